What follows belongs to an exercise in optimizing a design on an open flow for small area, a short achievable clock period and few clock cycles; a production flow would make more cautious choices. Function was checked by simulation only, so behaviour that the tests miss may differ from the original. Runs are listed by start time; runs that overlapped did not see each other's results, and the first one shown may already differ from the original design. The series may have gaps, and a smaller design here may also do less where the tests do not look. Power is estimated from default activity; no workload was simulated.

==> flow/design.v <==
`default_nettype none
package plmv_pkg;
	localparam int MAX_LABELS = 16;
	localparam int LBL_W = (MAX_LABELS > 1) ? $clog2(MAX_LABELS) : 1;
	localparam int COUNT_BITS = 24;
	localparam int SMP_W = 16;
	localparam int LAB_W = 6;
	localparam int LCNT_W = 7;
	localparam logic [LCNT_W-1:0] LCNT_RESET = 7'd16;
	localparam int SUM_W = 40;
	localparam int SQ_W = 56;
	localparam int DIV_NUM_W = 56;
	localparam int DIV_CNT_W = $clog2(DIV_NUM_W);
	localparam int MEAN_W = 24;
	localparam int VAR_W = 30;
	localparam int CNT_OUT_W = 24;
	localparam int QMAG_W = 17;
	localparam int Q_W = 18;
	localparam int QQ_W = 32;
	localparam logic [COUNT_BITS-1:0] TALLY_MAX = '1;
	typedef struct packed {
		logic load_in;
		logic acc;
		logic load_entry;
		logic div_start;
		logic div_var;
		logic post_mdiv;
		logic make_qr;
		logic mul1;
		logic mul2;
		logic sub;
		logic post_vdiv;
		logic mul3;
		logic fin;
		logic out_load;
		logic idx_clr;
		logic idx_inc;
		logic clear_store;
	} plmv_cmd_t;
	typedef struct packed {
		logic frame_end;
		logic n_zero;
		logic n_lt2;
		logic idx_last;
		logic div_done;
		logic div_busy;
		logic out_free;
	} plmv_sts_t;
endpackage
`default_nettype wire
`default_nettype none
import plmv_pkg::*;
module plmv_div (
	input  wire logic                              clk,
	input  wire logic                              arst_n,
	input  wire logic                              start,
	input  wire logic [plmv_pkg::DIV_NUM_W-1:0]    num,
	input  wire logic [plmv_pkg::COUNT_BITS-1:0]   den,
	output logic                                   busy,
	output logic                                   done,
	output logic [plmv_pkg::DIV_NUM_W-1:0]         quo,
	output logic [plmv_pkg::COUNT_BITS-1:0]        rem
);
	logic                   busy_q;
	logic                   done_q;
	logic [DIV_CNT_W-1:0]   cnt_q;
	logic [DIV_NUM_W-1:0]   quo_q;
	logic [COUNT_BITS-1:0]  rem_q;
	logic [COUNT_BITS:0]    trial;
	logic                   ge;
	logic [COUNT_BITS:0]    diff;
	assign trial = {rem_q, quo_q[DIV_NUM_W-1]};
	assign ge = trial >= {1'b0, den};
	assign diff = trial - {1'b0, den};
	always_ff @(posedge clk or negedge arst_n) begin
		if (!arst_n) begin
			busy_q <= 1'b0;
			done_q <= 1'b0;
			cnt_q <= '0;
		end else begin
			done_q <= 1'b0;
			if (start) begin
				busy_q <= 1'b1;
				cnt_q <= '0;
			end else if (busy_q) begin
				if (cnt_q == DIV_CNT_W'(DIV_NUM_W - 1)) begin
					busy_q <= 1'b0;
					done_q <= 1'b1;
				end
				cnt_q <= cnt_q + 1'b1;
			end
		end
	end
	always_ff @(posedge clk) begin
		if (start) begin
			quo_q <= num;
			rem_q <= '0;
		end else if (busy_q) begin
			quo_q <= {quo_q[DIV_NUM_W-2:0], ge};
			rem_q <= ge ? diff[COUNT_BITS-1:0] : trial[COUNT_BITS-1:0];
		end
	end
	assign busy = busy_q;
	assign done = done_q;
	assign quo = quo_q;
	assign rem = rem_q;
endmodule
`default_nettype wire
`default_nettype none
import plmv_pkg::*;
module plmv_ctrl (
	input  wire logic                 clk,
	input  wire logic                 arst_n,
	input  wire logic                 in_valid,
	output logic                      in_ready,
	input  wire plmv_pkg::plmv_sts_t  sts,
	output plmv_pkg::plmv_cmd_t       cmd
);
	typedef enum logic [3:0] {
		ST_IDLE, ST_ACC, ST_LOAD, ST_MDIV, ST_MWAIT, ST_QR, ST_MUL1, ST_MUL2,
		ST_SUB, ST_VDIV, ST_VWAIT, ST_MUL3, ST_FIN, ST_OUT
	} state_t;
	state_t state_q;
	state_t state_d;
	always_comb begin
		cmd = '0;
		state_d = state_q;
		in_ready = 1'b0;
		case (state_q)
			ST_IDLE: begin
				in_ready = 1'b1;
				if (in_valid) begin
					cmd.load_in = 1'b1;
					state_d = ST_ACC;
				end
			end
			ST_ACC: begin
				cmd.acc = 1'b1;
				if (sts.frame_end) begin
					cmd.idx_clr = 1'b1;
					state_d = ST_LOAD;
				end else begin
					state_d = ST_IDLE;
				end
			end
			ST_LOAD: begin
				cmd.load_entry = 1'b1;
				state_d = ST_MDIV;
			end
			ST_MDIV: begin
				if (sts.n_zero) begin
					state_d = ST_OUT;
				end else begin
					cmd.div_start = 1'b1;
					state_d = ST_MWAIT;
				end
			end
			ST_MWAIT: begin
				if (sts.div_done) begin
					cmd.post_mdiv = 1'b1;
					state_d = sts.n_lt2 ? ST_OUT : ST_QR;
				end
			end
			ST_QR: begin
				cmd.make_qr = 1'b1;
				state_d = ST_MUL1;
			end
			ST_MUL1: begin
				cmd.mul1 = 1'b1;
				state_d = ST_MUL2;
			end
			ST_MUL2: begin
				cmd.mul2 = 1'b1;
				state_d = ST_SUB;
			end
			ST_SUB: begin
				cmd.sub = 1'b1;
				state_d = ST_VDIV;
			end
			ST_VDIV: begin
				cmd.div_start = 1'b1;
				cmd.div_var = 1'b1;
				state_d = ST_VWAIT;
			end
			ST_VWAIT: begin
				cmd.div_var = 1'b1;
				if (sts.div_done) begin
					cmd.post_vdiv = 1'b1;
					state_d = ST_MUL3;
				end
			end
			ST_MUL3: begin
				cmd.mul3 = 1'b1;
				state_d = ST_FIN;
			end
			ST_FIN: begin
				cmd.fin = 1'b1;
				state_d = ST_OUT;
			end
			ST_OUT: begin
				if (sts.out_free) begin
					cmd.out_load = 1'b1;
					if (sts.idx_last) begin
						cmd.clear_store = 1'b1;
						state_d = ST_IDLE;
					end else begin
						cmd.idx_inc = 1'b1;
						state_d = ST_LOAD;
					end
				end
			end
			default: begin
				state_d = ST_IDLE;
			end
		endcase
	end
	always_ff @(posedge clk or negedge arst_n) begin
		if (!arst_n) begin
			state_q <= ST_IDLE;
		end else begin
			state_q <= state_d;
		end
	end
endmodule
`default_nettype wire
`default_nettype none
import plmv_pkg::*;
module plmv_datapath (
	input  wire logic                       clk,
	input  wire logic                       arst_n,
	input  wire plmv_pkg::plmv_cmd_t        cmd,
	output plmv_pkg::plmv_sts_t             sts,
	input  wire logic signed [15:0]         sample,
	input  wire logic [5:0]                 class_label,
	input  wire logic                       counted,
	input  wire logic                       frame_end,
	input  wire logic                       cfg_valid,
	input  wire logic [6:0]                 cfg_data,
	output logic                            res_valid,
	input  wire logic                       res_ready,
	output logic [5:0]                      out_label,
	output logic signed [23:0]              mean_value,
	output logic [29:0]                     variance_value,
	output logic                            variance_infinite,
	output logic [23:0]                     sample_count,
	output logic                            last_label
);
	logic signed [SUM_W-1:0]  sum_mem [MAX_LABELS];
	logic [SQ_W-1:0]          sq_mem [MAX_LABELS];
	logic [COUNT_BITS-1:0]    tally_mem [MAX_LABELS];
	logic [MAX_LABELS-1:0]    vld_q;
	logic [LCNT_W-1:0]        lcnt_q;
	logic [LCNT_W-1:0]        eff;
	logic signed [SMP_W-1:0]  smp_q;
	logic [LAB_W-1:0]         lab_q;
	logic                     cnt_q;
	logic                     fe_q;
	logic [LBL_W-1:0]         idx_q;
	logic [LBL_W-1:0]         rd_addr;
	logic signed [SUM_W-1:0]  sum_rd;
	logic [SQ_W-1:0]          sq_rd;
	logic [COUNT_BITS-1:0]    tally_rd;
	logic                     hit;
	logic signed [31:0]       sqr;
	logic                     neg_q;
	logic [SUM_W-1:0]         mag_q;
	logic [SQ_W-1:0]          sq_w_q;
	logic [COUNT_BITS-1:0]    n_q;
	logic [MEAN_W-1:0]        mean_q;
	logic [VAR_W-1:0]         var_q;
	logic [QMAG_W-1:0]        qmag_q;
	logic [COUNT_BITS-1:0]    rraw_q;
	logic signed [Q_W-1:0]    q_q;
	logic [COUNT_BITS-1:0]    r_q;
	logic [QQ_W-1:0]          qq_q;
	logic signed [Q_W+COUNT_BITS:0] qr_q;
	logic [COUNT_BITS+QQ_W-1:0] nqq_q;
	logic [DIV_NUM_W-1:0]     t_q;
	logic [DIV_NUM_W-1:0]     a_q;
	logic [COUNT_BITS-1:0]    b_q;
	logic [2*COUNT_BITS-1:0]  bn_q;
	logic [2*COUNT_BITS-1:0]  rr_q;
	logic [DIV_NUM_W-1:0]     div_num;
	logic [DIV_NUM_W-1:0]     div_quo;
	logic [COUNT_BITS-1:0]    div_rem;
	logic                     div_busy;
	logic                     div_done;
	logic [COUNT_BITS+7:0]    kn;
	logic [COUNT_BITS+8:0]    rsum;
	logic [MEAN_W-1:0]        q256;
	logic [Q_W-1:0]           qpos;
	logic signed [2*Q_W-1:0]  qq_full;
	logic signed [Q_W+COUNT_BITS:0] qr_full;
	logic [COUNT_BITS+QQ_W-1:0] nqq_full;
	logic signed [SQ_W+1:0]   t_full;
	logic                     idx_last;
	assign eff = (lcnt_q == '0) ? LCNT_W'(1) :
		(lcnt_q > LCNT_W'(MAX_LABELS)) ? LCNT_W'(MAX_LABELS) : lcnt_q;
	assign rd_addr = cmd.acc ? lab_q[LBL_W-1:0] : idx_q;
	assign sum_rd = vld_q[rd_addr] ? sum_mem[rd_addr] : '0;
	assign sq_rd = vld_q[rd_addr] ? sq_mem[rd_addr] : '0;
	assign tally_rd = vld_q[rd_addr] ? tally_mem[rd_addr] : '0;
	assign hit = cnt_q && (LCNT_W'(lab_q) < eff) && (tally_rd != TALLY_MAX);
	assign sqr = smp_q * smp_q;
	assign idx_last = (LCNT_W'(idx_q) + LCNT_W'(1)) == eff;
	always_ff @(posedge clk or negedge arst_n) begin
		if (!arst_n) begin
			lcnt_q <= LCNT_RESET;
		end else if (cfg_valid) begin
			lcnt_q <= cfg_data;
		end
	end
	always_ff @(posedge clk) begin
		if (cmd.load_in) begin
			smp_q <= sample;
			lab_q <= class_label;
			cnt_q <= counted;
			fe_q <= frame_end;
		end
	end
	always_ff @(posedge clk or negedge arst_n) begin
		if (!arst_n) begin
			vld_q <= '0;
			idx_q <= '0;
		end else begin
			if (cmd.clear_store)
				vld_q <= '0;
			else if (cmd.acc && hit)
				vld_q[rd_addr] <= 1'b1;
			if (cmd.idx_clr)
				idx_q <= '0;
			else if (cmd.idx_inc)
				idx_q <= idx_q + 1'b1;
		end
	end
	always_ff @(posedge clk) begin
		if (cmd.acc && hit) begin
			sum_mem[rd_addr] <= sum_rd + SUM_W'(smp_q);
			sq_mem[rd_addr] <= sq_rd + SQ_W'($unsigned(sqr));
			tally_mem[rd_addr] <= tally_rd + 1'b1;
		end
	end
	plmv_div u_div (
		.clk    (clk),
		.arst_n (arst_n),
		.start  (cmd.div_start),
		.num    (div_num),
		.den    (n_q),
		.busy   (div_busy),
		.done   (div_done),
		.quo    (div_quo),
		.rem    (div_rem)
	);
	assign div_num = cmd.div_var ? t_q : DIV_NUM_W'({mag_q, 8'b0});
	assign kn = div_quo[7:0] * n_q;
	assign rsum = (COUNT_BITS+9)'(kn) + (COUNT_BITS+9)'(div_rem);
	assign q256 = div_quo[MEAN_W-1:0];
	assign qpos = Q_W'(qmag_q);
	assign qq_full = q_q * q_q;
	assign qr_full = q_q * $signed({1'b0, r_q});
	assign nqq_full = n_q * qq_q;
	assign t_full = $signed((SQ_W+2)'(sq_w_q)) - $signed((SQ_W+2)'(nqq_q))
		- ((SQ_W+2)'(qr_q) <<< 1);
	always_ff @(posedge clk) begin
		if (cmd.load_entry) begin
			neg_q <= sum_rd[SUM_W-1];
			mag_q <= sum_rd[SUM_W-1] ? $unsigned(-sum_rd) : $unsigned(sum_rd);
			sq_w_q <= sq_rd;
			n_q <= tally_rd;
			mean_q <= '0;
			var_q <= '0;
		end
		if (cmd.post_mdiv) begin
			mean_q <= neg_q ? -q256 : q256;
			qmag_q <= div_quo[QMAG_W+7:8];
			rraw_q <= rsum[COUNT_BITS+7:8];
		end
		if (cmd.make_qr) begin
			if (neg_q && rraw_q != '0) begin
				q_q <= $signed(~qpos);
				r_q <= n_q - rraw_q;
			end else if (neg_q) begin
				q_q <= $signed(-qpos);
				r_q <= '0;
			end else begin
				q_q <= $signed(qpos);
				r_q <= rraw_q;
			end
		end
		if (cmd.mul1) begin
			qq_q <= qq_full[QQ_W-1:0];
			qr_q <= qr_full;
		end
		if (cmd.mul2)
			nqq_q <= nqq_full;
		if (cmd.sub)
			t_q <= t_full[DIV_NUM_W-1:0];
		if (cmd.post_vdiv) begin
			a_q <= div_quo;
			b_q <= div_rem;
		end
		if (cmd.mul3) begin
			bn_q <= b_q * n_q;
			rr_q <= r_q * r_q;
		end
		if (cmd.fin)
			var_q <= (bn_q < rr_q && a_q != '0) ? VAR_W'(a_q - 1'b1) : VAR_W'(a_q);
	end
	always_ff @(posedge clk or negedge arst_n) begin
		if (!arst_n) begin
			res_valid <= 1'b0;
		end else if (cmd.out_load) begin
			res_valid <= 1'b1;
		end else if (res_ready) begin
			res_valid <= 1'b0;
		end
	end
	always_ff @(posedge clk) begin
		if (cmd.out_load) begin
			out_label <= 6'(idx_q);
			mean_value <= $signed(mean_q);
			variance_value <= var_q;
			variance_infinite <= n_q < COUNT_BITS'(2);
			sample_count <= CNT_OUT_W'(n_q);
			last_label <= idx_last;
		end
	end
	assign sts.frame_end = fe_q;
	assign sts.n_zero = n_q == '0;
	assign sts.n_lt2 = n_q < COUNT_BITS'(2);
	assign sts.idx_last = idx_last;
	assign sts.div_done = div_done;
	assign sts.div_busy = div_busy;
	assign sts.out_free = !res_valid || res_ready;
endmodule
`default_nettype wire
`default_nettype none
import plmv_pkg::*;
module per_label_mean_variance (
	input  wire logic               clk,
	input  wire logic               arst_n,
	input  wire logic               s_valid,
	output logic                    s_ready,
	input  wire logic signed [15:0] s_sample,
	input  wire logic [5:0]         s_label,
	input  wire logic               s_counted,
	input  wire logic               s_frame_end,
	output logic                    r_valid,
	input  wire logic               r_ready,
	output logic [5:0]              r_label,
	output logic signed [23:0]      r_mean,
	output logic [29:0]             r_variance,
	output logic                    r_variance_infinite,
	output logic [23:0]             r_count,
	output logic                    r_last,
	input  wire logic               cfg_valid,
	output logic                    cfg_ready,
	input  wire logic [6:0]         cfg_label_count
);
	plmv_pkg::plmv_cmd_t cmd;
	plmv_pkg::plmv_sts_t sts;
	logic      in_ready;
	assign cfg_ready = 1'b1;
	assign s_ready = in_ready;
	plmv_ctrl u_ctrl (
		.clk      (clk),
		.arst_n   (arst_n),
		.in_valid (s_valid),
		.in_ready (in_ready),
		.sts      (sts),
		.cmd      (cmd)
	);
	plmv_datapath u_dp (
		.clk               (clk),
		.arst_n            (arst_n),
		.cmd               (cmd),
		.sts               (sts),
		.sample            (s_sample),
		.class_label       (s_label),
		.counted           (s_counted),
		.frame_end         (s_frame_end),
		.cfg_valid         (cfg_valid),
		.cfg_data          (cfg_label_count),
		.res_valid         (r_valid),
		.res_ready         (r_ready),
		.out_label         (r_label),
		.mean_value        (r_mean),
		.variance_value    (r_variance),
		.variance_infinite (r_variance_infinite),
		.sample_count      (r_count),
		.last_label        (r_last)
	);
endmodule
`default_nettype wire
==> flow/run.sh <==
#!/bin/bash
# synth_recipe.tcl (not shown) runs the flow's synth.tcl, then flattens the netlist and writes it again
# the make line also repeats each setting of config.mk as NAME=value (left out here)
make -C /OpenROAD-flow-scripts/flow DESIGN_CONFIG=/design/flow/config.mk WORK_HOME=/design/flow/orfs CLKGATE_MAP_FILE= SYNTH_SCRIPT=/design/flow/synth_recipe.tcl finish
==> flow/config.mk <==
export PLATFORM = sky130hd
export DESIGN_NAME = per_label_mean_variance
export DESIGN_NICKNAME = per_label_mean_variance
export VERILOG_FILES = /design/flow/design.v
export SDC_FILE = /design/flow/constraint.sdc
export NUM_CORES = 4
export LEC_CHECK = 0
export CAP_MARGIN = 20
export CORE_MARGIN = 2
export CORE_UTILIZATION = 40
export PLACE_DENSITY = 0.6
export SLEW_MARGIN = 20
==> flow/constraint.sdc <==
create_clock -name core_clock -period 13.0 [get_ports {clk}]
set_input_delay 2.6000 -clock core_clock [delete_from_list [all_inputs] [get_ports {clk}]]
set_output_delay 2.6000 -clock core_clock [all_outputs]
set_load 0.01 [all_outputs]
==> results of run 1 <==
placed cells by master, fill, tap and decap left out, types with 40 or more instances in the layout:
cell type / count
edfxtp_1: 2703
a311oi_1: 209
clkbuf_1: 45
nor2_1: 487
clkinv_1: 67
and2_1: 884
a21o_1: 195
nand2_1: 3409
and3_1: 226
nor3_1: 150
fa_1: 2615
ha_1: 1149
nor2b_1: 79
o21bai_1: 47
o21a_1: 64
clkbuf_16: 305
xnor2_1: 331
xor2_1: 182
o22ai_1: 40
o21ai_0: 256
a211oi_1: 62
a21oi_1: 385
xnor2_2: 44
a31oi_1: 149
nand3_1: 628
buf_4: 289
inv_1: 3138
nor4_1: 40
mux2i_1: 378
nand2b_1: 103
nand4_1: 52
clkdlybuf4s50_1: 120
layer usage:
metal,GRT usage,part of all wire
met5,0,0.000096
met4,0.0765,0.039
met3,0.0281,0.071
met2,0.374,0.47
met1,0.312,0.42
stage by stage:
| step | setup slack [ns] | hold slack (ns) | utilization | cell area [um^2] | instances |
|---|---|---|---|---|---|
| floorplan | 1.62 | 0.400 | - | 214000 | 19500 |
| global placement | 1.95 | 0.401 | 0.419 | 224000 | 26000 |
| detailed placement | 1.96 | 0.405 | 0.420 | 224000 | 26000 |
| CTS | 1.90 | 0.408 | 0.438 | 233000 | 26600 |
| global route | 1.26 | 0.419 | 0.438 | 234000 | 26600 |
| finish | 1.90 | 0.410 | 0.438 | 234000 | 26600 |
kinds of logic after synthesis:
logic type	synth area share
buffers and inverters	0.0738
adder cells (fa/ha/maj)	0.311
flip-flops	0.386
other	0.0000350
AND/OR/NAND/NOR	0.133
multiplexers	0.0209
AO/OA/AOI/OAI	0.0524
XOR/XNOR	0.0232
sequential cells by signal (all words and copies together), names as in the netlist, 30 cells and up:
signal / count
u_dp.var_q: 30
u_dp.a_q: 56
u_dp.sum_mem: 640
u_dp.tally_mem: 384
u_dp.variance_value: 30
u_dp.qr_q: 43
u_dp.bn_q: 48
u_dp.sq_mem: 896
u_dp.rr_q: 47
u_dp.t_q: 56
u_dp.sq_w_q: 56
u_dp.mag_q: 40
u_dp.qq_q: 31
u_dp.u_div.quo_q: 56
u_dp.nqq_q: 56
worst reg2reg max path: cells and delay by family (launching register included):
family / cells / cell delay, ns
xor gates and xnor gates: 2 / 0.96
buffers and inverters: 5 / 1.04
AOI/OAI and AO/OA: 10 / 2.67
adders and majority gates: 8 / 3.42
and+or+nand+nor: 10 / 1.85
DFF: 1 / 0.85
cell type report:
type / count / area [um^2]
inverters: 3151 / 11800
fillers: 49900 / 299000
flip-flops and latches: 2767 / 82700
clock buffers: 352 / 7830
well taps: 7020 / 8780
multi-input cells: 12700 / 117000
diodes: 7 / 17.5
repair buffers: 445 / 4070
clock inverters: 187 / 1910
final timing paths:
path | end | start | slack (ns) | cells after the start
worst max-delay path | u_dp.sq_mem[1][40] | u_dp.smp_q[1] | 1.90 | 35
worst min-delay path | u_dp.mean_value[1] | u_dp.mean_q[1] | 0.41 | 0
worst max register to register | u_dp.sq_mem[1][40] | u_dp.smp_q[1] | 1.90 | 35
worst min register to register | u_dp.mean_value[1] | u_dp.mean_q[1] | 0.41 | 0
max in group asynchronous | u_dp.u_div.cnt_q[1] | arst_n | 10.43 | 2
min in group asynchronous | u_dp.vld_q[5] | arst_n | 1.90 | 2
==> impl_metrics.toml, run 1 <==
[logic_synthesis]
netlist_top_cells_count = "3411 x nand2_1, 3140 x inv_1, 2703 x edfxtp_1"
synthCells = 19500
synth.distinct_cells = 100
ys_ff_latch = 2767
seq_area_frac_synth = 0.386
synth.avg_cell_area_um2 = 11.0
ys.flop_type = "edfxtp_1"
synth_edf_count = 2703
yosys.area.top_type = "edfxtp_1"
syn_area_um2 = 214000
synth_area_leaders = "edfxtp_1 38%, fa_1 24%, ha_1 6.7%"
async_reset_ff_frac = 0.0145
yosysMostFrequentCell = "nand2_1"
ys_warn_count = 3
synth_top_area_share = 0.379

[global_route]
grt_pass1_wl_um = 935000
grt_max_degree = 175
grt.total_usage = 0.227
grt_pass1_vias = 147000
antenna_found_initial = 35
overflow = 0

[sta]
tns_ns = 0
post-route-period-util = 0.853
max_clock_freq_ghz = 0.0901
rsz0062_at_grt = "false"
setup_viol = 0
fin_worst_skew_ns = 0.124
fin_crit_ns = 11.10
finalMaxSlewViolations = 0
hold_viol_final = 0
worst_slew_pin_slew_ns = 1.21
slew_headroom = 0.187

[placed_design]
port_buffers = 121
gp_congestion = 0.878
dp_hpwl_um = 419000

[cts]
cts_sinks = 2767
postCtsSetupBuffers = 0
cts_max_path_buffers = 4
root_buffer = "clkbuf_16"
ctsResizeCount = 0
clkTransAtPathRegs_ns = 0.07
cts_buffers = 299
hold_buffers = 0
clk_latency_ns = 0.99
cts_tree = "built"
htree_levels = 5

[critical_path]
cp_slowest_cell = "edfxtp_1"
critPathBufInv = 5
worstSetupPathType = "reg -> reg"
arrival_ns = 11.73
critPathMostFrequentCell = "fa_1"
startpoint_type = "flop"
max_stage_delay_ns = 0.85
worstPathRequired_ns = 13.64
critPathCaptureType = "flop"
crit_family = "adder cells"
crit_fanout = 16

[floorplan]
die-area_um2 = 542000
fp.dieH_um = 736
initial_utilization = 0.402
std_cell_rows = 268
core_um2 = 533000
boundaryPins = 125
die_x_um = 736

[finish]
final_nets = 23100
drive_above_1_share = 0.0502
syn_to_final_growth_pct = 9.05

[routing]
drt-total-wl_um = 616000
drtAntennaViolNets = 0
wl_per_cell_um = 23.1
vias_per_cell = 5.37
vias = 143000
post-route-drc-count = 0
drt-initial-drc-count = 12800
drtPass1Iterations = 6

[run]
cap_violations = 0

[status]
status = "finished clean"

[hold_path]
holdCritPathClass = "reg -> reg"
Testbench counts, summed over its fixed seeds: cycles 162,704.
Power of run 1 is not shown: the default activity estimate is doubtful for this run.
==> run 2, diff against run 1 <==
==> flow/design.v (replaced) <==
`default_nettype none
package plmv_pkg;
	localparam int NLAB = 16;        
	localparam int CNT_W = 24;       
	localparam int MAG_W = 39;       
	localparam int SQ_W = 54;        
	localparam int W_W = 48;         
	localparam int Q_W = 56;         
	localparam int MDIV_N = 24;                  
	localparam int PASS_T0 = MDIV_N;             
	localparam int PASS_LAT = 4;                 
	localparam int TDIV_N = 31;                  
	localparam int TDIV_T0 = PASS_T0 + PASS_LAT + 1;
	localparam int OUT_T0 = TDIV_T0 + TDIV_N;
	localparam int QRD_LAG = 3;                  
endpackage
`default_nettype wire
`default_nettype none
import plmv_pkg::*;
module plmv_div (
	input  wire logic [23:0] rem,
	input  wire logic        inbit,
	input  wire logic [23:0] den,
	output logic             ge,
	output logic [23:0]      rem_next
);
	logic [24:0] trial;
	logic [25:0] diff;
	assign trial = {rem, inbit};
	assign diff = {1'b0, trial} - {2'b0, den};
	assign ge = ~diff[25];
	assign rem_next = ge ? diff[23:0] : trial[23:0];
endmodule
`default_nettype wire
`default_nettype none
import plmv_pkg::*;
module plmv_datapath (
	input  wire logic               clk,
	input  wire logic               arst_n,
	input  wire logic               s_valid,
	output logic                    s_ready,
	input  wire logic signed [15:0] s_sample,
	input  wire logic [5:0]         s_label,
	input  wire logic               s_counted,
	input  wire logic               s_frame_end,
	output logic                    r_valid,
	input  wire logic               r_ready,
	output logic [5:0]              r_label,
	output logic signed [23:0]      r_mean,
	output logic [29:0]             r_variance,
	output logic                    r_variance_infinite,
	output logic [23:0]             r_count,
	output logic                    r_last,
	input  wire logic               cfg_valid,
	input  wire logic [6:0]         cfg_label_count
);
	logic [6:0] lcnt_q;
	logic [4:0] eff;
	always_ff @(posedge clk or negedge arst_n) begin
		if (!arst_n) lcnt_q <= 7'd16;
		else if (cfg_valid) lcnt_q <= cfg_label_count;
	end
	assign eff = (lcnt_q == 7'd0) ? 5'd1 : (lcnt_q > 7'd16) ? 5'd16 : lcnt_q[4:0];
	logic [23:0]      wh_q [NLAB];
	logic [23:0]      wl_q [NLAB];
	logic [23:0]      qh_q [NLAB];
	logic [31:0]      ql_q [NLAB];
	logic [CNT_W-1:0] n_q  [NLAB];
	logic [NLAB-1:0]  sgn_q;
	logic [NLAB-1:0]  vld_q;
	logic            rd_mode_q, rd_mode_d;
	logic [6:0]      g_q, g_d;
	logic            mdiv_q, passw_q, pass_rd_q, outw_q;
	logic [NLAB-1:0] tdiv_q;
	logic [NLAB-1:0] p_oh_q, pq_oh_q;
	logic [3:0]      p_idx_q;
	logic [4:0]      oidx_q;
	logic [NLAB-1:0] oidx_oh_q;
	logic            rdy_q;
	logic            stall_out;
	logic            hold3;
	logic            adv;
	logic            issue;
	logic            done;
	logic            b_fe;
	assign s_ready = rdy_q;
	assign stall_out = r_valid & ~r_ready;
	assign adv = !stall_out && !hold3;
	assign issue = outw_q && (oidx_q < eff) && adv;
	always_comb begin
		rd_mode_d = rd_mode_q;
		g_d = g_q;
		if (!rd_mode_q) begin
			if (b_fe) begin
				rd_mode_d = 1'b1;
				g_d = '0;
			end
		end else if (done) begin
			rd_mode_d = 1'b0;
		end else if (g_q != '1) begin
			g_d = g_q + 1'b1;
		end
	end
	always_ff @(posedge clk or negedge arst_n) begin
		if (!arst_n) begin
			rd_mode_q <= 1'b0;
			g_q <= '0;
			mdiv_q <= 1'b0;
			passw_q <= 1'b0;
			pass_rd_q <= 1'b0;
			outw_q <= 1'b0;
			tdiv_q <= '0;
			p_oh_q <= '0;
			pq_oh_q <= '0;
			p_idx_q <= '0;
			oidx_q <= '0;
			oidx_oh_q <= 16'd1;
			rdy_q <= 1'b1;
		end else begin
			rd_mode_q <= rd_mode_d;
			g_q <= g_d;
			mdiv_q <= rd_mode_d && (g_d < 7'(MDIV_N));
			passw_q <= rd_mode_d && (g_d < 7'(OUT_T0));
			pass_rd_q <= rd_mode_d && (g_d >= 7'(PASS_T0)) && (g_d < 7'(PASS_T0 + NLAB));
			outw_q <= rd_mode_d && (g_d >= 7'(OUT_T0));
			for (int i = 0; i < NLAB; i++) begin
				tdiv_q[i] <= rd_mode_d && (g_d >= 7'(TDIV_T0 + i)) && (g_d < 7'(TDIV_T0 + i + TDIV_N));
				p_oh_q[i] <= g_d == 7'(PASS_T0 + i);
				pq_oh_q[i] <= g_d == 7'(PASS_T0 + QRD_LAG + i);
			end
			p_idx_q <= 4'(g_d - 7'(PASS_T0));
			if (s_valid && rdy_q && s_frame_end)
				rdy_q <= 1'b0;
			if (issue) begin
				oidx_q <= oidx_q + 1'b1;
				oidx_oh_q <= {oidx_oh_q[NLAB-2:0], oidx_oh_q[NLAB-1]};
			end
			if (done) begin
				oidx_q <= '0;
				oidx_oh_q <= 16'd1;
				rdy_q <= 1'b1;
			end
		end
	end
	logic               i_v, i_cnt, i_fe;
	logic [5:0]         i_lab;
	logic signed [15:0] i_smp;
	always_ff @(posedge clk or negedge arst_n) begin
		if (!arst_n) i_v <= 1'b0;
		else i_v <= s_valid & rdy_q;
	end
	always_ff @(posedge clk) begin
		i_smp <= s_sample;
		i_lab <= s_label;
		i_cnt <= s_counted;
		i_fe <= s_frame_end;
	end
	logic               a_hit, a_fe;
	logic [NLAB-1:0]    a_oh;
	logic [15:0]        a_hh, a_ll;
	logic signed [16:0] a_hl;
	logic signed [16:0] a_px, a_nx;
	logic signed [16:0] xh, xl, hh_p, hl_p, ll_p;
	assign xh = 17'(i_smp[15:8]) - (i_smp[15] ? 17'sd256 : 17'sd0);
	assign xl = {9'b0, i_smp[7:0]};
	assign hh_p = xh * xh;
	assign hl_p = xh * xl;
	assign ll_p = xl * xl;
	always_ff @(posedge clk or negedge arst_n) begin
		if (!arst_n) begin
			a_hit <= 1'b0;
			a_fe <= 1'b0;
		end else begin
			a_hit <= i_v & i_cnt & ({1'b0, i_lab} < {2'b0, eff});
			a_fe <= i_v & i_fe;
		end
	end
	always_ff @(posedge clk) begin
		for (int i = 0; i < NLAB; i++)
			a_oh[i] <= i_lab[3:0] == 4'(i);
		a_hh <= hh_p[15:0];
		a_hl <= hl_p;
		a_ll <= ll_p[15:0];
		a_px <= $signed({i_smp[15], i_smp});
		a_nx <= -$signed({i_smp[15], i_smp});
	end
	logic [NLAB-1:0]  o1_oh, o2_oh;
	logic [NLAB-1:0]  s_wh, s_wl, s_qh, s_ql, s_n, s_s;
	logic [23:0]      rd_wh, rd_wl, rd_qh;
	logic [31:0]      rd_ql;
	logic [CNT_W-1:0] rd_n;
	logic             rd_s;
	always_comb begin
		if (!rd_mode_q) begin
			s_wh = a_oh;
			s_wl = a_oh;
			s_qh = a_oh;
			s_ql = a_oh;
			s_n = a_oh;
			s_s = a_oh;
		end else if (passw_q) begin
			s_wh = p_oh_q;
			s_wl = p_oh_q;
			s_n = p_oh_q;
			s_qh = pq_oh_q;
			s_ql = pq_oh_q;
			s_s = p_oh_q;
		end else begin
			s_wh = o1_oh;
			s_wl = oidx_oh_q;
			s_qh = oidx_oh_q;
			s_ql = o2_oh;
			s_n = o1_oh;
			s_s = o2_oh;
		end
	end
	always_comb begin
		rd_wh = '0;
		rd_wl = '0;
		rd_qh = '0;
		rd_ql = '0;
		rd_n = '0;
		rd_s = 1'b0;
		for (int i = 0; i < NLAB; i++) begin
			rd_wh = rd_wh | ({24{s_wh[i] & vld_q[i]}} & wh_q[i]);
			rd_wl = rd_wl | ({24{s_wl[i] & vld_q[i]}} & wl_q[i]);
			rd_qh = rd_qh | ({24{s_qh[i] & vld_q[i]}} & qh_q[i]);
			rd_ql = rd_ql | ({32{s_ql[i] & vld_q[i]}} & ql_q[i]);
			rd_n = rd_n | ({CNT_W{s_n[i] & vld_q[i]}} & n_q[i]);
			rd_s = rd_s | (s_s[i] & vld_q[i] & sgn_q[i]);
		end
	end
	logic               b_hit, b_sat;
	logic [NLAB-1:0]    b_oh;
	logic [30:0]        b_sq;
	logic signed [16:0] b_xe, b_nxe;
	logic [MAG_W-1:0]   b_mag;
	logic               b_sgn;
	logic [SQ_W-1:0]    b_sqs;
	logic [CNT_W-1:0]   b_n;
	logic signed [31:0] sq_full;
	logic               c_we;
	logic [MAG_W-1:0]   c_mag;
	logic               c_sgn;
	logic [SQ_W-1:0]    c_sqs;
	logic [CNT_W-1:0]   c_n;
	logic               fwd;
	logic               sgn_b;
	assign sq_full = ($signed({16'b0, a_hh}) <<< 16) + ($signed({{15{a_hl[16]}}, a_hl}) <<< 9)
		+ $signed({16'b0, a_ll});
	assign fwd = c_we && ((b_oh & a_oh) != '0);
	assign sgn_b = fwd ? c_sgn : rd_s;
	always_ff @(posedge clk or negedge arst_n) begin
		if (!arst_n) begin
			b_hit <= 1'b0;
			b_fe <= 1'b0;
		end else begin
			b_hit <= a_hit;
			b_fe <= a_fe;
		end
	end
	always_ff @(posedge clk) begin
		b_oh <= a_oh;
		b_sq <= sq_full[30:0];
		b_xe <= sgn_b ? a_nx : a_px;
		b_nxe <= sgn_b ? a_px : a_nx;
		b_sgn <= sgn_b;
		if (fwd) begin
			b_mag <= c_mag;
			b_sqs <= c_sqs;
			b_n <= c_n;
			b_sat <= b_n == 24'hfffffe;
		end else begin
			b_mag <= {rd_wh[22:0], rd_wl[23:8]};
			b_sqs <= {rd_qh[21:0], rd_ql};
			b_n <= rd_n;
			b_sat <= rd_n == 24'hffffff;
		end
	end
	logic signed [40:0] t1;
	logic signed [16:0] t2;
	logic               tneg;
	assign t1 = $signed({2'b0, b_mag}) + 41'(b_xe);
	assign t2 = b_nxe - $signed(b_mag[16:0]);
	assign tneg = t1[40];
	assign c_we = b_hit && !b_sat;
	assign c_mag = tneg ? {22'b0, t2} : t1[MAG_W-1:0];
	assign c_sgn = b_sgn ^ tneg;
	assign c_sqs = b_sqs + {23'b0, b_sq};
	assign c_n = b_n + 1'b1;
	logic             p1_v, p2_v, p3_v, p4_v;
	logic [3:0]       p1_idx, p2_idx, p3_idx;
	logic [NLAB-1:0]  p4_oh;
	logic [23:0]      p1_rm, p2_rm;
	logic [7:0]       p1_f8;
	logic [15:0]      p1_q0, p2_q0, p3_q0;
	logic [23:0]      p1_n;
	logic [31:0]      p2_kn;
	logic [23:0]      p3_r0, p4_r0;
	logic [31:0]      p4_ph, p4_pl;
	logic [SQ_W-1:0]  p4_Q;
	logic [31:0]      p3_sum;
	logic [SQ_W-1:0]  p_t;
	assign p3_sum = p2_kn + {8'b0, p2_rm};
	assign p_t = p4_Q - {13'b0, p4_ph, 9'b0} - {21'b0, p4_pl, 1'b0};
	always_ff @(posedge clk or negedge arst_n) begin
		if (!arst_n) begin
			p1_v <= 1'b0;
			p2_v <= 1'b0;
			p3_v <= 1'b0;
			p4_v <= 1'b0;
		end else begin
			p1_v <= pass_rd_q;
			p2_v <= p1_v;
			p3_v <= p2_v;
			p4_v <= p3_v;
		end
	end
	always_ff @(posedge clk) begin
		p1_idx <= p_idx_q;
		p1_rm <= rd_wh;
		p1_f8 <= rd_wl[7:0];
		p1_q0 <= rd_wl[23:8];
		p1_n <= rd_n;
		p2_idx <= p1_idx;
		p2_rm <= p1_rm;
		p2_q0 <= p1_q0;
		p2_kn <= p1_f8 * p1_n;
		p3_idx <= p2_idx;
		p3_q0 <= p2_q0;
		p3_r0 <= p3_sum[31:8];
		for (int i = 0; i < NLAB; i++)
			p4_oh[i] <= p3_idx == 4'(i);
		p4_r0 <= p3_r0;
		p4_ph <= p3_q0[15:8] * p3_r0;
		p4_pl <= p3_q0[7:0] * p3_r0;
		p4_Q <= {rd_qh[21:0], rd_ql};
	end
	logic [23:0] bus_wh, bus_qh;
	logic [31:0] bus_ql;
	assign bus_wh = p4_v ? {1'b0, p_t[53:31]} : {1'b0, c_mag[38:16]};
	assign bus_qh = p4_v ? p4_r0 : {2'b0, c_sqs[53:32]};
	assign bus_ql = p4_v ? {p_t[30:0], 1'b0} : c_sqs[31:0];
	for (genvar i = 0; i < NLAB; i++) begin : g_slot
		logic        we_acc, we;
		logic        ge;
		logic [23:0] rem_next;
		assign we_acc = c_we && b_oh[i];
		assign we = we_acc || (p4_v && p4_oh[i]);
		plmv_div u_div (
			.rem      (wh_q[i]),
			.inbit    (mdiv_q ? wl_q[i][23] : ql_q[i][31]),
			.den      (n_q[i]),
			.ge       (ge),
			.rem_next (rem_next)
		);
		always_ff @(posedge clk) begin
			if (we)
				wh_q[i] <= bus_wh;
			else if (mdiv_q || tdiv_q[i])
				wh_q[i] <= rem_next;
			if (we_acc)
				wl_q[i] <= {c_mag[15:0], 8'b0};
			else if (mdiv_q)
				wl_q[i] <= {wl_q[i][22:0], ge};
			if (we)
				qh_q[i] <= bus_qh;
			if (we)
				ql_q[i] <= bus_ql;
			else if (tdiv_q[i])
				ql_q[i] <= {ql_q[i][30:0], ge};
			if (we_acc) begin
				n_q[i] <= c_n;
				sgn_q[i] <= c_sgn;
			end
		end
		always_ff @(posedge clk or negedge arst_n) begin
			if (!arst_n)
				vld_q[i] <= 1'b0;
			else if (done)
				vld_q[i] <= 1'b0;
			else if (we_acc)
				vld_q[i] <= 1'b1;
		end
	end
	logic             o1_v, o2_v, o3_v;
	logic [3:0]       o1_idx, o2_idx, o3_idx;
	logic             o1_last, o2_last, o3_last;
	logic [23:0]      o1_qm, o2_qm, o3_qm;
	logic [23:0]      o1_r0, o2_r0, o3_r0;
	logic [31:0]      o2_r0f8;
	logic [23:0]      o2_b, o2_n, o3_b, o3_n;
	logic [15:0]      o2_qhh, o2_qhl, o2_qll;
	logic [31:0]      o3_qq, o3_a;
	logic             o3_s;
	logic             o3_cf, o3_und;
	logic [32:0]      d_c;
	logic [33:0]      d1_c;
	assign d_c = {1'b0, o2_b, 8'b0} - {1'b0, o2_r0f8};
	assign d1_c = {2'b0, o2_b, 8'b0} - {2'b0, o2_r0f8} - {10'b0, o2_n};
	always_ff @(posedge clk or negedge arst_n) begin
		if (!arst_n) begin
			o1_v <= 1'b0;
			o2_v <= 1'b0;
			o3_v <= 1'b0;
		end else if (adv) begin
			o1_v <= issue;
			o2_v <= o1_v;
			o3_v <= o2_v;
		end
	end
	always_ff @(posedge clk) begin
		if (adv) begin
			o1_idx <= oidx_q[3:0];
			o1_oh <= oidx_oh_q;
			o1_last <= (oidx_q == eff - 5'd1);
			o1_qm <= rd_wl;
			o1_r0 <= rd_qh;
			o2_idx <= o1_idx;
			o2_oh <= o1_oh;
			o2_last <= o1_last;
			o2_qm <= o1_qm;
			o2_r0 <= o1_r0;
			o2_b <= rd_wh;
			o2_n <= rd_n;
			o2_r0f8 <= o1_r0 * o1_qm[7:0];
			o2_qhh <= o1_qm[23:16] * o1_qm[23:16];
			o2_qhl <= o1_qm[23:16] * o1_qm[15:8];
			o2_qll <= o1_qm[15:8] * o1_qm[15:8];
			o3_idx <= o2_idx;
			o3_last <= o2_last;
			o3_qm <= o2_qm;
			o3_r0 <= o2_r0;
			o3_b <= o2_b;
			o3_n <= o2_n;
			o3_a <= rd_ql;
			o3_s <= rd_s;
			o3_qq <= {o2_qhh, 16'b0} + {7'b0, o2_qhl, 9'b0} + {16'b0, o2_qll};
			o3_cf <= d_c[32];
			o3_und <= !d_c[32] && d1_c[33] && (o2_r0 != '0);
		end
	end
	logic               sl_busy, sl_done, sl_av;
	logic [4:0]         sl_k;
	logic signed [49:0] sl_acc;
	logic signed [25:0] sl_add;
	logic               sl_c;
	assign hold3 = o3_v && o3_und && !sl_done;
	assign sl_c = sl_acc > 50'sd0;
	always_ff @(posedge clk or negedge arst_n) begin
		if (!arst_n) begin
			sl_busy <= 1'b0;
			sl_done <= 1'b0;
			sl_av <= 1'b0;
		end else if (hold3) begin
			if (!sl_busy) begin
				sl_busy <= 1'b1;
				sl_av <= 1'b0;
			end else begin
				sl_av <= 1'b1;
				if (sl_av && sl_k == 5'd31) begin
					sl_busy <= 1'b0;
					sl_done <= 1'b1;
				end
			end
		end else if (adv) begin
			sl_done <= 1'b0;
		end
	end
	always_ff @(posedge clk) begin
		if (hold3) begin
			if (!sl_busy) begin
				sl_k <= 5'd23;
				sl_acc <= '0;
			end else begin
				sl_k <= sl_k - 1'b1;
				sl_add <= (o3_r0[sl_k] ? $signed({2'b0, o3_r0}) : 26'sd0)
					- (o3_b[sl_k] ? $signed({2'b0, o3_n}) : 26'sd0);
				if (sl_av)
					sl_acc <= (sl_acc <<< 1) + 50'(sl_add);
			end
		end
	end
	logic        corr;
	logic [31:0] v0, v1;
	logic [23:0] mean_c;
	assign corr = o3_und ? sl_c : o3_cf;
	assign v0 = o3_a - o3_qq;
	assign v1 = o3_a - o3_qq - 32'd1;
	assign mean_c = o3_s ? -o3_qm : o3_qm;
	assign done = o3_v && o3_last && adv;
	always_ff @(posedge clk or negedge arst_n) begin
		if (!arst_n) r_valid <= 1'b0;
		else if (!stall_out) r_valid <= o3_v && !hold3;
	end
	always_ff @(posedge clk) begin
		if (!stall_out) begin
			r_label <= {2'b0, o3_idx};
			r_mean <= (o3_n == '0) ? 24'd0 : mean_c;
			r_variance <= (o3_n < 24'd2) ? 30'd0 : (corr ? v1[29:0] : v0[29:0]);
			r_variance_infinite <= o3_n < 24'd2;
			r_count <= o3_n;
			r_last <= o3_last;
		end
	end
endmodule
`default_nettype wire
`default_nettype none
import plmv_pkg::*;
module per_label_mean_variance (
	input  wire logic               clk,
	input  wire logic               arst_n,
	input  wire logic               s_valid,
	output logic                    s_ready,
	input  wire logic signed [15:0] s_sample,
	input  wire logic [5:0]         s_label,
	input  wire logic               s_counted,
	input  wire logic               s_frame_end,
	output logic                    r_valid,
	input  wire logic               r_ready,
	output logic [5:0]              r_label,
	output logic signed [23:0]      r_mean,
	output logic [29:0]             r_variance,
	output logic                    r_variance_infinite,
	output logic [23:0]             r_count,
	output logic                    r_last,
	input  wire logic               cfg_valid,
	output logic                    cfg_ready,
	input  wire logic [6:0]         cfg_label_count
);
	assign cfg_ready = 1'b1;
	plmv_datapath u_dp (
		.clk                 (clk),
		.arst_n              (arst_n),
		.s_valid             (s_valid),
		.s_ready             (s_ready),
		.s_sample            (s_sample),
		.s_label             (s_label),
		.s_counted           (s_counted),
		.s_frame_end         (s_frame_end),
		.r_valid             (r_valid),
		.r_ready             (r_ready),
		.r_label             (r_label),
		.r_mean              (r_mean),
		.r_variance          (r_variance),
		.r_variance_infinite (r_variance_infinite),
		.r_count             (r_count),
		.r_last              (r_last),
		.cfg_valid           (cfg_valid),
		.cfg_label_count     (cfg_label_count)
	);
endmodule
`default_nettype wire
==> flow/flow/run.sh (new file) <==
#!/bin/bash
# standard layout, with repair_timing aiming past the 13 ns constraint
set -euo pipefail
bash standard.sh SETUP_SLACK_MARGIN=8 finish > flow_make.log 2>&1
==> flow/standard.sh (new file) <==
#!/bin/bash
# synth_recipe.tcl (not shown) runs the flow's synth.tcl, then flattens the netlist and writes it again
# the make line also repeats each setting of config.mk as NAME=value (left out here)
make -C /OpenROAD-flow-scripts/flow DESIGN_CONFIG=/design/flow/config.mk WORK_HOME=/design/flow/orfs CLKGATE_MAP_FILE= SYNTH_SCRIPT=/design/flow/synth_recipe.tcl "${@:-finish}"
removed: flow/run.sh
==> impl_metrics.toml, run 2 <==
[status]
status = "finished clean"

[sta]
hold_viol_final = 0
post-route-period-util = 0.419
slew_headroom = 0.104
fin_worst_skew_ns = 0.0932
rsz0062_at_grt = "true"
tns_ns = 0
fin_crit_ns = 5.45
worst_slew_pin_slew_ns = 1.33
max_clock_freq_ghz = 0.183
setup_viol = 0
finalMaxSlewViolations = 0

[cts]
clk_latency_ns = 1.06
cts_sinks = 3428
root_buffer = "clkbuf_16"
cts_tree = "built"
cts_max_path_buffers = 4
htree_levels = 5
cts_buffers = 388
clkTransAtPathRegs_ns = 0.06
hold_buffers = 0

[floorplan]
fp.dieH_um = 717
std_cell_rows = 261
die_x_um = 717
initial_utilization = 0.402
die-area_um2 = 514000
boundaryPins = 125
core_um2 = 506000

[logic_synthesis]
netlist_top_cells_count = "2523 x edfxtp_1, 1648 x inv_1, 1454 x nor2_1"
yosys.area.top_type = "edfxtp_1"
synth_edf_count = 2523
synth.avg_cell_area_um2 = 10.7
synth.distinct_cells = 107
synthCells = 19000
ys.flop_type = "edfxtp_1"
ys_warn_count = 11
yosysMostFrequentCell = "edfxtp_1"
synth_top_area_share = 0.373
ys_ff_latch = 3428
syn_area_um2 = 203000
seq_area_frac_synth = 0.465
synth_area_leaders = "edfxtp_1 37%, dfxtp_1 7.8%, fa_1 7.8%"
async_reset_ff_frac = 0.0318

[routing]
drtPass1Iterations = 9
vias_per_cell = 6.09
drtAntennaViolNets = 0
wl_per_cell_um = 29.7
drt-initial-drc-count = 21400
post-route-drc-count = 0
drt-total-wl_um = 786000
vias = 161000

[finish]
drive_above_1_share = 0.114
syn_to_final_growth_pct = 14.8
final_common_cell = "edfxtp_1"
utilization = 0.461
multi_input_area_um2 = 103000
final_nets = 21300
largest_register_ffs = 512
top_register = "u_dp.ql_q"
seq_area_um2 = 94600
mostFrequentLayoutCells = "2523 x edfxtp_1, 1611 x inv_1, 1437 x nor2_1, 1180 x a21oi_1, 1140 x nand2_1"
fillers = 46400

[hold_path]
hold-path-endpoint = "u_dp.b_sq[4]"
min_path_cells = 0
holdCritPathClass = "reg -> reg"
min-delay-start = "u_dp.a_ll[4]"

[run]
cap_violations = 0

[power_and_ir_drop]
p_sw_frac = 0.430
seqPwrFrac = 0.327
pwr-share-clk = 0.203
power_switching_w = 0.0245
p_comb_frac = 0.470
pwr_density_cell_nw_per_um2 = 244
peakVddDrop_v = 0.000247
finalPower_w = 0.0569
p_leak_nw = 95.2
internal_power_w = 0.0325

[critical_path]
arrival_ns = 6.28
regToRegStartpoint = "u_dp.o1_qm[4]"
max_stage_delay_ns = 0.53
path_cells = "buf_12, and2_1, fa_1, inv_1, fa_1, inv_1, fa_1, inv_1, fa_1, inv_2, ha_4, a21boi_4, o211ai_1, a211oi_2, o21bai_4, a2111oi_4, o311ai_4, a21oi_2, nor4_1, a311oi_1"
critPathMostFrequentCell = "fa_1"
crit_fanout = 10
startpoint_type = "flop"
cp_slowest_cell = "fa_1"
critPathBufInv = 5
critPathCaptureType = "flop"
rr_worst_depth = 20
worstSetupPathType = "reg -> reg"
timing.rr.end = "u_dp.o2_r0f8[31]"
worstPathRequired_ns = 13.83
worst-path-stages = 20
rrSetupSlack_ns = 7.55
crit_family = "adder cells"

[global_route]
overflow = 0
grt_pass1_wl_um = 1100000
antenna_found_initial = 96
grt_pass1_vias = 153000
grt.total_usage = 0.295
grt_max_degree = 209

[placed_design]
dp_hpwl_um = 545000
gp_congestion = 1.02
port_buffers = 121
-- run 2: changes by cell type after synthesis, moves of 582 or more --
cell / delta
o21ai_0: +582
nand2_1: -2260
nor2_1: +946
inv_1: -1492
a21oi_1: +932
dfxtp_1: +772
fa_1: -1824
-- run 2: routing by layer --
metal  wire [um]  track usage  share of wire
met2      333000        0.441           0.42
met3       95100       0.0815           0.12
met4       52600        0.165          0.067
met1      305000        0.388           0.39
met5         764            0        0.00097
-- run 2: cell type report --
class / instances / area share
Clock buffer: 541 / 0.0486
Inverter: 1660 / 0.0270
Sequential cell: 3428 / 0.406
Antenna cell: 55 / 0.000590
Timing Repair Buffer: 838 / 0.0331
Clock inverter: 184 / 0.00842
Multi-Input combinational cell: 13000 / 0.441
Tap cell: 6706 / 0.0360
-- run 2: cells by family (layout without fill, tap and decap cells) --
logic type	count (synthesis)	count (layout)	synth area share
simple gates	5081	5081	0.121
other cells	2	58	0.0000370
fa+ha+maj	1941	1941	0.149
mux	679	680	0.0357
buf+inv	2514	3223	0.0467
flops	3428	3428	0.465
xor+xnor	800	800	0.0345
compound gates	4532	4532	0.148
-- run 2: how the worst max path moves through the flow --
| stage | startpoint | to | slack (ns) |
|---|---|---|---|
| 6_report | u_dp.o1_qm[4] | u_dp.o2_r0f8[31] | 7.55 |
| 3_3_place_gp | r_ready | u_dp.tdiv_q[1] | 5.84 |
| 5_1_grt | u_dp.o1_qm[4] | u_dp.o2_r0f8[31] | 7.28 |
| 3_5_place_dp | r_ready | u_dp.tdiv_q[1] | 5.87 |
| 2_1_floorplan | r_ready | u_dp.oidx_oh_q[10] | 3.00 |
| 4_1_cts | u_dp.o1_qm[4] | u_dp.o2_r0f8[31] | 7.70 |
-- run 2: through the flow --
stage          hold slack (ns)  std cells  instance area, um^2  setup slack (ns)
2_1_floorplan            0.310      19000               203000              3.00
3_5_place_dp             0.312      25300               214000              5.87
4_1_cts                  0.322      26200               230000              7.70
3_3_place_gp             0.310      25300               214000              5.84
5_1_grt                  0.326      26400               233000              7.28
6_report                 0.320      26400               233000              7.55
-- run 2: repair_timing --
item / 4_1_cts / 5_1_grt
setup buffers: 177 / 132
endpoints found under the hold margin: 0 / 0
resized for setup: 349 / 327
pin swaps: 77 / 154
setup endpoints to repair: 1084 / 714
cloned: 3 / 4
-- run 2: power groups by stage --
stage | clock [W] | sequential (W) | combinational (W)
2_1_floorplan | 0 | 0.0174 | 0.0165
3_3_place_gp | 0 | 0.0188 | 0.0243
3_5_place_dp | 0 | 0.0188 | 0.0246
4_1_cts | 0.0116 | 0.0185 | 0.0255
5_1_grt | 0.0120 | 0.0187 | 0.0288
6_report | 0.0116 | 0.0186 | 0.0267
Testbench counts for the RTL of run 2, summed over its fixed seeds: cycles 23,910.
==> run 3, diff against run 2 <==
--- a/flow/design.v
+++ b/flow/design.v
@@ -8,11 +8,11 @@
 	localparam int Q_W = 56;         
 	localparam int MDIV_N = 24;                  
 	localparam int PASS_T0 = MDIV_N;             
-	localparam int PASS_LAT = 4;                 
+	localparam int PASS_LAT = 5;                 
 	localparam int TDIV_N = 31;                  
 	localparam int TDIV_T0 = PASS_T0 + PASS_LAT + 1;
 	localparam int OUT_T0 = TDIV_T0 + TDIV_N;
-	localparam int QRD_LAG = 3;                  
+	localparam int QRD_LAG = 4;                  
 endpackage
 `default_nettype wire
 `default_nettype none
@@ -72,7 +72,6 @@
 	logic [6:0]      g_q, g_d;
 	logic            mdiv_q, passw_q, pass_rd_q, outw_q;
 	logic [NLAB-1:0] tdiv_q;
-	logic [NLAB-1:0] p_oh_q, pq_oh_q;
 	logic [3:0]      p_idx_q;
 	logic [4:0]      oidx_q;
 	logic [NLAB-1:0] oidx_oh_q;
@@ -110,8 +109,6 @@
 			pass_rd_q <= 1'b0;
 			outw_q <= 1'b0;
 			tdiv_q <= '0;
-			p_oh_q <= '0;
-			pq_oh_q <= '0;
 			p_idx_q <= '0;
 			oidx_q <= '0;
 			oidx_oh_q <= 16'd1;
@@ -125,8 +122,6 @@
 			outw_q <= rd_mode_d && (g_d >= 7'(OUT_T0));
 			for (int i = 0; i < NLAB; i++) begin
 				tdiv_q[i] <= rd_mode_d && (g_d >= 7'(TDIV_T0 + i)) && (g_d < 7'(TDIV_T0 + i + TDIV_N));
-				p_oh_q[i] <= g_d == 7'(PASS_T0 + i);
-				pq_oh_q[i] <= g_d == 7'(PASS_T0 + QRD_LAG + i);
 			end
 			p_idx_q <= 4'(g_d - 7'(PASS_T0));
 			if (s_valid && rdy_q && s_frame_end)
@@ -145,27 +140,25 @@
 	logic               i_v, i_cnt, i_fe;
 	logic [5:0]         i_lab;
 	logic signed [15:0] i_smp;
+	logic [15:0]        i_abs;
 	always_ff @(posedge clk or negedge arst_n) begin
 		if (!arst_n) i_v <= 1'b0;
 		else i_v <= s_valid & rdy_q;
 	end
 	always_ff @(posedge clk) begin
 		i_smp <= s_sample;
+		i_abs <= s_sample[15] ? 16'(-s_sample) : s_sample;
 		i_lab <= s_label;
 		i_cnt <= s_counted;
 		i_fe <= s_frame_end;
 	end
 	logic               a_hit, a_fe;
 	logic [NLAB-1:0]    a_oh;
-	logic [15:0]        a_hh, a_ll;
-	logic signed [16:0] a_hl;
+	logic [15:0]        a_hh, a_hl, a_ll;
 	logic signed [16:0] a_px, a_nx;
-	logic signed [16:0] xh, xl, hh_p, hl_p, ll_p;
-	assign xh = 17'(i_smp[15:8]) - (i_smp[15] ? 17'sd256 : 17'sd0);
-	assign xl = {9'b0, i_smp[7:0]};
-	assign hh_p = xh * xh;
-	assign hl_p = xh * xl;
-	assign ll_p = xl * xl;
+	logic [7:0]         xh, xl;
+	assign xh = i_abs[15:8];
+	assign xl = i_abs[7:0];
 	always_ff @(posedge clk or negedge arst_n) begin
 		if (!arst_n) begin
 			a_hit <= 1'b0;
@@ -178,40 +171,65 @@
 	always_ff @(posedge clk) begin
 		for (int i = 0; i < NLAB; i++)
 			a_oh[i] <= i_lab[3:0] == 4'(i);
-		a_hh <= hh_p[15:0];
-		a_hl <= hl_p;
-		a_ll <= ll_p[15:0];
+		a_hh <= xh * xh;
+		a_hl <= xh * xl;
+		a_ll <= xl * xl;
 		a_px <= $signed({i_smp[15], i_smp});
 		a_nx <= -$signed({i_smp[15], i_smp});
 	end
 	logic [NLAB-1:0]  o1_oh, o2_oh;
 	logic [NLAB-1:0]  s_wh, s_wl, s_qh, s_ql, s_n, s_s;
+	logic [NLAB-1:0]  a_oh_d, p_oh_d, pq_oh_d, oidx_oh_d, o1_oh_d, o2_oh_d, vld_d;
+	logic             passw_d;
 	logic [23:0]      rd_wh, rd_wl, rd_qh;
 	logic [31:0]      rd_ql;
 	logic [CNT_W-1:0] rd_n;
 	logic             rd_s;
+	assign passw_d = rd_mode_d && (g_d < 7'(OUT_T0));
 	always_comb begin
-		if (!rd_mode_q) begin
-			s_wh = a_oh;
-			s_wl = a_oh;
-			s_qh = a_oh;
-			s_ql = a_oh;
-			s_n = a_oh;
-			s_s = a_oh;
-		end else if (passw_q) begin
-			s_wh = p_oh_q;
-			s_wl = p_oh_q;
-			s_n = p_oh_q;
-			s_qh = pq_oh_q;
-			s_ql = pq_oh_q;
-			s_s = p_oh_q;
+		for (int i = 0; i < NLAB; i++) begin
+			a_oh_d[i] = i_lab[3:0] == 4'(i);
+			p_oh_d[i] = g_d == 7'(PASS_T0 + i);
+			pq_oh_d[i] = g_d == 7'(PASS_T0 + QRD_LAG + i);
+		end
+		if (done)
+			oidx_oh_d = 16'd1;
+		else if (issue)
+			oidx_oh_d = {oidx_oh_q[NLAB-2:0], oidx_oh_q[NLAB-1]};
+		else
+			oidx_oh_d = oidx_oh_q;
+		o1_oh_d = adv ? oidx_oh_q : o1_oh;
+		o2_oh_d = adv ? o1_oh : o2_oh;
+	end
+	always_ff @(posedge clk or negedge arst_n) begin
+		if (!arst_n) begin
+			s_wh <= '0;
+			s_wl <= '0;
+			s_qh <= '0;
+			s_ql <= '0;
+			s_n <= '0;
+			s_s <= '0;
+		end else if (!rd_mode_d) begin
+			s_wh <= a_oh_d & vld_d;
+			s_wl <= a_oh_d & vld_d;
+			s_qh <= a_oh_d & vld_d;
+			s_ql <= a_oh_d & vld_d;
+			s_n <= a_oh_d & vld_d;
+			s_s <= a_oh_d & vld_d;
+		end else if (passw_d) begin
+			s_wh <= p_oh_d & vld_d;
+			s_wl <= p_oh_d & vld_d;
+			s_n <= p_oh_d & vld_d;
+			s_qh <= pq_oh_d & vld_d;
+			s_ql <= pq_oh_d & vld_d;
+			s_s <= p_oh_d & vld_d;
 		end else begin
-			s_wh = o1_oh;
-			s_wl = oidx_oh_q;
-			s_qh = oidx_oh_q;
-			s_ql = o2_oh;
-			s_n = o1_oh;
-			s_s = o2_oh;
+			s_wh <= o1_oh_d & vld_d;
+			s_wl <= oidx_oh_d & vld_d;
+			s_qh <= oidx_oh_d & vld_d;
+			s_ql <= o2_oh_d & vld_d;
+			s_n <= o1_oh_d & vld_d;
+			s_s <= o2_oh_d & vld_d;
 		end
 	end
 	always_comb begin
@@ -222,12 +240,12 @@
 		rd_n = '0;
 		rd_s = 1'b0;
 		for (int i = 0; i < NLAB; i++) begin
-			rd_wh = rd_wh | ({24{s_wh[i] & vld_q[i]}} & wh_q[i]);
-			rd_wl = rd_wl | ({24{s_wl[i] & vld_q[i]}} & wl_q[i]);
-			rd_qh = rd_qh | ({24{s_qh[i] & vld_q[i]}} & qh_q[i]);
-			rd_ql = rd_ql | ({32{s_ql[i] & vld_q[i]}} & ql_q[i]);
-			rd_n = rd_n | ({CNT_W{s_n[i] & vld_q[i]}} & n_q[i]);
-			rd_s = rd_s | (s_s[i] & vld_q[i] & sgn_q[i]);
+			rd_wh = rd_wh | ({24{s_wh[i]}} & wh_q[i]);
+			rd_wl = rd_wl | ({24{s_wl[i]}} & wl_q[i]);
+			rd_qh = rd_qh | ({24{s_qh[i]}} & qh_q[i]);
+			rd_ql = rd_ql | ({32{s_ql[i]}} & ql_q[i]);
+			rd_n = rd_n | ({CNT_W{s_n[i]}} & n_q[i]);
+			rd_s = rd_s | (s_s[i] & sgn_q[i]);
 		end
 	end
 	logic               b_hit, b_sat;
@@ -238,7 +256,7 @@
 	logic               b_sgn;
 	logic [SQ_W-1:0]    b_sqs;
 	logic [CNT_W-1:0]   b_n;
-	logic signed [31:0] sq_full;
+	logic [31:0]        sq_full;
 	logic               c_we;
 	logic [MAG_W-1:0]   c_mag;
 	logic               c_sgn;
@@ -246,8 +264,7 @@
 	logic [CNT_W-1:0]   c_n;
 	logic               fwd;
 	logic               sgn_b;
-	assign sq_full = ($signed({16'b0, a_hh}) <<< 16) + ($signed({{15{a_hl[16]}}, a_hl}) <<< 9)
-		+ $signed({16'b0, a_ll});
+	assign sq_full = {a_hh, 16'b0} + {7'b0, a_hl, 9'b0} + {16'b0, a_ll};
 	assign fwd = c_we && ((b_oh & a_oh) != '0);
 	assign sgn_b = fwd ? c_sgn : rd_s;
 	always_ff @(posedge clk or negedge arst_n) begin
@@ -288,32 +305,38 @@
 	assign c_sgn = b_sgn ^ tneg;
 	assign c_sqs = b_sqs + {23'b0, b_sq};
 	assign c_n = b_n + 1'b1;
-	logic             p1_v, p2_v, p3_v, p4_v;
-	logic [3:0]       p1_idx, p2_idx, p3_idx;
-	logic [NLAB-1:0]  p4_oh;
+	logic             p1_v, p2_v, p3_v, p4_v, p5_v;
+	logic [3:0]       p1_idx, p2_idx, p3_idx, p4_idx;
+	logic [NLAB-1:0]  p5_oh;
 	logic [23:0]      p1_rm, p2_rm;
 	logic [7:0]       p1_f8;
 	logic [15:0]      p1_q0, p2_q0, p3_q0;
 	logic [23:0]      p1_n;
-	logic [31:0]      p2_kn;
-	logic [23:0]      p3_r0, p4_r0;
-	logic [31:0]      p4_ph, p4_pl;
-	logic [SQ_W-1:0]  p4_Q;
+	logic [27:0]      p2_knh, p2_knl;
+	logic [23:0]      p3_r0, p4_r0, p5_r0;
+	logic [27:0]      p4_pp [4];
+	logic [39:0]      p5_prod;
+	logic [SQ_W-1:0]  p5_Q;
 	logic [31:0]      p3_sum;
+	logic [39:0]      p4_sum;
 	logic [SQ_W-1:0]  p_t;
-	assign p3_sum = p2_kn + {8'b0, p2_rm};
-	assign p_t = p4_Q - {13'b0, p4_ph, 9'b0} - {21'b0, p4_pl, 1'b0};
+	assign p3_sum = {p2_knh, 4'b0} + {4'b0, p2_knl} + {8'b0, p2_rm};
+	assign p4_sum = {p4_pp[3], 12'b0} + {4'b0, p4_pp[2], 8'b0} + {8'b0, p4_pp[1], 4'b0}
+		+ {12'b0, p4_pp[0]};
+	assign p_t = p5_Q - {13'b0, p5_prod, 1'b0};
 	always_ff @(posedge clk or negedge arst_n) begin
 		if (!arst_n) begin
 			p1_v <= 1'b0;
 			p2_v <= 1'b0;
 			p3_v <= 1'b0;
 			p4_v <= 1'b0;
+			p5_v <= 1'b0;
 		end else begin
 			p1_v <= pass_rd_q;
 			p2_v <= p1_v;
 			p3_v <= p2_v;
 			p4_v <= p3_v;
+			p5_v <= p4_v;
 		end
 	end
 	always_ff @(posedge clk) begin
@@ -325,28 +348,32 @@
 		p2_idx <= p1_idx;
 		p2_rm <= p1_rm;
 		p2_q0 <= p1_q0;
-		p2_kn <= p1_f8 * p1_n;
+		p2_knh <= p1_f8[7:4] * p1_n;
+		p2_knl <= p1_f8[3:0] * p1_n;
 		p3_idx <= p2_idx;
 		p3_q0 <= p2_q0;
 		p3_r0 <= p3_sum[31:8];
-		for (int i = 0; i < NLAB; i++)
-			p4_oh[i] <= p3_idx == 4'(i);
+		p4_idx <= p3_idx;
 		p4_r0 <= p3_r0;
-		p4_ph <= p3_q0[15:8] * p3_r0;
-		p4_pl <= p3_q0[7:0] * p3_r0;
-		p4_Q <= {rd_qh[21:0], rd_ql};
+		for (int k = 0; k < 4; k++)
+			p4_pp[k] <= p3_q0[4*k +: 4] * p3_r0;
+		for (int i = 0; i < NLAB; i++)
+			p5_oh[i] <= p4_idx == 4'(i);
+		p5_r0 <= p4_r0;
+		p5_prod <= p4_sum;
+		p5_Q <= {rd_qh[21:0], rd_ql};
 	end
 	logic [23:0] bus_wh, bus_qh;
 	logic [31:0] bus_ql;
-	assign bus_wh = p4_v ? {1'b0, p_t[53:31]} : {1'b0, c_mag[38:16]};
-	assign bus_qh = p4_v ? p4_r0 : {2'b0, c_sqs[53:32]};
-	assign bus_ql = p4_v ? {p_t[30:0], 1'b0} : c_sqs[31:0];
+	assign bus_wh = p5_v ? {1'b0, p_t[53:31]} : {1'b0, c_mag[38:16]};
+	assign bus_qh = p5_v ? p5_r0 : {2'b0, c_sqs[53:32]};
+	assign bus_ql = p5_v ? {p_t[30:0], 1'b0} : c_sqs[31:0];
 	for (genvar i = 0; i < NLAB; i++) begin : g_slot
 		logic        we_acc, we;
 		logic        ge;
 		logic [23:0] rem_next;
 		assign we_acc = c_we && b_oh[i];
-		assign we = we_acc || (p4_v && p4_oh[i]);
+		assign we = we_acc || (p5_v && p5_oh[i]);
 		plmv_div u_div (
 			.rem      (wh_q[i]),
 			.inbit    (mdiv_q ? wl_q[i][23] : ql_q[i][31]),
@@ -374,13 +401,12 @@
 				sgn_q[i] <= c_sgn;
 			end
 		end
+		assign vld_d[i] = done ? 1'b0 : (we_acc ? 1'b1 : vld_q[i]);
 		always_ff @(posedge clk or negedge arst_n) begin
 			if (!arst_n)
 				vld_q[i] <= 1'b0;
-			else if (done)
-				vld_q[i] <= 1'b0;
-			else if (we_acc)
-				vld_q[i] <= 1'b1;
+			else
+				vld_q[i] <= vld_d[i];
 		end
 	end
 	logic             o1_v, o2_v, o3_v;
@@ -388,7 +414,7 @@
 	logic             o1_last, o2_last, o3_last;
 	logic [23:0]      o1_qm, o2_qm, o3_qm;
 	logic [23:0]      o1_r0, o2_r0, o3_r0;
-	logic [31:0]      o2_r0f8;
+	logic [27:0]      o2_rfh, o2_rfl;
 	logic [23:0]      o2_b, o2_n, o3_b, o3_n;
 	logic [15:0]      o2_qhh, o2_qhl, o2_qll;
 	logic [31:0]      o3_qq, o3_a;
@@ -396,8 +422,8 @@
 	logic             o3_cf, o3_und;
 	logic [32:0]      d_c;
 	logic [33:0]      d1_c;
-	assign d_c = {1'b0, o2_b, 8'b0} - {1'b0, o2_r0f8};
-	assign d1_c = {2'b0, o2_b, 8'b0} - {2'b0, o2_r0f8} - {10'b0, o2_n};
+	assign d_c = {1'b0, o2_b, 8'b0} - {1'b0, o2_rfh, 4'b0} - {5'b0, o2_rfl};
+	assign d1_c = {2'b0, o2_b, 8'b0} - {2'b0, o2_rfh, 4'b0} - {6'b0, o2_rfl} - {10'b0, o2_n};
 	always_ff @(posedge clk or negedge arst_n) begin
 		if (!arst_n) begin
 			o1_v <= 1'b0;
@@ -423,7 +449,8 @@
 			o2_r0 <= o1_r0;
 			o2_b <= rd_wh;
 			o2_n <= rd_n;
-			o2_r0f8 <= o1_r0 * o1_qm[7:0];
+			o2_rfh <= o1_r0 * o1_qm[7:4];
+			o2_rfl <= o1_r0 * o1_qm[3:0];
 			o2_qhh <= o1_qm[23:16] * o1_qm[23:16];
 			o2_qhl <= o1_qm[23:16] * o1_qm[15:8];
 			o2_qll <= o1_qm[15:8] * o1_qm[15:8];
==> flow/flow/run.sh (replaced) <==
#!/bin/bash
# standard layout, with repair_timing aiming past the 13 ns constraint
set -euo pipefail
bash standard.sh SETUP_SLACK_MARGIN=8.3 finish > flow_make.log 2>&1
==> impl_metrics.toml, run 3 <==
[logic_synthesis]
ys.flop_type = "edfxtp_1"
netlist_top_cells_count = "2515 x edfxtp_1, 1677 x nor2_1, 1513 x inv_1"
synthCells = 19700
seq_area_frac_synth = 0.476
synth.distinct_cells = 112
syn_area_um2 = 209000
yosysMostFrequentCell = "edfxtp_1"
yosys.area.top_type = "edfxtp_1"
synth_area_leaders = "edfxtp_1 36%, dfxtp_1 9.4%, ha_1 7.7%"
synth_top_area_share = 0.362
synth.avg_cell_area_um2 = 10.6
ys_ff_latch = 3668
synth_edf_count = 2515
async_reset_ff_frac = 0.0463
ys_warn_count = 13

[global_route]
grt.total_usage = 0.279
use_met2 = 0.414
grt_util_met1 = 0.378
busiest_layer = "met2"
overflow = 0
grt_pass1_vias = 155000
grt_pass1_wl_um = 1090000
grt_max_degree = 164
antenna_found_initial = 72
grt_use_met3 = 0.0776

[routing]
wl_per_cell_um = 28.2
drtAntennaViolNets = 0
post-route-drc-count = 0
drtPass1Iterations = 9
vias = 164000
vias_per_cell = 6.01
drt-initial-drc-count = 21500
drt-total-wl_um = 770000

[critical_path]
regToRegStartpoint = "u_dp.ql_q[1][31]"
critPathCaptureType = "flop"
worstPathRequired_ns = 13.73
startpoint_type = "flop"
arrival_ns = 5.60
rrSetupSlack_ns = 8.13
worstSetupPathType = "reg -> reg"
timing.rr.end = "u_dp.wh_q[1][8]"
crit_fanout = 33
rr_worst_depth = 15

[sta]
holdWs_ns = 0.315
max_clock_freq_ghz = 0.205
fin_worst_skew_ns = 0.110
post-route-period-util = 0.374
fin_crit_ns = 4.87
slew_headroom = 0.126
worst_slew_pin_slew_ns = 1.31
tns_ns = 0
worst_slack_ns = 8.13
hold_viol_final = 0
rsz0062_at_grt = "true"
finalMaxSlewViolations = 0
setup_viol = 0

[power_and_ir_drop]
pwr_density_cell_nw_per_um2 = 233
p_leak_nw = 97.4
finalPower_w = 0.0554
peakVddDrop_v = 0.000202

[run]
cap_violations = 0

[floorplan]
std_cell_rows = 265
fp.dieH_um = 727
initial_utilization = 0.401
core_um2 = 521000
die_x_um = 727
boundaryPins = 125
die-area_um2 = 528000

[finish]
drive_above_1_share = 0.107
final_common_cell = "edfxtp_1"
fin_area_um2 = 238000
fillers = 48400
syn_to_final_growth_pct = 14.0
largest_register_ffs = 512
top_register = "u_dp.ql_q"
mostFrequentLayoutCells = "2515 x edfxtp_1, 1666 x nor2_1, 1478 x inv_1, 1470 x nand2_1, 1263 x ha_1"
final_nets = 22000
seq_area_um2 = 99700
multi_input_area_um2 = 103000

[placed_design]
port_buffers = 121
dp_hpwl_um = 534000
post_dp_cell_area_um2 = 219000
gp_congestion = 0.995
place_ws_ns = 5.91

[cts]
cts_tree = "built"
cts_buffers = 404
root_buffer = "clkbuf_16"
hold_buffers = 0
cts_sinks = 3668
clk_latency_ns = 1.08
cts_max_path_buffers = 4
clkTransAtPathRegs_ns = 0.07
htree_levels = 5

[hold_path]
holdCritPathClass = "reg -> reg"
min-delay-start = "u_dp.p4_pp[0][1]"
hold-path-endpoint = "u_dp.p5_prod[1]"
min_path_cells = 0

[status]
status = "finished clean"
[run 3: cell types whose count changed in the layout (fill, tap and decap cells not counted), sizes merged, moves of 143 or more]
cell   change
and2     -213
dfxtp    +187
fa       -143
mux2i    -156
nand2    +343
nor2     +224
[run 3: how the worst max path moves through the flow]
stage,from,to,slack (ns),cells past startpoint
finish,u_dp.ql_q[1][31],u_dp.wh_q[1][8],8.13,15
global route,u_dp.o2_b[3],u_dp.o3_und,8.02,24
CTS,u_dp.o2_b[0],u_dp.o3_und,8.27,22
detailed placement,r_ready,u_dp.o3_a[14],5.91,8
global placement,r_ready,u_dp.o3_qm[17],6.00,8
floorplan,r_ready,u_dp.s_ql[13],7.53,9
[run 3: area by class of cell]
cell class	instances	area share
diodes	33	0.000347
clock buffers	547	0.0480
clock inverters	210	0.00967
inverters	1526	0.0245
multi-input cells	13600	0.433
flip-flops and latches	3668	0.419
well taps	6942	0.0365
repair buffers	761	0.0290
repair inverters	1	0.0000473
[run 3: worst max-delay path, stage by stage (launching register included)]
cell,delay (ns)
edfxtp_1,0.63
mux2i_1,0.17
ha_1,0.27
nor2b_1,0.13
o21a_1,0.16
o21ai_0,0.15
a21oi_2,0.44
nand3_1,0.32
o211a_1,0.42
a211oi_2,0.46
o41ai_2,0.22
a31oi_4,0.20
buf_6,0.36
mux2_2,0.39
nand2_1,0.06
o21ai_0,0.09
[run 3: report_power, final]
| group | leakage (nW) | internal (W) | switching (W) |
|---|---|---|---|
| registers | 34.3 | 0.0167 | 0.00256 |
| clock network | 6.69 | 0.00688 | 0.00516 |
| logic | 56.4 | 0.00966 | 0.0144 |
[run 3: repair_timing]
item,4_1_cts,5_1_grt
setup buffers,159,123
endpoints found under the setup margin,1434,1039
pin swaps,67,136
resized for setup,337,304
gates cloned,4,9
hold endpoints to repair,0,0
[run 3: stage by stage]
| step | util | instances |
|---|---|---|
| after floorplan | - | 19700 |
| after global placement | 0.420 | 26200 |
| after detailed placement | 0.420 | 26200 |
| after CTS | 0.452 | 27100 |
| after global routing | 0.457 | 27300 |
| final | 0.457 | 27300 |
[run 3: cells by family (layout without fill, tap and decap cells)]
group	count (synthesis)	in the layout	synth area share
other	2	38	0.0000360
muxes	522	523	0.0272
and+or+nand+nor	5431	5433	0.121
DFF	3668	3668	0.476
xor gates and xnor gates	942	942	0.0396
buffers and inverters	2408	3045	0.0439
adders and majority gates	1932	1932	0.139
AOI/OAI and AO/OA	4792	4792	0.153
[run 3: per-layer routing]
layer  part of all wire  wire, um
met5            0.00073       564
met4              0.055     42400
met3               0.12     93800
met2               0.42    325000
met1               0.40    309000
Testbench counts for the RTL of run 3, summed over its fixed seeds: cycles 23,974.
==> run 4, diff against run 3 <==
--- a/flow/design.v
+++ b/flow/design.v
@@ -61,10 +61,10 @@
 		else if (cfg_valid) lcnt_q <= cfg_label_count;
 	end
 	assign eff = (lcnt_q == 7'd0) ? 5'd1 : (lcnt_q > 7'd16) ? 5'd16 : lcnt_q[4:0];
-	logic [23:0]      wh_q [NLAB];
-	logic [23:0]      wl_q [NLAB];
-	logic [23:0]      qh_q [NLAB];
-	logic [31:0]      ql_q [NLAB];
+	logic [23:0]      fa_q [NLAB];
+	logic [31:0]      fb_q [NLAB];
+	logic [23:0]      fc_q [NLAB];
+	logic [23:0]      fd_q [NLAB];
 	logic [CNT_W-1:0] n_q  [NLAB];
 	logic [NLAB-1:0]  sgn_q;
 	logic [NLAB-1:0]  vld_q;
@@ -178,11 +178,11 @@
 		a_nx <= -$signed({i_smp[15], i_smp});
 	end
 	logic [NLAB-1:0]  o1_oh, o2_oh;
-	logic [NLAB-1:0]  s_wh, s_wl, s_qh, s_ql, s_n, s_s;
+	logic [NLAB-1:0]  s_fa, s_bh, s_bl, s_fc, s_fd, s_n, s_s;
 	logic [NLAB-1:0]  a_oh_d, p_oh_d, pq_oh_d, oidx_oh_d, o1_oh_d, o2_oh_d, vld_d;
 	logic             passw_d;
-	logic [23:0]      rd_wh, rd_wl, rd_qh;
-	logic [31:0]      rd_ql;
+	logic [23:0]      rd_fa, rd_bl, rd_fc, rd_fd;
+	logic [7:0]       rd_bh;
 	logic [CNT_W-1:0] rd_n;
 	logic             rd_s;
 	assign passw_d = rd_mode_d && (g_d < 7'(OUT_T0));
@@ -203,47 +203,53 @@
 	end
 	always_ff @(posedge clk or negedge arst_n) begin
 		if (!arst_n) begin
-			s_wh <= '0;
-			s_wl <= '0;
-			s_qh <= '0;
-			s_ql <= '0;
+			s_fa <= '0;
+			s_bh <= '0;
+			s_bl <= '0;
+			s_fc <= '0;
+			s_fd <= '0;
 			s_n <= '0;
 			s_s <= '0;
 		end else if (!rd_mode_d) begin
-			s_wh <= a_oh_d & vld_d;
-			s_wl <= a_oh_d & vld_d;
-			s_qh <= a_oh_d & vld_d;
-			s_ql <= a_oh_d & vld_d;
+			s_fa <= a_oh_d & vld_d;
+			s_bh <= a_oh_d & vld_d;
+			s_bl <= a_oh_d & vld_d;
+			s_fc <= a_oh_d & vld_d;
+			s_fd <= a_oh_d & vld_d;
 			s_n <= a_oh_d & vld_d;
 			s_s <= a_oh_d & vld_d;
 		end else if (passw_d) begin
-			s_wh <= p_oh_d & vld_d;
-			s_wl <= p_oh_d & vld_d;
+			s_fa <= p_oh_d & vld_d;
+			s_bl <= p_oh_d & vld_d;
 			s_n <= p_oh_d & vld_d;
-			s_qh <= pq_oh_d & vld_d;
-			s_ql <= pq_oh_d & vld_d;
+			s_bh <= pq_oh_d & vld_d;
+			s_fc <= pq_oh_d & vld_d;
+			s_fd <= pq_oh_d & vld_d;
 			s_s <= p_oh_d & vld_d;
 		end else begin
-			s_wh <= o1_oh_d & vld_d;
-			s_wl <= oidx_oh_d & vld_d;
-			s_qh <= oidx_oh_d & vld_d;
-			s_ql <= o2_oh_d & vld_d;
+			s_fd <= oidx_oh_d & vld_d;
+			s_fc <= oidx_oh_d & vld_d;
+			s_fa <= o1_oh_d & vld_d;
 			s_n <= o1_oh_d & vld_d;
+			s_bh <= o2_oh_d & vld_d;
+			s_bl <= o2_oh_d & vld_d;
 			s_s <= o2_oh_d & vld_d;
 		end
 	end
 	always_comb begin
-		rd_wh = '0;
-		rd_wl = '0;
-		rd_qh = '0;
-		rd_ql = '0;
+		rd_fa = '0;
+		rd_bh = '0;
+		rd_bl = '0;
+		rd_fc = '0;
+		rd_fd = '0;
 		rd_n = '0;
 		rd_s = 1'b0;
 		for (int i = 0; i < NLAB; i++) begin
-			rd_wh = rd_wh | ({24{s_wh[i]}} & wh_q[i]);
-			rd_wl = rd_wl | ({24{s_wl[i]}} & wl_q[i]);
-			rd_qh = rd_qh | ({24{s_qh[i]}} & qh_q[i]);
-			rd_ql = rd_ql | ({32{s_ql[i]}} & ql_q[i]);
+			rd_fa = rd_fa | ({24{s_fa[i]}} & fa_q[i]);
+			rd_bh = rd_bh | ({8{s_bh[i]}} & fb_q[i][31:24]);
+			rd_bl = rd_bl | ({24{s_bl[i]}} & fb_q[i][23:0]);
+			rd_fc = rd_fc | ({24{s_fc[i]}} & fc_q[i]);
+			rd_fd = rd_fd | ({24{s_fd[i]}} & fd_q[i]);
 			rd_n = rd_n | ({CNT_W{s_n[i]}} & n_q[i]);
 			rd_s = rd_s | (s_s[i] & sgn_q[i]);
 		end
@@ -288,8 +294,8 @@
 			b_n <= c_n;
 			b_sat <= b_n == 24'hfffffe;
 		end else begin
-			b_mag <= {rd_wh[22:0], rd_wl[23:8]};
-			b_sqs <= {rd_qh[21:0], rd_ql};
+			b_mag <= {rd_fa[22:0], rd_bh, rd_bl[23:16]};
+			b_sqs <= {rd_bl[5:0], rd_fc, rd_fd};
 			b_n <= rd_n;
 			b_sat <= rd_n == 24'hffffff;
 		end
@@ -311,6 +317,8 @@
 	logic [23:0]      p1_rm, p2_rm;
 	logic [7:0]       p1_f8;
 	logic [15:0]      p1_q0, p2_q0, p3_q0;
+	logic [7:0]       p2_f8, p3_f8;
+	logic [23:0]      p4_qm, p5_qm;
 	logic [23:0]      p1_n;
 	logic [27:0]      p2_knh, p2_knl;
 	logic [23:0]      p3_r0, p4_r0, p5_r0;
@@ -341,61 +349,64 @@
 	end
 	always_ff @(posedge clk) begin
 		p1_idx <= p_idx_q;
-		p1_rm <= rd_wh;
-		p1_f8 <= rd_wl[7:0];
-		p1_q0 <= rd_wl[23:8];
+		p1_rm <= rd_fa;
+		p1_f8 <= rd_bl[7:0];
+		p1_q0 <= rd_bl[23:8];
 		p1_n <= rd_n;
 		p2_idx <= p1_idx;
 		p2_rm <= p1_rm;
 		p2_q0 <= p1_q0;
+		p2_f8 <= p1_f8;
 		p2_knh <= p1_f8[7:4] * p1_n;
 		p2_knl <= p1_f8[3:0] * p1_n;
 		p3_idx <= p2_idx;
 		p3_q0 <= p2_q0;
+		p3_f8 <= p2_f8;
 		p3_r0 <= p3_sum[31:8];
 		p4_idx <= p3_idx;
 		p4_r0 <= p3_r0;
+		p4_qm <= {p3_q0, p3_f8};
 		for (int k = 0; k < 4; k++)
 			p4_pp[k] <= p3_q0[4*k +: 4] * p3_r0;
 		for (int i = 0; i < NLAB; i++)
 			p5_oh[i] <= p4_idx == 4'(i);
 		p5_r0 <= p4_r0;
+		p5_qm <= p4_qm;
 		p5_prod <= p4_sum;
-		p5_Q <= {rd_qh[21:0], rd_ql};
+		p5_Q <= {rd_bh[5:0], rd_fc, rd_fd};
 	end
-	logic [23:0] bus_wh, bus_qh;
-	logic [31:0] bus_ql;
-	assign bus_wh = p5_v ? {1'b0, p_t[53:31]} : {1'b0, c_mag[38:16]};
-	assign bus_qh = p5_v ? p5_r0 : {2'b0, c_sqs[53:32]};
-	assign bus_ql = p5_v ? {p_t[30:0], 1'b0} : c_sqs[31:0];
+	logic [23:0] bus_a, bus_c, bus_d;
+	logic [31:0] bus_b;
+	assign bus_a = p5_v ? {1'b0, p_t[53:31]} : {1'b0, c_mag[38:16]};
+	assign bus_b = p5_v ? {p_t[30:0], 1'b0} : {c_mag[15:0], 10'b0, c_sqs[53:48]};
+	assign bus_c = p5_v ? p5_r0 : c_sqs[47:24];
+	assign bus_d = p5_v ? p5_qm : c_sqs[23:0];
 	for (genvar i = 0; i < NLAB; i++) begin : g_slot
-		logic        we_acc, we;
+		logic        we_acc, we, dv;
 		logic        ge;
 		logic [23:0] rem_next;
 		assign we_acc = c_we && b_oh[i];
 		assign we = we_acc || (p5_v && p5_oh[i]);
+		assign dv = mdiv_q || tdiv_q[i];
 		plmv_div u_div (
-			.rem      (wh_q[i]),
-			.inbit    (mdiv_q ? wl_q[i][23] : ql_q[i][31]),
+			.rem      (fa_q[i]),
+			.inbit    (fb_q[i][31]),
 			.den      (n_q[i]),
 			.ge       (ge),
 			.rem_next (rem_next)
 		);
 		always_ff @(posedge clk) begin
-			if (we)
-				wh_q[i] <= bus_wh;
-			else if (mdiv_q || tdiv_q[i])
-				wh_q[i] <= rem_next;
-			if (we_acc)
-				wl_q[i] <= {c_mag[15:0], 8'b0};
-			else if (mdiv_q)
-				wl_q[i] <= {wl_q[i][22:0], ge};
-			if (we)
-				qh_q[i] <= bus_qh;
-			if (we)
-				ql_q[i] <= bus_ql;
-			else if (tdiv_q[i])
-				ql_q[i] <= {ql_q[i][30:0], ge};
+			if (we) begin
+				fa_q[i] <= bus_a;
+				fb_q[i] <= bus_b;
+			end else if (dv) begin
+				fa_q[i] <= rem_next;
+				fb_q[i] <= {fb_q[i][30:0], ge};
+			end
+			if (we) begin
+				fc_q[i] <= bus_c;
+				fd_q[i] <= bus_d;
+			end
 			if (we_acc) begin
 				n_q[i] <= c_n;
 				sgn_q[i] <= c_sgn;
@@ -416,6 +427,7 @@
 	logic [23:0]      o1_r0, o2_r0, o3_r0;
 	logic [27:0]      o2_rfh, o2_rfl;
 	logic [23:0]      o2_b, o2_n, o3_b, o3_n;
+	logic [33:0]      o2_bmn;
 	logic [15:0]      o2_qhh, o2_qhl, o2_qll;
 	logic [31:0]      o3_qq, o3_a;
 	logic             o3_s;
@@ -423,7 +435,7 @@
 	logic [32:0]      d_c;
 	logic [33:0]      d1_c;
 	assign d_c = {1'b0, o2_b, 8'b0} - {1'b0, o2_rfh, 4'b0} - {5'b0, o2_rfl};
-	assign d1_c = {2'b0, o2_b, 8'b0} - {2'b0, o2_rfh, 4'b0} - {6'b0, o2_rfl} - {10'b0, o2_n};
+	assign d1_c = o2_bmn - {2'b0, o2_rfh, 4'b0} - {6'b0, o2_rfl};
 	always_ff @(posedge clk or negedge arst_n) begin
 		if (!arst_n) begin
 			o1_v <= 1'b0;
@@ -440,15 +452,16 @@
 			o1_idx <= oidx_q[3:0];
 			o1_oh <= oidx_oh_q;
 			o1_last <= (oidx_q == eff - 5'd1);
-			o1_qm <= rd_wl;
-			o1_r0 <= rd_qh;
+			o1_qm <= rd_fd;
+			o1_r0 <= rd_fc;
 			o2_idx <= o1_idx;
 			o2_oh <= o1_oh;
 			o2_last <= o1_last;
 			o2_qm <= o1_qm;
 			o2_r0 <= o1_r0;
-			o2_b <= rd_wh;
+			o2_b <= rd_fa;
 			o2_n <= rd_n;
+			o2_bmn <= {2'b0, rd_fa, 8'b0} - {10'b0, rd_n};
 			o2_rfh <= o1_r0 * o1_qm[7:4];
 			o2_rfl <= o1_r0 * o1_qm[3:0];
 			o2_qhh <= o1_qm[23:16] * o1_qm[23:16];
@@ -460,7 +473,7 @@
 			o3_r0 <= o2_r0;
 			o3_b <= o2_b;
 			o3_n <= o2_n;
-			o3_a <= rd_ql;
+			o3_a <= {1'b0, rd_bh[6:0], rd_bl};
 			o3_s <= rd_s;
 			o3_qq <= {o2_qhh, 16'b0} + {7'b0, o2_qhl, 9'b0} + {16'b0, o2_qll};
 			o3_cf <= d_c[32];
@@ -471,6 +484,10 @@
 	logic [4:0]         sl_k;
 	logic signed [49:0] sl_acc;
 	logic signed [25:0] sl_add;
+	logic signed [25:0] sl_rn, sl_nn;
+	logic               sl_br, sl_bb;
+	assign sl_br = o3_r0[sl_k];
+	assign sl_bb = o3_b[sl_k];
 	logic               sl_c;
 	assign hold3 = o3_v && o3_und && !sl_done;
 	assign sl_c = sl_acc > 50'sd0;
@@ -499,10 +516,16 @@
 			if (!sl_busy) begin
 				sl_k <= 5'd23;
 				sl_acc <= '0;
+				sl_rn <= $signed({2'b0, o3_r0}) - $signed({2'b0, o3_n});
+				sl_nn <= -$signed({2'b0, o3_n});
 			end else begin
 				sl_k <= sl_k - 1'b1;
-				sl_add <= (o3_r0[sl_k] ? $signed({2'b0, o3_r0}) : 26'sd0)
-					- (o3_b[sl_k] ? $signed({2'b0, o3_n}) : 26'sd0);
+				case ({sl_br, sl_bb})
+					2'b00: sl_add <= 26'sd0;
+					2'b01: sl_add <= sl_nn;
+					2'b10: sl_add <= $signed({2'b0, o3_r0});
+					default: sl_add <= sl_rn;
+				endcase
 				if (sl_av)
 					sl_acc <= (sl_acc <<< 1) + 50'(sl_add);
 			end
==> impl_metrics.toml, run 4 <==
[logic_synthesis]
seq_area_frac_synth = 0.498
ys_ff_latch = 3799
synth_edf_count = 2726
async_reset_ff_frac = 0.0405
syn_area_um2 = 209000
yosysMostFrequentCell = "edfxtp_1"
synth_top_area_share = 0.392
ys.flop_type = "edfxtp_1"
ys_warn_count = 13
synth.distinct_cells = 120
yosys.area.top_type = "edfxtp_1"
synth_area_leaders = "edfxtp_1 39%, dfxtp_1 8.8%, ha_1 7.6%"
synth.avg_cell_area_um2 = 11.0
synthCells = 19000
netlist_top_cells_count = "2726 x edfxtp_1, 1781 x nand2_1, 1571 x inv_1"

[critical_path]
timing.rr.end = "u_dp.o2_bmn[25]"
critPathCaptureType = "flop"
critPathLaunch = "u_dp.s_fa[13]"
crit_fanout = 28
rrSetupSlack_ns = 8.18
worstSetupPathType = "reg -> reg"
regToRegStartpoint = "u_dp.s_fa[13]"
worstPathRequired_ns = 13.76
arrival_ns = 5.58
rr_worst_depth = 19
startpoint_type = "flop"
crit_end = "u_dp.o2_bmn[25]"

[hold_path]
holdCritPathClass = "reg -> reg"

[sta]
tns_ns = 0
setup_viol = 0
finalMaxSlewViolations = 0
fin_worst_skew_ns = 0.0963
rsz0062_at_grt = "true"
hold_viol_final = 0
fin_crit_ns = 4.82
slew_headroom = 0.0828
max_clock_freq_ghz = 0.208
worst_slew_pin_slew_ns = 1.37
post-route-period-util = 0.371

[routing]
drtAntennaViolNets = 0
wl_per_cell_um = 29.7
drt-initial-drc-count = 21400
post-route-drc-count = 0
vias = 161000
vias_per_cell = 6.00
drt-total-wl_um = 799000
drtPass1Iterations = 9

[power_and_ir_drop]
internal_power_w = 0.0268
pwr_density_cell_nw_per_um2 = 166
seqPwrFrac = 0.400
pwr-share-clk = 0.305
peakVddDrop_v = 0.000133
power_switching_w = 0.0135
p_comb_frac = 0.295
p_leak_nw = 101
p_sw_frac = 0.335

[cts]
hold_buffers = 0
cts_tree = "built"
cts_max_path_buffers = 4
clk_latency_ns = 1.06
htree_levels = 5
clkTransAtPathRegs_ns = 0.07
cts_buffers = 417
root_buffer = "clkbuf_16"
cts_sinks = 3799

[global_route]
grt_pass1_wl_um = 1110000
grt.total_usage = 0.288
grt_pass1_vias = 152000
grt_max_degree = 99
overflow = 0
antenna_found_initial = 81

[floorplan]
die_x_um = 727
fp.dieH_um = 727
boundaryPins = 125
initial_utilization = 0.402
core_um2 = 521000
std_cell_rows = 265
die-area_um2 = 528000

[finish]
largest_register_ffs = 512
final_common_cell = "edfxtp_1"
syn_to_final_growth_pct = 16.2
mostFrequentLayoutCells = "2726 x edfxtp_1, 1731 x nand2_1, 1547 x inv_1, 1237 x ha_1, 1136 x nor2_1"
final_nets = 21500
drive_above_1_share = 0.131
fillers = 47300
top_register = "u_dp.fb_q"
fin_area_um2 = 243000

[placed_design]
dp_hpwl_um = 527000
post_dp_cell_area_um2 = 219000
gp_congestion = 0.963
port_buffers = 121

[run]
cap_violations = 0

[status]
status = "finished clean"
run 4: critical path: stages, from the launching register on:
cell      delay (ns)
dfrtp_2         0.42
buf_8           0.21
buf_8           0.29
a22oi_2         0.34
nand4_1         0.16
nor2_1          0.16
buf_6           0.23
ha_4            0.17
and3_1          0.18
nand3_1         0.15
o41ai_4         0.27
a21oi_2         0.13
a21oi_4         0.26
a211oi_4        0.12
a221oi_4        0.38
a221oi_2        0.12
o21a_1          0.20
o221a_1         0.28
o211a_1         0.25
xnor2_1         0.12
run 4: through the flow:
stage / total power (W) / hold WS, ns / utilization / cells / setup WS [ns]
6_report: 0.0404 / 0.293 / 0.467 / 26900 / 8.18
5_1_grt: 0.0419 / 0.306 / 0.466 / 26800 / 8.01
4_1_cts: 0.0395 / 0.288 / 0.459 / 26600 / 8.09
3_5_place_dp: 0.0269 / 0.312 / 0.421 / 25600 / 5.32
3_3_place_gp: 0.0267 / 0.310 / 0.421 / 25600 / 5.36
2_1_floorplan: 0.0237 / 0.310 / - / 19000 / 7.32
run 4: logic make-up (layout without fill, tap and decap cells):
group | Yosys count | count (layout) | share of synthesized area
compound gates | 4532 | 4534 | 0.145
mux | 409 | 410 | 0.0227
flops | 3799 | 3799 | 0.498
fa+ha+maj | 1926 | 1926 | 0.139
xor+xnor | 966 | 966 | 0.0407
simple gates | 4960 | 4962 | 0.111
other cells | 2 | 64 | 0.0000359
buf+inv | 2385 | 3288 | 0.0436
run 4: area by class of cell:
class                      instances  area (um^2)  area share
antenna                           61          153    0.000628
clock buffer                     579        11900      0.0491
clock inverter                   209         2180     0.00896
inverter                        1582         6050      0.0249
multi-input combinational      12800        99900       0.411
sequential                      3799       104000       0.430
tap                             6942         8690      0.0358
timing repair buffer             917         9590      0.0395
timing repair inverter             1         5.00   0.0000206
run 4: worst min-delay path by stage:
| stage | start | endpoint | slack (ns) | cells past startpoint |
|---|---|---|---|---|
| after detailed placement | u_dp.p1_q0[10] | u_dp.p2_q0[10] | 0.31 | 0 |
| final | u_dp.p1_q0[8] | u_dp.p2_q0[8] | 0.29 | 0 |
| after floorplan | u_dp.a_ll[2] | u_dp.b_sq[2] | 0.31 | 0 |
| after CTS | u_dp.p1_q0[8] | u_dp.p2_q0[8] | 0.29 | 0 |
| after global routing | u_dp.p1_rm[6] | u_dp.p2_rm[6] | 0.31 | 0 |
| after global placement | u_dp.p1_q0[4] | u_dp.p2_q0[4] | 0.31 | 0 |
run 4: repair_timing:
| action | 4_1_cts | 5_1_grt |
|---|---|---|
| pin swaps | 134 | 262 |
| gates resized for setup | 644 | 423 |
| endpoints found under the setup margin | 1759 | 1062 |
| setup buffers | 252 | 172 |
| gates cloned | 28 | 14 |
run 4: routing by layer:
layer | global-route usage | share of wire | up-vias
met4 | 0.149 | 0.063 | 38
met3 | 0.0853 | 0.13 | 2155
met2 | 0.433 | 0.43 | 9783
met1 | 0.376 | 0.38 | 80000
met5 | 0 | 0.00056 | -
li1 | - | - | 69500
run 4: power by group through the flow:
stage | Sequential (W) | Clock (W) | Combinational [W]
6_report | 0.0162 | 0.0123 | 0.0119
5_1_grt | 0.0162 | 0.0128 | 0.0129
4_1_cts | 0.0161 | 0.0124 | 0.0111
3_5_place_dp | 0.0163 | 0 | 0.0106
3_3_place_gp | 0.0163 | 0 | 0.0104
2_1_floorplan | 0.0156 | 0 | 0.00801
Testbench counts for the RTL of run 4, summed over its fixed seeds: cycles 23,974.
==> run 5, diff against run 4 <==
--- a/flow/design.v
+++ b/flow/design.v
@@ -177,7 +177,7 @@
 		a_px <= $signed({i_smp[15], i_smp});
 		a_nx <= -$signed({i_smp[15], i_smp});
 	end
-	logic [NLAB-1:0]  o1_oh, o2_oh;
+	logic [NLAB-1:0]  o1_oh, o2_oh, o3_oh;
 	logic [NLAB-1:0]  s_fa, s_bh, s_bl, s_fc, s_fd, s_n, s_s;
 	logic [NLAB-1:0]  a_oh_d, p_oh_d, pq_oh_d, oidx_oh_d, o1_oh_d, o2_oh_d, vld_d;
 	logic             passw_d;
@@ -228,8 +228,8 @@
 			s_s <= p_oh_d & vld_d;
 		end else begin
 			s_fd <= oidx_oh_d & vld_d;
-			s_fc <= oidx_oh_d & vld_d;
-			s_fa <= o1_oh_d & vld_d;
+			s_fc <= (sl_sel_d ? o3_oh : oidx_oh_d) & vld_d;
+			s_fa <= (sl_sel_d ? o3_oh : o1_oh_d) & vld_d;
 			s_n <= o1_oh_d & vld_d;
 			s_bh <= o2_oh_d & vld_d;
 			s_bl <= o2_oh_d & vld_d;
@@ -354,11 +354,11 @@
 		p1_q0 <= rd_bl[23:8];
 		p1_n <= rd_n;
 		p2_idx <= p1_idx;
-		p2_rm <= p1_rm;
 		p2_q0 <= p1_q0;
 		p2_f8 <= p1_f8;
 		p2_knh <= p1_f8[7:4] * p1_n;
 		p2_knl <= p1_f8[3:0] * p1_n;
+		p2_rm <= p1_rm;
 		p3_idx <= p2_idx;
 		p3_q0 <= p2_q0;
 		p3_f8 <= p2_f8;
@@ -424,9 +424,10 @@
 	logic [3:0]       o1_idx, o2_idx, o3_idx;
 	logic             o1_last, o2_last, o3_last;
 	logic [23:0]      o1_qm, o2_qm, o3_qm;
-	logic [23:0]      o1_r0, o2_r0, o3_r0;
+	logic [23:0]      o1_r0;
+	logic             o2_r0nz;
 	logic [27:0]      o2_rfh, o2_rfl;
-	logic [23:0]      o2_b, o2_n, o3_b, o3_n;
+	logic [23:0]      o2_n, o3_n;
 	logic [33:0]      o2_bmn;
 	logic [15:0]      o2_qhh, o2_qhl, o2_qll;
 	logic [31:0]      o3_qq, o3_a;
@@ -434,7 +435,7 @@
 	logic             o3_cf, o3_und;
 	logic [32:0]      d_c;
 	logic [33:0]      d1_c;
-	assign d_c = {1'b0, o2_b, 8'b0} - {1'b0, o2_rfh, 4'b0} - {5'b0, o2_rfl};
+	assign d_c = {o2_bmn[32:0]} + {9'b0, o2_n} - {1'b0, o2_rfh, 4'b0} - {5'b0, o2_rfl};
 	assign d1_c = o2_bmn - {2'b0, o2_rfh, 4'b0} - {6'b0, o2_rfl};
 	always_ff @(posedge clk or negedge arst_n) begin
 		if (!arst_n) begin
@@ -458,8 +459,7 @@
 			o2_oh <= o1_oh;
 			o2_last <= o1_last;
 			o2_qm <= o1_qm;
-			o2_r0 <= o1_r0;
-			o2_b <= rd_fa;
+			o2_r0nz <= o1_r0 != '0;
 			o2_n <= rd_n;
 			o2_bmn <= {2'b0, rd_fa, 8'b0} - {10'b0, rd_n};
 			o2_rfh <= o1_r0 * o1_qm[7:4];
@@ -468,38 +468,43 @@
 			o2_qhl <= o1_qm[23:16] * o1_qm[15:8];
 			o2_qll <= o1_qm[15:8] * o1_qm[15:8];
 			o3_idx <= o2_idx;
+			o3_oh <= o2_oh;
 			o3_last <= o2_last;
 			o3_qm <= o2_qm;
-			o3_r0 <= o2_r0;
-			o3_b <= o2_b;
 			o3_n <= o2_n;
 			o3_a <= {1'b0, rd_bh[6:0], rd_bl};
 			o3_s <= rd_s;
 			o3_qq <= {o2_qhh, 16'b0} + {7'b0, o2_qhl, 9'b0} + {16'b0, o2_qll};
 			o3_cf <= d_c[32];
-			o3_und <= !d_c[32] && d1_c[33] && (o2_r0 != '0);
+			o3_und <= !d_c[32] && d1_c[33] && o2_r0nz;
 		end
 	end
-	logic               sl_busy, sl_done, sl_av;
+	logic               sl_busy, sl_done, sl_av, sl_pre;
 	logic [4:0]         sl_k;
 	logic signed [49:0] sl_acc;
 	logic signed [25:0] sl_add;
 	logic signed [25:0] sl_rn, sl_nn;
 	logic               sl_br, sl_bb;
-	assign sl_br = o3_r0[sl_k];
-	assign sl_bb = o3_b[sl_k];
 	logic               sl_c;
+	logic               sl_sel_d;
+	assign sl_br = rd_fc[sl_k];
+	assign sl_bb = rd_fa[sl_k];
 	assign hold3 = o3_v && o3_und && !sl_done;
 	assign sl_c = sl_acc > 50'sd0;
+	assign sl_sel_d = hold3 && !(sl_busy && sl_av && (sl_k == 5'd31));
 	always_ff @(posedge clk or negedge arst_n) begin
 		if (!arst_n) begin
 			sl_busy <= 1'b0;
 			sl_done <= 1'b0;
 			sl_av <= 1'b0;
+			sl_pre <= 1'b0;
 		end else if (hold3) begin
 			if (!sl_busy) begin
 				sl_busy <= 1'b1;
+				sl_pre <= 1'b1;
 				sl_av <= 1'b0;
+			end else if (sl_pre) begin
+				sl_pre <= 1'b0;
 			end else begin
 				sl_av <= 1'b1;
 				if (sl_av && sl_k == 5'd31) begin
@@ -516,14 +521,15 @@
 			if (!sl_busy) begin
 				sl_k <= 5'd23;
 				sl_acc <= '0;
-				sl_rn <= $signed({2'b0, o3_r0}) - $signed({2'b0, o3_n});
 				sl_nn <= -$signed({2'b0, o3_n});
+			end else if (sl_pre) begin
+				sl_rn <= $signed({2'b0, rd_fc}) - $signed({2'b0, o3_n});
 			end else begin
 				sl_k <= sl_k - 1'b1;
 				case ({sl_br, sl_bb})
 					2'b00: sl_add <= 26'sd0;
 					2'b01: sl_add <= sl_nn;
-					2'b10: sl_add <= $signed({2'b0, o3_r0});
+					2'b10: sl_add <= $signed({2'b0, rd_fc});
 					default: sl_add <= sl_rn;
 				endcase
 				if (sl_av)
==> impl_metrics.toml, run 5 <==
[status]
status = "finished clean"

[routing]
drt-initial-drc-count = 21900
vias_per_cell = 6.05
drtPass1Iterations = 8
drt-total-wl_um = 808000
post-route-drc-count = 0
vias = 163000
drtAntennaViolNets = 0
wl_per_cell_um = 30.0

[cts]
hold_buffers = 0
cts_sinks = 3753
cts_tree = "built"
cts_max_path_buffers = 4
clk_latency_ns = 1.04
cts_buffers = 415
root_buffer = "clkbuf_16"
clkTransAtPathRegs_ns = 0.06
htree_levels = 5

[finish]
final_common_cell = "edfxtp_1"
syn_to_final_growth_pct = 16.4
mostFrequentLayoutCells = "2647 x edfxtp_1, 1674 x nand2_1, 1525 x inv_1, 1224 x ha_1, 1182 x nor2_1"
final_cells = 27000
utilization = 0.467
top_register = "u_dp.fb_q"
multi_input_area_um2 = 100000
drive_above_1_share = 0.128
fillers = 46900
seq_area_um2 = 103000
largest_register_ffs = 512
final_nets = 21600

[placed_design]
gp_congestion = 0.976
dp_cells = 25700
dp_hpwl_um = 538000
port_buffers = 121

[sta]
fin_crit_ns = 4.82
setup_viol = 0
holdWs_ns = 0.272
hold_viol_final = 0
post-route-period-util = 0.371
fin_worst_skew_ns = 0.0688
tns_ns = 0
slew_headroom = 0.182
max_clock_freq_ghz = 0.207
worst_slew_pin_slew_ns = 1.22
rsz0062_at_grt = "true"
finalMaxSlewViolations = 0

[power_and_ir_drop]
p_sw_frac = 0.424
pwr_density_cell_nw_per_um2 = 260
p_leak_nw = 101
seqPwrFrac = 0.333
pwr-share-clk = 0.195
internal_power_w = 0.0362
power_switching_w = 0.0266
p_comb_frac = 0.472
peakVddDrop_v = 0.000226

[logic_synthesis]
netlist_top_cells_count = "2647 x edfxtp_1, 1698 x nand2_1, 1556 x inv_1"
synth_edf_count = 2647
yosys.area.top_type = "edfxtp_1"
syn_area_um2 = 208000
yosysMostFrequentCell = "edfxtp_1"
ys.flop_type = "edfxtp_1"
synth.distinct_cells = 97
synth_area_leaders = "edfxtp_1 38%, dfxtp_1 8.9%, ha_1 7.7%"
async_reset_ff_frac = 0.0498
synthCells = 19000
synth.avg_cell_area_um2 = 10.9
ys_ff_latch = 3753
synth_top_area_share = 0.383
seq_area_frac_synth = 0.494
ys_warn_count = 13

[critical_path]
rrSetupSlack_ns = 8.18
worstPathRequired_ns = 13.94
path_cells = "buf_12, buf_4, nand2_1, fa_1, inv_1, fa_1, ha_1, or3_1, o22a_1, a21o_1, o211ai_1, a31oi_1, o311a_1, or4_4, a31o_4, a21oi_2, xnor2_1"
startpoint_type = "flop"
critPathCaptureType = "flop"
worstSetupPathType = "reg -> reg"
max_stage_delay_ns = 0.55
arrival_ns = 5.76
crit_family = "compound AO/OA/AOI/OAI gates"
crit_fanout = 10
critPathBufInv = 3
cp_slowest_cell = "fa_1"
critPathMostFrequentCell = "fa_1"

[global_route]
grt.total_usage = 0.295
grt_pass1_vias = 154000
grt_pass1_wl_um = 1110000
antenna_found_initial = 81
grt_max_degree = 91
overflow = 0

[floorplan]
std_cell_rows = 264
die_x_um = 724
die-area_um2 = 525000
boundaryPins = 125
core_um2 = 517000
initial_utilization = 0.401
fp.dieH_um = 724

[hold_path]
holdCritPathClass = "reg -> reg"

[run]
cap_violations = 0
## run 5: worst paths after layout
check | startpoint | end | cells after the start
max | u_dp.p3_q0[5] | u_dp.p4_pp[1][27] | 17
min | u_dp.p2_f8[1] | u_dp.p3_f8[1] | 0
max reg2reg | u_dp.p3_q0[5] | u_dp.p4_pp[1][27] | 17
min reg2reg | u_dp.p2_f8[1] | u_dp.p3_f8[1] | 0
max in group asynchronous | arst_n | u_dp.s_n[3] | 2
min in group asynchronous | arst_n | u_dp.lcnt_q[5] | 1
## run 5: final cells by class
type | count | share of cell area
Sequential cell | 3753 | 0.425
Tap cell | 6916 | 0.0358
Clock buffer | 557 | 0.0485
Antenna cell | 34 | 0.000352
Multi-Input combinational cell | 12900 | 0.415
Timing Repair Buffer | 984 | 0.0409
Clock inverter | 222 | 0.00917
Inverter | 1571 | 0.0250
## run 5: what timing repair did
item | 4_1_cts | 5_1_grt
setup buffers | 232 | 169
hold endpoints to repair | 0 | 0
endpoints found under the setup margin | 1569 | 1102
gates resized for setup | 594 | 457
gates cloned | 20 | 17
pin swaps | 158 | 239
## run 5: power by group through the flow
stage / Clock, W / Combinational (W) / Sequential, W
6_report: 0.0123 / 0.0296 / 0.0209
5_1_grt: 0.0127 / 0.0318 / 0.0211
4_1_cts: 0.0123 / 0.0275 / 0.0208
3_5_place_dp: 0 / 0.0257 / 0.0210
3_3_place_gp: 0 / 0.0254 / 0.0211
2_1_floorplan: 0 / 0.0172 / 0.0196
## run 5: cells by family (layout without fill, tap and decap cells)
| kind of cell | count (synthesis) | count (layout) | share of synthesized area |
|---|---|---|---|
| AND/OR/NAND/NOR | 4961 | 4962 | 0.112 |
| flip-flops | 3753 | 3753 | 0.494 |
| multiplexers | 430 | 432 | 0.0231 |
| AO/OA/AOI/OAI | 4636 | 4639 | 0.146 |
| buffers and inverters | 2360 | 3334 | 0.0428 |
| XOR/XNOR | 969 | 969 | 0.0409 |
| other | 2 | 37 | 0.0000362 |
| adder cells (fa/ha/maj) | 1933 | 1933 | 0.140 |
## run 5: stage by stage
stage          setup WS [ns]  total power, W  area, um^2
2_1_floorplan           7.78          0.0368      208000
3_3_place_gp            5.66          0.0465      219000
3_5_place_dp            5.60          0.0468      219000
4_1_cts                 8.12          0.0606      238000
5_1_grt                 8.03          0.0656      242000
6_report                8.18          0.0628      242000
## run 5: routing by layer
layer / GRT usage / up-vias / routed length [um]
met4: 0.148 / 42 / 50800
met2: 0.447 / 9984 / 346000
li1: - / 69800 / -
met3: 0.0851 / 2396 / 102000
met5: 0 / - / 466
met1: 0.384 / 80800 / 309000
Testbench counts for the RTL of run 5, summed over its fixed seeds: cycles 23,978.
==> run 6, diff against run 5 <==
--- a/flow/design.v
+++ b/flow/design.v
@@ -177,7 +177,7 @@
 		a_px <= $signed({i_smp[15], i_smp});
 		a_nx <= -$signed({i_smp[15], i_smp});
 	end
-	logic [NLAB-1:0]  o1_oh, o2_oh, o3_oh;
+	logic [NLAB-1:0]  o1_oh, o2_oh;
 	logic [NLAB-1:0]  s_fa, s_bh, s_bl, s_fc, s_fd, s_n, s_s;
 	logic [NLAB-1:0]  a_oh_d, p_oh_d, pq_oh_d, oidx_oh_d, o1_oh_d, o2_oh_d, vld_d;
 	logic             passw_d;
@@ -228,8 +228,8 @@
 			s_s <= p_oh_d & vld_d;
 		end else begin
 			s_fd <= oidx_oh_d & vld_d;
-			s_fc <= (sl_sel_d ? o3_oh : oidx_oh_d) & vld_d;
-			s_fa <= (sl_sel_d ? o3_oh : o1_oh_d) & vld_d;
+			s_fc <= oidx_oh_d & vld_d;
+			s_fa <= o1_oh_d & vld_d;
 			s_n <= o1_oh_d & vld_d;
 			s_bh <= o2_oh_d & vld_d;
 			s_bl <= o2_oh_d & vld_d;
@@ -354,11 +354,11 @@
 		p1_q0 <= rd_bl[23:8];
 		p1_n <= rd_n;
 		p2_idx <= p1_idx;
+		p2_rm <= p1_rm;
 		p2_q0 <= p1_q0;
 		p2_f8 <= p1_f8;
 		p2_knh <= p1_f8[7:4] * p1_n;
 		p2_knl <= p1_f8[3:0] * p1_n;
-		p2_rm <= p1_rm;
 		p3_idx <= p2_idx;
 		p3_q0 <= p2_q0;
 		p3_f8 <= p2_f8;
@@ -424,19 +424,17 @@
 	logic [3:0]       o1_idx, o2_idx, o3_idx;
 	logic             o1_last, o2_last, o3_last;
 	logic [23:0]      o1_qm, o2_qm, o3_qm;
-	logic [23:0]      o1_r0;
-	logic             o2_r0nz;
+	logic [23:0]      o1_r0, o2_r0, o3_r0;
 	logic [27:0]      o2_rfh, o2_rfl;
-	logic [23:0]      o2_n, o3_n;
-	logic [33:0]      o2_bmn;
+	logic [23:0]      o2_b, o2_n, o3_b, o3_n;
 	logic [15:0]      o2_qhh, o2_qhl, o2_qll;
 	logic [31:0]      o3_qq, o3_a;
 	logic             o3_s;
 	logic             o3_cf, o3_und;
 	logic [32:0]      d_c;
 	logic [33:0]      d1_c;
-	assign d_c = {o2_bmn[32:0]} + {9'b0, o2_n} - {1'b0, o2_rfh, 4'b0} - {5'b0, o2_rfl};
-	assign d1_c = o2_bmn - {2'b0, o2_rfh, 4'b0} - {6'b0, o2_rfl};
+	assign d_c = {1'b0, o2_b, 8'b0} - {1'b0, o2_rfh, 4'b0} - {5'b0, o2_rfl};
+	assign d1_c = {2'b0, o2_b, 8'b0} - {2'b0, o2_rfh, 4'b0} - {6'b0, o2_rfl} - {10'b0, o2_n};
 	always_ff @(posedge clk or negedge arst_n) begin
 		if (!arst_n) begin
 			o1_v <= 1'b0;
@@ -459,52 +457,43 @@
 			o2_oh <= o1_oh;
 			o2_last <= o1_last;
 			o2_qm <= o1_qm;
-			o2_r0nz <= o1_r0 != '0;
+			o2_r0 <= o1_r0;
+			o2_b <= rd_fa;
 			o2_n <= rd_n;
-			o2_bmn <= {2'b0, rd_fa, 8'b0} - {10'b0, rd_n};
 			o2_rfh <= o1_r0 * o1_qm[7:4];
 			o2_rfl <= o1_r0 * o1_qm[3:0];
 			o2_qhh <= o1_qm[23:16] * o1_qm[23:16];
 			o2_qhl <= o1_qm[23:16] * o1_qm[15:8];
 			o2_qll <= o1_qm[15:8] * o1_qm[15:8];
 			o3_idx <= o2_idx;
-			o3_oh <= o2_oh;
 			o3_last <= o2_last;
 			o3_qm <= o2_qm;
+			o3_r0 <= o2_r0;
+			o3_b <= o2_b;
 			o3_n <= o2_n;
 			o3_a <= {1'b0, rd_bh[6:0], rd_bl};
 			o3_s <= rd_s;
 			o3_qq <= {o2_qhh, 16'b0} + {7'b0, o2_qhl, 9'b0} + {16'b0, o2_qll};
 			o3_cf <= d_c[32];
-			o3_und <= !d_c[32] && d1_c[33] && o2_r0nz;
+			o3_und <= !d_c[32] && d1_c[33] && (o2_r0 != '0);
 		end
 	end
-	logic               sl_busy, sl_done, sl_av, sl_pre;
+	logic               sl_busy, sl_done, sl_av;
 	logic [4:0]         sl_k;
 	logic signed [49:0] sl_acc;
 	logic signed [25:0] sl_add;
-	logic signed [25:0] sl_rn, sl_nn;
-	logic               sl_br, sl_bb;
 	logic               sl_c;
-	logic               sl_sel_d;
-	assign sl_br = rd_fc[sl_k];
-	assign sl_bb = rd_fa[sl_k];
 	assign hold3 = o3_v && o3_und && !sl_done;
 	assign sl_c = sl_acc > 50'sd0;
-	assign sl_sel_d = hold3 && !(sl_busy && sl_av && (sl_k == 5'd31));
 	always_ff @(posedge clk or negedge arst_n) begin
 		if (!arst_n) begin
 			sl_busy <= 1'b0;
 			sl_done <= 1'b0;
 			sl_av <= 1'b0;
-			sl_pre <= 1'b0;
 		end else if (hold3) begin
 			if (!sl_busy) begin
 				sl_busy <= 1'b1;
-				sl_pre <= 1'b1;
 				sl_av <= 1'b0;
-			end else if (sl_pre) begin
-				sl_pre <= 1'b0;
 			end else begin
 				sl_av <= 1'b1;
 				if (sl_av && sl_k == 5'd31) begin
@@ -521,17 +510,10 @@
 			if (!sl_busy) begin
 				sl_k <= 5'd23;
 				sl_acc <= '0;
-				sl_nn <= -$signed({2'b0, o3_n});
-			end else if (sl_pre) begin
-				sl_rn <= $signed({2'b0, rd_fc}) - $signed({2'b0, o3_n});
 			end else begin
 				sl_k <= sl_k - 1'b1;
-				case ({sl_br, sl_bb})
-					2'b00: sl_add <= 26'sd0;
-					2'b01: sl_add <= sl_nn;
-					2'b10: sl_add <= $signed({2'b0, rd_fc});
-					default: sl_add <= sl_rn;
-				endcase
+				sl_add <= (o3_r0[sl_k] ? $signed({2'b0, o3_r0}) : 26'sd0)
+					- (o3_b[sl_k] ? $signed({2'b0, o3_n}) : 26'sd0);
 				if (sl_av)
 					sl_acc <= (sl_acc <<< 1) + 50'(sl_add);
 			end
==> impl_metrics.toml, run 6 <==
[logic_synthesis]
yosys.area.top_type = "edfxtp_1"
synthCells = 19100
yosysMostFrequentCell = "edfxtp_1"
ys.flop_type = "edfxtp_1"
synth.avg_cell_area_um2 = 10.9
async_reset_ff_frac = 0.0414
ys_ff_latch = 3716
synth.distinct_cells = 105
synth_top_area_share = 0.383
syn_area_um2 = 207000
ys_warn_count = 13
synth_area_leaders = "edfxtp_1 38%, dfxtp_1 8.9%, ha_1 7.8%"
seq_area_frac_synth = 0.490
netlist_top_cells_count = "2643 x edfxtp_1, 1859 x nand2_1, 1534 x inv_1"
synth_edf_count = 2643

[cts]
cts_tree = "built"
cts_buffers = 408
clk_latency_ns = 1.09
cts_sinks = 3716
htree_levels = 5
hold_buffers = 0
clkTransAtPathRegs_ns = 0.06
cts_max_path_buffers = 4
root_buffer = "clkbuf_16"

[status]
status = "finished clean"

[sta]
post-route-period-util = 0.375
rsz0062_at_grt = "true"
worst_slew_pin_slew_ns = 1.38
slew_headroom = 0.0743
setup_viol = 0
holdWs_ns = 0.307
max_clock_freq_ghz = 0.205
fin_worst_skew_ns = 0.107
tns_ns = 0
hold_viol_final = 0
fin_crit_ns = 4.88
worst_slack_ns = 8.12
finalMaxSlewViolations = 0

[routing]
vias_per_cell = 5.95
vias = 160000
drtPass1Iterations = 9
drt-total-wl_um = 767000
wl_per_cell_um = 28.6
drtAntennaViolNets = 0
post-route-drc-count = 0
drt-initial-drc-count = 20700

[finish]
final_common_cell = "edfxtp_1"
top_register = "u_dp.fb_q"
drive_above_1_share = 0.111
fin_area_um2 = 238000
final_nets = 21500
syn_to_final_growth_pct = 14.8
largest_register_ffs = 512
mostFrequentLayoutCells = "2643 x edfxtp_1, 1812 x nand2_1, 1509 x inv_1, 1262 x ha_1, 1159 x nor2_1"

[placed_design]
dp_hpwl_um = 528000
port_buffers = 121
post_dp_cell_area_um2 = 218000
place_ws_ns = 5.75
gp_congestion = 1.00

[floorplan]
die_x_um = 724
std_cell_rows = 264
initial_utilization = 0.401
fp.dieH_um = 724
boundaryPins = 125
die-area_um2 = 524000
core_um2 = 517000

[power_and_ir_drop]
peakVddDrop_v = 0.000183
pwr_density_cell_nw_per_um2 = 244
p_leak_nw = 97.8
finalPower_w = 0.0582

[critical_path]
worstSetupPathType = "reg -> reg"
crit_fanout = 4
worstPathRequired_ns = 13.78
arrival_ns = 5.65
rr_worst_depth = 14
startpoint_type = "flop"
critPathCaptureType = "flop"

[global_route]
grt.total_usage = 0.282
grt_pass1_vias = 152000
grt_max_degree = 149
antenna_found_initial = 109
overflow = 0
grt_pass1_wl_um = 1080000

[hold_path]
min_path_cells = 0
holdCritPathClass = "reg -> reg"

[run]
cap_violations = 0
==> run 6: changes by cell type after synthesis, moves of 50 or more <==
cell / change
nand2_1: +161
xnor2_1: -59
a21oi_1: -68
o21ai_0: -60
a21o_1: +78
clkbuf_1: -55
and2_1: -50
==> run 6: cell type report <==
class | count | area (um^2)
tap | 6916 | 8650
sequential | 3716 | 102000
clock inverter | 262 | 3050
multi-input combinational | 13100 | 99900
clock buffer | 509 | 11200
fill | 47300 | 279000
antenna | 63 | 158
inverter | 1545 | 5900
timing repair buffer | 761 | 7400
==> run 6: worst paths after layout <==
| check | start | endpoint | slack [ns] |
|---|---|---|---|
| worst max-delay path | u_dp.fb_q[6][31] | u_dp.fa_q[6][22] | 8.12 |
| worst min-delay path | u_dp.p2_q0[10] | u_dp.p3_q0[10] | 0.31 |
| worst max register to register | u_dp.fb_q[6][31] | u_dp.fa_q[6][22] | 8.12 |
| worst min register to register | u_dp.p2_q0[10] | u_dp.p3_q0[10] | 0.31 |
| max in group asynchronous | arst_n | u_dp.p5_v | 10.26 |
| min in group asynchronous | arst_n | u_dp.r_valid | 1.52 |
==> run 6: stage by stage <==
stage | cells | util
after global routing | 26800 | 0.461
after global placement | 25700 | 0.422
after CTS | 26600 | 0.455
after floorplan | 19100 | -
after detailed placement | 25700 | 0.422
final | 26800 | 0.461
==> run 6: power breakdown <==
group	internal, W	leakage [nW]	switching, W	total [W]
logic	0.00986	55.9	0.0156	0.0255
clock network	0.00720	6.95	0.00529	0.0125
registers	0.0176	34.9	0.00260	0.0202
==> run 6: critical path, cell delays in order (launching register included) <==
cell,delay [ns]
edfxtp_1,0.46
inv_1,0.10
ha_1,0.31
fa_1,0.25
nor2b_1,0.09
o31ai_1,0.71
a211o_1,0.24
o211ai_1,0.31
o311ai_2,0.75
a31oi_1,0.32
a21o_1,0.29
a21oi_1,0.19
xor2_1,0.17
o31ai_1,0.11
a221o_1,0.31
==> run 6: per-layer routing <==
metal  vias to the layer above  GRT usage  part of all wire
li1                      69800          -                 -
met1                     79000      0.377              0.39
met2                      9065      0.422              0.43
met3                      1832     0.0798              0.12
met4                        46      0.131             0.057
met5                         -          0           0.00037
==> run 6: what timing repair did <==
action                      CTS  global route
setup endpoints to repair  1329          1066
resized for setup           279           419
setup buffers               146           104
pin swaps                    58           118
gates cloned                  9            17
==> run 6: cell families (layout without fill, tap and decap cells) <==
kind of cell,count (synthesis),in the layout,synth area share
compound gates,4687,4690,0.151
flops,3716,3716,0.490
other cells,2,66,0.0000362
mux,416,417,0.0223
buf+inv,2342,3077,0.0429
fa+ha+maj,1933,1933,0.140
simple gates,5085,5086,0.115
xor+xnor,929,929,0.0392
Testbench counts for the RTL of run 6, summed over its fixed seeds: cycles 23,974.

re-timing with driven ports:
Ports are ideal in the flow. The routed layouts listed here were re-timed in OpenROAD. Step 1 assumes that a clkbuf_16 drives the clock port and a buf_2 every other input. Step 2 adds t to the input delays and takes it off the output delays; t is the mean of the earliest and latest rising clock arrival at the registers after step 1. Input paths then give back, and output paths get back, about the clock's delay inside the block. a / b / c = ideal ports / drivers / drivers and shift; a / b = the first two.
run | shift t [ns] | setup WS [ns] | hold WS [ns] | clock arrival spread, ns | cell pins on the clock port's net
run 1 | 1.039 | 1.905 / 1.905 / 1.905 | 0.410 / 0.410 / 0.410 | 0.130 / 0.130 | 1
run 2 | 1.129 | 7.547 / 7.547 / 7.114 | 0.320 / 0.320 / 0.320 | 0.094 / 0.094 | 1
run 3 | 1.154 | 8.132 / 8.132 / 7.340 | 0.315 / 0.315 / 0.315 | 0.115 / 0.114 | 1
run 4 | 1.139 | 8.181 / 8.181 / 7.330 | 0.293 / 0.293 / 0.293 | 0.108 / 0.109 | 1
run 5 | 1.129 | 8.180 / 8.180 / 7.382 | 0.272 / 0.271 / 0.271 | 0.081 / 0.081 | 1
run 6 | 1.161 | 8.124 / 8.124 / 7.489 | 0.307 / 0.307 / 0.307 | 0.109 / 0.109 | 1
After both steps setup and hold are still met in every run listed. For run 4, which loses most, drivers alone change the setup slack by 0.000 ns; drivers and shift together by -0.851 ns.
